What follows belongs to an exercise in optimizing a design on an open flow for small area, a short achievable clock period and few clock cycles; a production flow would make more cautious choices.
The RTL was checked by simulation tests, not by an equivalence proof against the original design.
The runs stand in the order in which they began. Some may have run side by side, so a run need not build on the results above it, and the first need not be the original design.
Some runs may be left out. An edit can pass the tests and still lose a function that they never use.
No activity file was given, so power comes from the tool's default toggle rates.

## flow/design.v

```verilog
package ipt_pkg;
  localparam int TABLE_ENTRIES = 64;
  localparam int IDX_W = $clog2(TABLE_ENTRIES);
  localparam int CNT_W = $clog2(TABLE_ENTRIES + 1);
  localparam logic [31:0] WORD_NOP = 32'hD503201F;
  localparam logic [31:0] WORD_B = 32'h14000000;
  localparam logic [31:0] OPC_MASK = 32'hFC000000;
  localparam logic [25:0] IMM26_MASK = 26'h3FFFFFF;
  typedef enum logic [2:0] {
    FUNC_APPLY_WORD = 3'd0,
    FUNC_APPLY_BRANCH = 3'd1,
    FUNC_APPLY_NOP = 3'd2,
    FUNC_REVERT = 3'd3,
    FUNC_REVERT_ALL = 3'd4,
    FUNC_STATS = 3'd5
  } func_t;
  typedef enum logic [2:0] {
    STAT_OK = 3'd0,
    STAT_DISABLED = 3'd1,
    STAT_BAD_ADDR = 3'd2,
    STAT_DUPLICATE = 3'd3,
    STAT_FULL = 3'd4,
    STAT_RANGE = 3'd5,
    STAT_NOT_FOUND = 3'd6
  } status_t;
  typedef enum logic [1:0] {
    CFG_ENABLED = 2'd0,
    CFG_BASE = 2'd1,
    CFG_SIZE = 2'd2
  } cfg_idx_t;
  typedef enum logic [1:0] {
    S_IDLE,
    S_SCAN,
    S_FINISH
  } state_t;
  typedef struct packed {
    logic [63:0] addr;
    logic [31:0] original;
    logic [31:0] patched;
  } entry_t;
  typedef struct packed {
    logic shift;
    logic head_clr;
    logic load;
    logic [IDX_W-1:0] load_idx;
    entry_t load_entry;
  } chain_ctrl_t;
endpackage
module ipt_cell (
  input  logic            clk,
  input  logic            rst_n,
  input  logic            take,
  input  ipt_pkg::entry_t din,
  input  logic            din_act,
  output ipt_pkg::entry_t dout,
  output logic            act
);
  ipt_pkg::entry_t data_r;
  logic act_r;
  always_ff @(posedge clk) begin
    if (!rst_n) begin
      act_r <= 1'b0;
    end else if (take) begin
      act_r <= din_act;
    end
  end
  always_ff @(posedge clk) begin
    if (take) begin
      data_r <= din;
    end
  end
  assign dout = data_r;
  assign act = act_r;
endmodule
module ipt_chain (
  input  logic                 clk,
  input  logic                 rst_n,
  input  ipt_pkg::chain_ctrl_t ctrl,
  output ipt_pkg::entry_t      head,
  output logic                 head_act
);
  localparam int EW = 128;
  logic [ipt_pkg::TABLE_ENTRIES*EW-1:0] q;
  logic [ipt_pkg::TABLE_ENTRIES-1:0] q_act;
  for (genvar i = 0; i < ipt_pkg::TABLE_ENTRIES; i++) begin : g_cell
    logic sel;
    logic take;
    ipt_pkg::entry_t nb;
    logic nb_act;
    ipt_pkg::entry_t din;
    logic din_act;
    assign sel = ctrl.load && (ctrl.load_idx == ipt_pkg::IDX_W'(i));
    assign take = ctrl.shift || sel;
    if (i == ipt_pkg::TABLE_ENTRIES - 1) begin : g_tail
      assign nb = q[0 +: EW];
      assign nb_act = q_act[0] && !ctrl.head_clr;
    end else begin : g_mid
      assign nb = q[(i+1)*EW +: EW];
      assign nb_act = q_act[i+1];
    end
    assign din = sel ? ctrl.load_entry : nb;
    assign din_act = sel ? 1'b1 : nb_act;
    ipt_cell u_cell (
      .clk    (clk),
      .rst_n  (rst_n),
      .take   (take),
      .din    (din),
      .din_act(din_act),
      .dout   (q[i*EW +: EW]),
      .act    (q_act[i])
    );
  end
  assign head = q[0 +: EW];
  assign head_act = q_act[0];
endmodule
module instruction_patch_table (
  input  logic        clk,
  input  logic        rst_n,
  input  logic        start,
  output logic        busy,
  input  logic [2:0]  in_func,
  input  logic [63:0] in_target_addr,
  input  logic [63:0] in_branch_target,
  input  logic [31:0] in_new_instr,
  input  logic [31:0] in_current_word,
  output logic        out_valid,
  output logic [2:0]  out_status,
  output logic        out_write_valid,
  output logic [63:0] out_write_offset,
  output logic [31:0] out_write_data,
  output logic [6:0]  out_active_total,
  output logic [6:0]  out_nop_total,
  output logic [6:0]  out_branch_total,
  output logic        out_last,
  input  logic        cfg_valid,
  output logic        cfg_ready,
  input  logic [1:0]  cfg_index,
  input  logic [63:0] cfg_data
);
  ipt_pkg::state_t state_r, state_nxt;
  logic [ipt_pkg::IDX_W-1:0] step_r, step_nxt;
  logic [ipt_pkg::CNT_W-1:0] count_r, count_nxt;
  logic [2:0] func_r, func_nxt;
  logic [63:0] addr_r, addr_nxt;
  logic [63:0] off_r, off_nxt;
  logic [31:0] word_r, word_nxt;
  logic [31:0] cur_r, cur_nxt;
  logic dup_r, dup_nxt;
  logic found_r, found_nxt;
  logic [31:0] orig_r, orig_nxt;
  logic pend_r, pend_nxt;
  logic [63:0] pend_off_r, pend_off_nxt;
  logic [31:0] pend_data_r, pend_data_nxt;
  logic [ipt_pkg::CNT_W-1:0] pend_tot_r, pend_tot_nxt;
  logic [ipt_pkg::CNT_W-1:0] act_cnt_r, act_cnt_nxt;
  logic [ipt_pkg::CNT_W-1:0] nop_cnt_r, nop_cnt_nxt;
  logic [ipt_pkg::CNT_W-1:0] br_cnt_r, br_cnt_nxt;
  logic enabled_r;
  logic [63:0] base_r;
  logic [63:0] size_r;
  logic out_valid_r, out_valid_nxt;
  ipt_pkg::status_t out_status_r, out_status_nxt;
  logic out_wv_r, out_wv_nxt;
  logic [63:0] out_off_r, out_off_nxt;
  logic [31:0] out_data_r, out_data_nxt;
  logic [6:0] out_act_r, out_act_nxt;
  logic [6:0] out_nop_r, out_nop_nxt;
  logic [6:0] out_br_r, out_br_nxt;
  logic out_last_r, out_last_nxt;
  ipt_pkg::chain_ctrl_t ctrl;
  ipt_pkg::entry_t head;
  logic head_act;
  logic head_hit;
  logic accept;
  logic [63:0] in_off;
  logic [63:0] br_diff;
  logic range_ok;
  logic addr_ok;
  logic [31:0] br_word;
  ipt_chain u_chain (
    .clk     (clk),
    .rst_n   (rst_n),
    .ctrl    (ctrl),
    .head    (head),
    .head_act(head_act)
  );
  assign accept = start && !busy;
  assign in_off = in_target_addr - base_r;
  assign br_diff = in_branch_target - in_target_addr;
  assign range_ok = (&br_diff[63:25]) || !(|br_diff[63:25]);
  assign br_word = ipt_pkg::WORD_B | {6'd0, br_diff[27:2] & ipt_pkg::IMM26_MASK};
  assign addr_ok = (size_r >= 64'd4) && (in_target_addr >= base_r) &&
                   (in_off < (size_r - 64'd3)) && (in_off[1:0] == 2'b00);
  assign head_hit = head_act && (head.addr == addr_r);
  always_ff @(posedge clk) begin
    if (!rst_n) begin
      enabled_r <= 1'b1;
      base_r <= '0;
      size_r <= '0;
    end else if (cfg_valid && cfg_ready) begin
      case (cfg_index)
        ipt_pkg::CFG_ENABLED: enabled_r <= cfg_data[0];
        ipt_pkg::CFG_BASE: base_r <= cfg_data;
        ipt_pkg::CFG_SIZE: size_r <= cfg_data;
        default: ;
      endcase
    end
  end
  always_ff @(posedge clk) begin
    if (!rst_n) begin
      state_r <= ipt_pkg::S_IDLE;
      step_r <= '0;
      count_r <= '0;
      out_valid_r <= 1'b0;
    end else begin
      state_r <= state_nxt;
      step_r <= step_nxt;
      count_r <= count_nxt;
      out_valid_r <= out_valid_nxt;
    end
  end
  always_ff @(posedge clk) begin
    func_r <= func_nxt;
    addr_r <= addr_nxt;
    off_r <= off_nxt;
    word_r <= word_nxt;
    cur_r <= cur_nxt;
    dup_r <= dup_nxt;
    found_r <= found_nxt;
    orig_r <= orig_nxt;
    pend_r <= pend_nxt;
    pend_off_r <= pend_off_nxt;
    pend_data_r <= pend_data_nxt;
    pend_tot_r <= pend_tot_nxt;
    act_cnt_r <= act_cnt_nxt;
    nop_cnt_r <= nop_cnt_nxt;
    br_cnt_r <= br_cnt_nxt;
    out_status_r <= out_status_nxt;
    out_wv_r <= out_wv_nxt;
    out_off_r <= out_off_nxt;
    out_data_r <= out_data_nxt;
    out_act_r <= out_act_nxt;
    out_nop_r <= out_nop_nxt;
    out_br_r <= out_br_nxt;
    out_last_r <= out_last_nxt;
  end
  always_comb begin
    state_nxt = state_r;
    step_nxt = step_r;
    count_nxt = count_r;
    func_nxt = func_r;
    addr_nxt = addr_r;
    off_nxt = off_r;
    word_nxt = word_r;
    cur_nxt = cur_r;
    dup_nxt = dup_r;
    found_nxt = found_r;
    orig_nxt = orig_r;
    pend_nxt = pend_r;
    pend_off_nxt = pend_off_r;
    pend_data_nxt = pend_data_r;
    pend_tot_nxt = pend_tot_r;
    act_cnt_nxt = act_cnt_r;
    nop_cnt_nxt = nop_cnt_r;
    br_cnt_nxt = br_cnt_r;
    out_valid_nxt = 1'b0;
    out_status_nxt = ipt_pkg::STAT_OK;
    out_wv_nxt = 1'b0;
    out_off_nxt = '0;
    out_data_nxt = '0;
    out_act_nxt = '0;
    out_nop_nxt = '0;
    out_br_nxt = '0;
    out_last_nxt = 1'b1;
    ctrl = '0;
    case (state_r)
      ipt_pkg::S_IDLE: begin
        if (accept) begin
          func_nxt = in_func;
          addr_nxt = in_target_addr;
          off_nxt = in_off;
          cur_nxt = in_current_word;
          word_nxt = in_new_instr;
          dup_nxt = 1'b0;
          found_nxt = 1'b0;
          pend_nxt = 1'b0;
          pend_tot_nxt = '0;
          act_cnt_nxt = '0;
          nop_cnt_nxt = '0;
          br_cnt_nxt = '0;
          step_nxt = '0;
          case (in_func)
            ipt_pkg::FUNC_APPLY_WORD, ipt_pkg::FUNC_APPLY_BRANCH, ipt_pkg::FUNC_APPLY_NOP: begin
              if (in_func == ipt_pkg::FUNC_APPLY_BRANCH) begin
                word_nxt = br_word;
              end else if (in_func == ipt_pkg::FUNC_APPLY_NOP) begin
                word_nxt = ipt_pkg::WORD_NOP;
              end
              if (in_func == ipt_pkg::FUNC_APPLY_BRANCH && !range_ok) begin
                out_valid_nxt = 1'b1;
                out_status_nxt = ipt_pkg::STAT_RANGE;
              end else if (!enabled_r) begin
                out_valid_nxt = 1'b1;
                out_status_nxt = ipt_pkg::STAT_DISABLED;
              end else if (!addr_ok) begin
                out_valid_nxt = 1'b1;
                out_status_nxt = ipt_pkg::STAT_BAD_ADDR;
              end else begin
                state_nxt = ipt_pkg::S_SCAN;
              end
            end
            ipt_pkg::FUNC_REVERT, ipt_pkg::FUNC_REVERT_ALL, ipt_pkg::FUNC_STATS: state_nxt = ipt_pkg::S_SCAN;
            default: ;
          endcase
        end
      end
      ipt_pkg::S_SCAN: begin
        ctrl.shift = 1'b1;
        step_nxt = step_r + 1'b1;
        if (step_r == ipt_pkg::IDX_W'(ipt_pkg::TABLE_ENTRIES - 1)) begin
          state_nxt = ipt_pkg::S_FINISH;
        end
        case (func_r)
          ipt_pkg::FUNC_REVERT: begin
            if (head_hit && !found_r) begin
              found_nxt = 1'b1;
              orig_nxt = head.original;
              ctrl.head_clr = 1'b1;
            end
          end
          ipt_pkg::FUNC_REVERT_ALL: begin
            if (head_act) begin
              ctrl.head_clr = 1'b1;
              if (pend_r) begin
                out_valid_nxt = 1'b1;
                out_wv_nxt = 1'b1;
                out_off_nxt = pend_off_r;
                out_data_nxt = pend_data_r;
                out_act_nxt = 7'(pend_tot_r);
                out_last_nxt = 1'b0;
              end
              pend_nxt = 1'b1;
              pend_off_nxt = head.addr - base_r;
              pend_data_nxt = head.original;
              pend_tot_nxt = pend_tot_r + 1'b1;
            end
          end
          ipt_pkg::FUNC_STATS: begin
            if (head_act) begin
              act_cnt_nxt = act_cnt_r + 1'b1;
              if (head.patched == ipt_pkg::WORD_NOP) begin
                nop_cnt_nxt = nop_cnt_r + 1'b1;
              end else if ((head.patched & ipt_pkg::OPC_MASK) == ipt_pkg::WORD_B) begin
                br_cnt_nxt = br_cnt_r + 1'b1;
              end
            end
          end
          default: dup_nxt = dup_r || head_hit;
        endcase
      end
      ipt_pkg::S_FINISH: begin
        state_nxt = ipt_pkg::S_IDLE;
        out_valid_nxt = 1'b1;
        case (func_r)
          ipt_pkg::FUNC_REVERT: begin
            if (found_r) begin
              out_wv_nxt = 1'b1;
              out_off_nxt = off_r;
              out_data_nxt = orig_r;
            end else begin
              out_status_nxt = ipt_pkg::STAT_NOT_FOUND;
            end
          end
          ipt_pkg::FUNC_REVERT_ALL: begin
            if (pend_r) begin
              out_wv_nxt = 1'b1;
              out_off_nxt = pend_off_r;
              out_data_nxt = pend_data_r;
              out_act_nxt = 7'(pend_tot_r);
            end
          end
          ipt_pkg::FUNC_STATS: begin
            out_act_nxt = 7'(act_cnt_r);
            out_nop_nxt = 7'(nop_cnt_r);
            out_br_nxt = 7'(br_cnt_r);
          end
          default: begin
            if (dup_r) begin
              out_status_nxt = ipt_pkg::STAT_DUPLICATE;
            end else if (count_r >= ipt_pkg::CNT_W'(ipt_pkg::TABLE_ENTRIES)) begin
              out_status_nxt = ipt_pkg::STAT_FULL;
            end else begin
              ctrl.load = 1'b1;
              ctrl.load_idx = count_r[ipt_pkg::IDX_W-1:0];
              ctrl.load_entry.addr = addr_r;
              ctrl.load_entry.original = cur_r;
              ctrl.load_entry.patched = word_r;
              count_nxt = count_r + 1'b1;
              out_wv_nxt = 1'b1;
              out_off_nxt = off_r;
              out_data_nxt = word_r;
            end
          end
        endcase
      end
      default: state_nxt = ipt_pkg::S_IDLE;
    endcase
  end
  assign busy = (state_r != ipt_pkg::S_IDLE);
  assign cfg_ready = 1'b1;
  assign out_valid = out_valid_r;
  assign out_status = out_status_r;
  assign out_write_valid = out_wv_r;
  assign out_write_offset = out_off_r;
  assign out_write_data = out_data_r;
  assign out_active_total = out_act_r;
  assign out_nop_total = out_nop_r;
  assign out_branch_total = out_br_r;
  assign out_last = out_last_r;
endmodule
```

## flow/run.sh

```bash
#!/bin/bash
# synth_recipe.tcl (not shown) runs the flow's synth.tcl, then flattens the netlist and writes it again
# the make line also repeats each setting of config.mk as NAME=value (left out here)
make -C /OpenROAD-flow-scripts/flow DESIGN_CONFIG=/design/flow/config.mk WORK_HOME=/design/flow/orfs CLKGATE_MAP_FILE= SYNTH_SCRIPT=/design/flow/synth_recipe.tcl finish
```

## flow/config.mk

```make
export PLATFORM = sky130hd
export DESIGN_NAME = instruction_patch_table
export DESIGN_NICKNAME = instruction_patch_table
export VERILOG_FILES = /design/flow/design.v
export SDC_FILE = /design/flow/constraint.sdc
export NUM_CORES = 8
export LEC_CHECK = 0
export CAP_MARGIN = 20
export CORE_MARGIN = 2
export CORE_UTILIZATION = 30
export SLEW_MARGIN = 20
```

## flow/constraint.sdc

```tcl
create_clock -name core_clock -period 10.0 [get_ports {clk}]
set_input_delay 2.0000 -clock core_clock [delete_from_list [all_inputs] [get_ports {clk}]]
set_output_delay 2.0000 -clock core_clock [all_outputs]
set_load 0.01 [all_outputs]
```

==> reports/metrics.yaml, run 1 <==
run_status: "finished clean"
cts_tree: "built"
tightestPinTransition_ns: 1.34
period_needed_ns: 8.94
area_growth_pct: 14.3
grt_pass1_wl_um: 1730000
port_buffers: 388
final_cells: 42965
synth_top_area_share_pct: 67.7
die_y_um: 1130
place.detailed.hpwl_um: 741000
grt_max_degree: 164
end_kind: "register"
path_clk_slew_ns: 0.07
clock_latency_ns: 1.24
cts_hold_buf: 0
final_max_slew_viol_count: 0
syn_area_mm2: 0.379
synth_top_flop_cell: "edfxtp_1"
avgViaCountPerCell: 5.24
root_buffer: "clkbuf_16"
cpMostUsedCell: "a21oi_1"
ant_nets: 0
fin_nets: 25846
drc: 0
clock.fmax_mhz: 112
hp-class: "reg -> reg"
grt.total_usage_pct: 18.6
gr-total-overflow: 0
syn_nets: 26085
numCtsBuffers: 898
nFillCells: 120402
critPathLaunchType: "primary input"
leakagePower_nw: 143
synth_cells: 25553
async_flop_share_pct: 0
power.density_mw_per_mm2: 285
drive_above_1_share_pct: 29.1
rsz0062_at_grt: "no"
yosysWarnings: 2
fin_crit_sh_pct: 89.4
floorplan.rows: 412
die_w_um: 1130
dpl.cell_count: 41175
grt_pass1_vias: 225201
worst_slack_ns: 1.06
final_cell_mix: "edfxtp_1, mux2_2, nand2_1, o21ai_0, clkbuf_16"
mostFrequentLayoutCell: "edfxtp_1"
crit_fanout: 4
start_util_pct: 30.1
setup_violations: 0
die-area_mm2: 1.27
postCtsSetupBuffers: 0
fin_util_pct: 34.4
syn_area_per_cell_um2: 14.8
dpl_worst_slack_ns: -0.112
routabilityCongestion: 0.892
hold_violations: 0
placed_area_mm2: 0.403
htree_levels: 6
crit_arrival_ns: 10.00
clock_path_buffers: 5
dr.first_iter.drc_count: 26529
required_ns: 11.06
synth-edff-count: 8546
vdd_drop_max_mv: 0.362
slew_headroom_pct: 10.4
synth_area_leaders: "edfxtp_1, mux2_2, o21ai_0"
cts_resized: 0
clock_sinks: 8877
slowest_delay_ns: 0.85
worst-path-buf-inv: 3
stdcell_area_mm2: 0.433
maxCapViolations: 0
fin_skew_ns: 0.137
total_power_mw: 123
ys_seq_area_share_pct: 69.5
vias: 225236
ys_types: 106
first_pass_iters: 8
yosys_register_bits: 8877
crit_type: "in -> reg"
io_pins: 390
synth_top_area_cell: "edfxtp_1"
cp_top_family: "compound AO/OA/AOI/OAI gates"
wire_per_inst_um: 28.8
antenna_found_initial: 86
cp_slowest_cell: "a2111oi_1"
routed_wirelength_um: 1240000
core_mm2: 1.26
worst paths after layout:
check	slack (ns)	endpoint	start	depth (start not counted)
max	1.06	state_r[0]	in_target_addr[1]	29
min	0.45	u_chain.g_cell[43].u_cell.data_r[110]	u_chain.g_cell[44].u_cell.data_r[110]	2
max reg2reg	2.04	state_r[0]	base_r[1]	29
min reg2reg	0.45	u_chain.g_cell[43].u_cell.data_r[110]	u_chain.g_cell[44].u_cell.data_r[110]	2
per-stage QoR:
stage,setup TNS (ns),hold WS [ns]
finish,0,0.445
global route,0,0.474
CTS,0,0.440
detailed placement,-0.152,0.457
global placement,-2.52,0.451
floorplan,-8548.93,0.443
registers in the layout, summed over array words and instances, names as in the netlist, 32 cells and up:
register                      count
u_chain.g_cell.u_cell.data_r   8192
off_r                            64
out_data_r                       32
cur_r                            32
size_r                           64
pend_off_r                       64
out_off_r                        64
base_r                           64
pend_data_r                      32
u_chain.g_cell.u_cell.act_r      64
orig_r                           32
addr_r                           64
word_r                           32
kinds of logic after synthesis:
family	share of synthesized area, %
flip-flops	69.5
multiplexers	16.1
AND/OR/NAND/NOR	4.66
AO/OA/AOI/OAI	5.74
buffers and inverters	2.42
XOR/XNOR	0.694
adder cells (fa/ha/maj)	0.886
other	0.000990
synth_stat cells, types with 28 or more instances:
library cell / n
and3_1: 40
buf_1: 113
inv_1: 202
nor2_1: 232
buf_2: 47
o21ai_0: 3020
nor4_1: 38
o21bai_1: 28
nand3_1: 79
xor2_1: 101
nand4_1: 72
clkbuf_1: 2034
edfxtp_1: 8546
nand2_1: 3479
mux2_2: 5395
dfxtp_1: 331
a21boi_0: 192
xnor2_1: 199
ha_1: 265
a21oi_1: 234
and2_1: 38
mux2i_1: 30
a21o_1: 112
nor3_1: 68
nand2b_1: 43
a22oi_1: 106
nor2b_1: 111
o21a_1: 72
final cells by class:
| cell class | count | area (um2) | share of cell area, % |
|---|---|---|---|
| Sequential cell | 8877 | 263000 | 60.8 |
| Clock buffer | 1130 | 23800 | 5.50 |
| Antenna cell | 128 | 320 | 0.0740 |
| Multi-Input combinational cell | 14262 | 108000 | 24.9 |
| Inverter | 202 | 771 | 0.178 |
| Tap cell | 16767 | 21000 | 4.85 |
| Clock inverter | 526 | 5560 | 1.28 |
| Timing Repair Buffer | 1073 | 10300 | 2.38 |
routing by layer:
layer | vias to the layer above | GRT usage [%] | wire length, um
li1 | 94429 | - | -
met2 | 9769 | 30.6 | 582000
met1 | 119131 | 24.6 | 516000
met5 | - | 0 | 114
met4 | 16 | 7.66 | 55100
met3 | 1891 | 2.77 | 86000
report_power, final:
group          total [mW]  internal (mW)  switching, mW
registers            61.8           58.4           3.47
logic                27.4           7.80           19.6
clock network        34.3           19.2           15.0
worst min-delay path: stages, from the launching register on:
cell and delay (ns):
edfxtp_1 0.32, nand2_1 0.04, o21ai_0 0.06
Testbench counts, summed over its fixed seeds: cycles 317,848.
==> run 2: changes to the inputs <==
==> flow/design.v (replaced) <==
package ipt_pkg;
  localparam int TABLE_ENTRIES = 64;
  localparam int IDX_W = $clog2(TABLE_ENTRIES);
  localparam int CNT_W = $clog2(TABLE_ENTRIES + 1);
  localparam logic [31:0] WORD_NOP = 32'hD503201F;
  localparam logic [5:0]  OPC_B = 6'b000101;
  localparam logic [2:0] FUNC_APPLY_WORD = 3'd0;
  localparam logic [2:0] FUNC_APPLY_BRANCH = 3'd1;
  localparam logic [2:0] FUNC_APPLY_NOP = 3'd2;
  localparam logic [2:0] FUNC_REVERT = 3'd3;
  localparam logic [2:0] FUNC_REVERT_ALL = 3'd4;
  localparam logic [2:0] FUNC_STATS = 3'd5;
  localparam logic [2:0] STAT_OK = 3'd0;
  localparam logic [2:0] STAT_DISABLED = 3'd1;
  localparam logic [2:0] STAT_BAD_ADDR = 3'd2;
  localparam logic [2:0] STAT_DUPLICATE = 3'd3;
  localparam logic [2:0] STAT_FULL = 3'd4;
  localparam logic [2:0] STAT_RANGE = 3'd5;
  localparam logic [2:0] STAT_NOT_FOUND = 3'd6;
endpackage
module ipt_cell (
  input  logic        clk,
  input  logic        we,
  input  logic        keep,
  input  logic [63:0] w_addr,
  input  logic [31:0] w_orig,
  input  logic        w_nop,
  input  logic        w_br,
  input  logic [63:0] key,
  output logic        eq,
  output logic [63:0] addr,
  output logic [31:0] orig,
  output logic        is_nop,
  output logic        is_br
);
  logic [63:0] addr_r;
  logic [31:0] orig_r;
  logic nop_r;
  logic br_r;
  always_ff @(posedge clk) begin
    addr_r <= (addr_r & {64{keep}}) | (w_addr & {64{we}});
    orig_r <= (orig_r & {32{keep}}) | (w_orig & {32{we}});
    nop_r <= (nop_r & keep) | (w_nop & we);
    br_r <= (br_r & keep) | (w_br & we);
  end
  assign eq = (addr_r == key);
  assign addr = addr_r;
  assign orig = orig_r;
  assign is_nop = nop_r;
  assign is_br = br_r;
endmodule
module ipt_chain (
  input  logic        clk,
  input  logic [6:0]  fill,
  input  logic [6:0]  fill_k,
  input  logic [63:0] w_addr,
  input  logic [31:0] w_orig,
  input  logic        w_nop,
  input  logic        w_br,
  input  logic [63:0] key,
  output logic [63:0] eq,
  input  logic [63:0] sel,
  output logic [31:0] rd_orig,
  output logic        rd_nop,
  output logic        rd_br,
  output logic [63:0] rd_addr
);
  logic [64*64-1:0] a_q;
  logic [64*32-1:0] o_q;
  logic [63:0] n_q;
  logic [63:0] b_q;
  for (genvar i = 0; i < 64; i++) begin : g_cell
    logic we;
    logic keep;
    assign we = (fill == 7'(i));
    assign keep = (fill_k != 7'(i));
    ipt_cell u_cell (
      .clk   (clk),
      .we    (we),
      .keep  (keep),
      .w_addr(w_addr),
      .w_orig(w_orig),
      .w_nop (w_nop),
      .w_br  (w_br),
      .key   (key),
      .eq    (eq[i]),
      .addr  (a_q[i*64 +: 64]),
      .orig  (o_q[i*32 +: 32]),
      .is_nop(n_q[i]),
      .is_br (b_q[i])
    );
  end
  logic [64*98-1:0] t0;
  logic [64*98-1:0] t1;
  for (genvar i = 0; i < 64; i++) begin : g_rd
    assign t0[i*98 +: 98] = {o_q[i*32 +: 32], n_q[i], b_q[i], a_q[i*64 +: 64]} & {98{sel[i]}};
  end
  always_comb begin
    t1 = t0;
    for (int w = 32; w >= 1; w = w / 2) begin
      for (int i = 0; i < w; i++) begin
        t1[i*98 +: 98] = t1[i*98 +: 98] | t1[(i+w)*98 +: 98];
      end
    end
  end
  assign {rd_orig, rd_nop, rd_br, rd_addr} = t1[0 +: 98];
endmodule
module instruction_patch_table (
  input  logic        clk,
  input  logic        rst_n,
  input  logic        start,
  output logic        busy,
  input  logic [2:0]  in_func,
  input  logic [63:0] in_target_addr,
  input  logic [63:0] in_branch_target,
  input  logic [31:0] in_new_instr,
  input  logic [31:0] in_current_word,
  output logic        out_valid,
  output logic [2:0]  out_status,
  output logic        out_write_valid,
  output logic [63:0] out_write_offset,
  output logic [31:0] out_write_data,
  output logic [6:0]  out_active_total,
  output logic [6:0]  out_nop_total,
  output logic [6:0]  out_branch_total,
  output logic        out_last,
  input  logic        cfg_valid,
  output logic        cfg_ready,
  input  logic [1:0]  cfg_index,
  input  logic [63:0] cfg_data
);
  logic enabled_r;
  logic [63:0] base_r;
  logic [63:0] size_r;
  always_ff @(posedge clk) begin
    if (!rst_n) begin
      enabled_r <= 1'b1;
      base_r <= '0;
      size_r <= '0;
    end else if (cfg_valid) begin
      case (cfg_index)
        2'd0: enabled_r <= cfg_data[0];
        2'd1: base_r <= cfg_data;
        2'd2: size_r <= cfg_data;
        default: ;
      endcase
    end
  end
  logic [63:0] act_r;           
  logic [6:0] fill_r;           
  logic [6:0] fill_k_r;         
  logic [6:0] act_cnt_r;        
  logic [6:0] nop_cnt_r;
  logic [6:0] br_cnt_r;
  logic busy_r;                 
  logic [6:0] ra_k_r;           
  logic y_valid;                
  logic y_apply, y_rev, y_ra, y_stats, y_step;
  logic [63:0] y_addr;
  logic [31:0] y_cur;
  logic [31:0] y_data;          
  logic y_fnop, y_fbr;          
  logic y_rbad;                 
  logic y_inwin;                
  logic y_last;                 
  logic [63:0] eq_r;            
  logic [63:0] match;
  logic hit, full, ins, rfound;
  logic [64:0] y_off;
  assign match = eq_r & act_r;
  assign hit = |match;
  assign full = fill_r[6];
  assign ins = y_valid && y_apply && !y_rbad && enabled_r && y_inwin && !hit && !full;
  assign rfound = y_valid && y_rev && hit;
  assign y_off = {1'b0, y_addr} - {1'b0, base_r};
  logic accept;
  logic [2:0] f;
  logic [63:0] a;
  logic [64:0] off;
  logic in_win;
  logic [63:0] d;
  logic range_ok;
  logic [31:0] pword;
  logic w_nop, w_br;
  logic [63:0] eq;
  logic eq_prev, fwd;
  logic [63:0] pre;
  logic [63:0] low;
  logic [63:0] sel;
  logic [31:0] rd_orig;
  logic rd_nop, rd_br;
  logic [63:0] rd_addr;
  logic ra_have;
  assign busy = busy_r;
  assign accept = start && !busy_r;
  assign f = in_func;
  assign a = in_target_addr;
  assign off = {1'b0, a} - {1'b0, base_r};
  assign in_win = !off[64] && (off[63:2] < size_r[63:2]) && (off[1:0] == 2'b00);
  assign d = in_branch_target - a;
  assign range_ok = (&d[63:25]) || !(|d[63:25]);
  always_comb begin
    case (f)
      ipt_pkg::FUNC_APPLY_BRANCH: pword = {ipt_pkg::OPC_B, d[27:2]};
      ipt_pkg::FUNC_APPLY_NOP: pword = ipt_pkg::WORD_NOP;
      default: pword = in_new_instr;
    endcase
  end
  assign w_nop = (pword == ipt_pkg::WORD_NOP);
  assign w_br = !w_nop && (pword[31:26] == ipt_pkg::OPC_B);
  assign eq_prev = (a == y_addr);
  assign fwd = eq_prev && ins;
  always_comb begin
    pre = {act_r[62:0], 1'b0};
    for (int s = 1; s < 64; s = s * 2) begin
      pre = pre | (pre << s);
    end
  end
  assign low = act_r & ~pre;
  assign ra_have = (act_cnt_r != 7'd0);
  assign sel = busy_r ? low : (eq & act_r);
  ipt_chain u_chain (
    .clk    (clk),
    .fill   (fill_r),
    .fill_k (fill_k_r),
    .w_addr (y_addr),
    .w_orig (y_cur),
    .w_nop  (y_fnop),
    .w_br   (y_fbr),
    .key    (a),
    .eq     (eq),
    .sel    (sel),
    .rd_orig(rd_orig),
    .rd_nop (rd_nop),
    .rd_br  (rd_br),
    .rd_addr(rd_addr)
  );
  always_ff @(posedge clk) begin
    if (!rst_n) begin
      y_valid <= 1'b0;
    end else if (busy_r) begin
      y_valid <= ra_have;
    end else begin
      y_valid <= accept && (f <= ipt_pkg::FUNC_STATS);
    end
  end
  always_ff @(posedge clk) begin
    y_apply <= (f <= ipt_pkg::FUNC_APPLY_NOP) && !busy_r;
    y_rev <= (f == ipt_pkg::FUNC_REVERT) && !busy_r;
    y_ra <= (f == ipt_pkg::FUNC_REVERT_ALL) && !busy_r;
    y_stats <= (f == ipt_pkg::FUNC_STATS) && !busy_r;
    y_step <= busy_r;
    y_rbad <= (f == ipt_pkg::FUNC_APPLY_BRANCH) && !range_ok;
    y_inwin <= in_win;
    y_last <= (act_cnt_r == 7'd1);
    y_cur <= in_current_word;
    for (int i = 0; i < 64; i++) begin
      eq_r[i] <= (fill_r == 7'(i)) ? eq_prev : eq[i];
    end
    if (busy_r) begin
      y_addr <= rd_addr;
      y_data <= rd_orig;
      y_fnop <= rd_nop;
      y_fbr <= rd_br;
    end else if (f <= ipt_pkg::FUNC_APPLY_NOP) begin
      y_addr <= a;
      y_data <= pword;
      y_fnop <= w_nop;
      y_fbr <= w_br;
    end else begin
      y_addr <= a;
      y_data <= rd_orig | (y_cur & {32{fwd}});
      y_fnop <= rd_nop | (y_fnop && fwd);
      y_fbr <= rd_br | (y_fbr && fwd);
    end
  end
  always_ff @(posedge clk) begin
    if (!rst_n) begin
      act_r <= '0;
      fill_r <= '0;
      fill_k_r <= '0;
      act_cnt_r <= '0;
      nop_cnt_r <= '0;
      br_cnt_r <= '0;
      busy_r <= 1'b0;
      ra_k_r <= '0;
    end else begin
      busy_r <= busy_r ? (act_cnt_r >= 7'd2) : (accept && f == ipt_pkg::FUNC_REVERT_ALL);
      if (busy_r) begin
        act_r <= act_r & ~low;
        if (ra_have) begin
          act_cnt_r <= act_cnt_r - 7'd1;
        end
      end else if (ins) begin
        fill_r <= fill_r + 7'd1;
        fill_k_r <= fill_k_r + 7'd1;
        act_r <= act_r | (64'd1 << fill_r[5:0]);
        act_cnt_r <= act_cnt_r + 7'd1;
        nop_cnt_r <= nop_cnt_r + 7'(y_fnop);
        br_cnt_r <= br_cnt_r + 7'(y_fbr);
      end else if (rfound) begin
        act_r <= act_r & ~match;
        act_cnt_r <= act_cnt_r - 7'd1;
        nop_cnt_r <= nop_cnt_r - 7'(y_fnop);
        br_cnt_r <= br_cnt_r - 7'(y_fbr);
      end
      if (y_valid && y_ra) begin
        nop_cnt_r <= '0;
        br_cnt_r <= '0;
        ra_k_r <= '0;
      end else if (y_valid && y_step) begin
        ra_k_r <= ra_k_r + 7'd1;
      end
    end
  end
  logic o_valid;
  logic [2:0] o_status;
  logic o_wv;
  logic [63:0] o_off;
  logic [31:0] o_data;
  logic [6:0] o_act;
  logic [6:0] o_nop;
  logic [6:0] o_br;
  logic o_last;
  always_ff @(posedge clk) begin
    if (!rst_n) begin
      o_valid <= 1'b0;
    end else begin
      o_valid <= y_valid && !(y_ra && (act_cnt_r != 7'd0));
    end
  end
  always_ff @(posedge clk) begin
    o_status <= ipt_pkg::STAT_OK;
    o_wv <= 1'b0;
    o_off <= '0;
    o_data <= '0;
    o_act <= '0;
    o_nop <= '0;
    o_br <= '0;
    o_last <= 1'b1;
    if (y_step) begin
      o_wv <= 1'b1;
      o_off <= y_off[63:0];
      o_data <= y_data;
      o_act <= ra_k_r + 7'd1;
      o_last <= y_last;
    end else if (y_rev) begin
      if (hit) begin
        o_wv <= 1'b1;
        o_off <= y_off[63:0];
        o_data <= y_data;
      end else begin
        o_status <= ipt_pkg::STAT_NOT_FOUND;
      end
    end else if (y_stats) begin
      o_act <= act_cnt_r;
      o_nop <= nop_cnt_r;
      o_br <= br_cnt_r;
    end else if (y_apply) begin
      if (y_rbad) begin
        o_status <= ipt_pkg::STAT_RANGE;
      end else if (!enabled_r) begin
        o_status <= ipt_pkg::STAT_DISABLED;
      end else if (!y_inwin) begin
        o_status <= ipt_pkg::STAT_BAD_ADDR;
      end else if (hit) begin
        o_status <= ipt_pkg::STAT_DUPLICATE;
      end else if (full) begin
        o_status <= ipt_pkg::STAT_FULL;
      end else begin
        o_wv <= 1'b1;
        o_off <= y_off[63:0];
        o_data <= y_data;
      end
    end
  end
  assign cfg_ready = 1'b1;
  assign out_valid = o_valid;
  assign out_status = o_status;
  assign out_write_valid = o_wv;
  assign out_write_offset = o_off;
  assign out_write_data = o_data;
  assign out_active_total = o_act;
  assign out_nop_total = o_nop;
  assign out_branch_total = o_br;
  assign out_last = o_last;
endmodule
--- a/flow/config.mk
+++ b/flow/config.mk
@@ -5,7 +5,10 @@
 export SDC_FILE = /design/flow/constraint.sdc
 export NUM_CORES = 8
 export LEC_CHECK = 0
+export ABC_CLOCK_PERIOD_IN_PS = 3000
 export CAP_MARGIN = 20
 export CORE_MARGIN = 2
-export CORE_UTILIZATION = 30
+export CORE_UTILIZATION = 60
+export GPL_TIMING_DRIVEN = 1
+export SETUP_SLACK_MARGIN = 5
 export SLEW_MARGIN = 20
==> reports/metrics.yaml, run 2 <==
synth_top_flop_cell: "dfxtp_1"
die_w_um: 718  # -36%
error: "[ERROR GRT-0116] Global routing finished with congestion. Check the congestion regions in the DRC Viewer."
root_buffer: "clkbuf_16"
ys_seq_area_share_pct: 44.7  # -25 points
routabilityCongestion: 1.35  # +51%
die_y_um: 718  # -36%
yosysMostFrequentCell: "dfxtp_1"
yosys_register_bits: 6832  # -23%
clock_path_buffers: 4  # -1
synthTopCellsByCount: "dfxtp_1, a22o_1, xnor2_1"
haltStage: "5_1_grt"
numCtsBuffers: 696  # -22%
grt_max_degree: 101
syn_area_mm2: 0.306  # -19%
synth_top_area_cell: "dfxtp_1"
cts_hold_buf: 0  # unchanged
run_status: "stopped before the end"
htree_levels: 6  # unchanged
grt.total_usage_pct: 97.7
synth-edff-count: 0  # -100%
syn_nets: 30705  # +18%
start_util_pct: 60.2  # +30 points
yosysWarnings: 3  # +1
clock_sinks: 6832  # -23%
floorplan.rows: 262  # -36%
synth_area_leaders: "dfxtp_1, a22o_1, xnor2_1"
gr-total-overflow: 15711
io_pins: 390  # unchanged
synth_cells: 30158  # +18%
async_flop_share_pct: 0  # unchanged
grt_pass1_vias: 368239
ys_types: 110  # +3.8%
place.detailed.hpwl_um: 1460000  # +97%
syn_area_per_cell_um2: 10.1  # -32%
port_buffers: 388  # unchanged
synth_top_area_share_pct: 44.7  # -23 points
grt_pass1_wl_um: 3590000
dpl_worst_slack_ns: 1.36  # +1.47 ns
-- run 2: changes by cell type after synthesis, moves of 934 or more --
cell      change
dfxtp_1    +6501
o21ai_0    -2749
nand2_1    -2183
edfxtp_1   -8546
a22o_1     +6601
xor2_1     +1531
xnor2_1    +2502
mux2_2     -5370
nand4_1    +1139
a22oi_1     +934
-- run 2: kinds of logic after synthesis --
kind of cell             count (synthesis)  synth area share, %
AO/OA/AOI/OAI                        10427                 28.7
XOR/XNOR                              4333                 12.4
adder cells (fa/ha/maj)                282                 1.16
buffers and inverters                 3678                 5.09
flip-flops                            6832                 44.7
multiplexers                            44                0.154
other                                    1              0.00123
AND/OR/NAND/NOR                       4561                 7.84
-- run 2: power groups by stage --
stage / logic (mW) / clock network (mW) / registers [mW]
floorplan: 2.92 / 0 / 28.3
global placement: 5.75 / 0 / 28.7
detailed placement: 5.75 / 0 / 28.7
CTS: 6.91 / 27.6 / 28.1
-- run 2: stage by stage --
step	power (mW)	instances	util [%]	hold slack, ns	instance area (um2)
after detailed placement	34.4	35089	62.5	0.406	318000
after CTS	62.6	37552	73.0	0.422	371000
after global placement	34.4	35065	62.4	0.398	317000
after floorplan	31.3	30158	-	0.386	307000
-- run 2: repair_timing --
action,4_1_cts
resized for setup,2420
cloned,213
pin swaps,687
endpoints found under the hold margin,0
setup buffers,979
setup endpoints to repair,203
-- run 2: worst max path at each step --
stage | cells after the start | slack, ns | end
2_1_floorplan | 30 | 3.20 | y_inwin
3_3_place_gp | 15 | 0.50 | y_addr[35]
3_5_place_dp | 17 | 1.36 | y_addr[50]
4_1_cts | 25 | 4.04 | y_inwin
-- run 2: layer usage --
metal | GRT usage [%] | overflow
met1 | 96.8 | 2280
met2 | 104 | 7000
met3 | 93.3 | 2242
met4 | 97.8 | 3901
met5 | 83.2 | 288
Testbench counts for the RTL of run 2, summed over its fixed seeds: cycles 6,661.
==> run 3: changes to the inputs <==
--- a/flow/design.v
+++ b/flow/design.v
@@ -53,6 +53,7 @@
   input  logic        clk,
   input  logic [6:0]  fill,
   input  logic [6:0]  fill_k,
+  input  logic        adv,
   input  logic [63:0] w_addr,
   input  logic [31:0] w_orig,
   input  logic        w_nop,
@@ -72,8 +73,13 @@
   for (genvar i = 0; i < 64; i++) begin : g_cell
     logic we;
     logic keep;
-    assign we = (fill == 7'(i));
-    assign keep = (fill_k != 7'(i));
+    if (i == 0) begin : g_first
+      assign we = !adv && (fill == 7'd0);
+      assign keep = adv || (fill_k != 7'd0);
+    end else begin : g_rest
+      assign we = adv ? (fill == 7'(i - 1)) : (fill == 7'(i));
+      assign keep = adv ? (fill_k != 7'(i - 1)) : (fill_k != 7'(i));
+    end
     ipt_cell u_cell (
       .clk   (clk),
       .we    (we),
@@ -132,6 +138,7 @@
   logic enabled_r;
   logic [63:0] base_r;
   logic [63:0] size_r;
+  logic [64:0] lim_r;           
   always_ff @(posedge clk) begin
     if (!rst_n) begin
       enabled_r <= 1'b1;
@@ -146,6 +153,9 @@
       endcase
     end
   end
+  always_ff @(posedge clk) begin
+    lim_r <= {1'b0, base_r} + {1'b0, size_r} - 65'd3;
+  end
   logic [63:0] act_r;           
   logic [6:0] fill_r;           
   logic [6:0] fill_k_r;         
@@ -153,50 +163,47 @@
   logic [6:0] nop_cnt_r;
   logic [6:0] br_cnt_r;
   logic busy_r;                 
+  logic busy_o_r;               
   logic [6:0] ra_k_r;           
   logic y_valid;                
   logic y_apply, y_rev, y_ra, y_stats, y_step;
   logic [63:0] y_addr;
-  logic [31:0] y_cur;
   logic [31:0] y_data;          
   logic y_fnop, y_fbr;          
   logic y_rbad;                 
-  logic y_inwin;                
+  logic y_ge_base;              
   logic y_last;                 
   logic [63:0] eq_r;            
   logic [63:0] match;
-  logic hit, full, ins, rfound;
+  logic hit, full, ins, rfound, y_inwin;
   logic [64:0] y_off;
   assign match = eq_r & act_r;
   assign hit = |match;
   assign full = fill_r[6];
+  assign y_inwin = y_ge_base && ({1'b0, y_addr} < lim_r) && (size_r >= 64'd4);
   assign ins = y_valid && y_apply && !y_rbad && enabled_r && y_inwin && !hit && !full;
   assign rfound = y_valid && y_rev && hit;
   assign y_off = {1'b0, y_addr} - {1'b0, base_r};
   logic accept;
   logic [2:0] f;
   logic [63:0] a;
-  logic [64:0] off;
-  logic in_win;
   logic [63:0] d;
   logic range_ok;
   logic [31:0] pword;
   logic w_nop, w_br;
   logic [63:0] eq;
-  logic eq_prev, fwd;
   logic [63:0] pre;
   logic [63:0] low;
   logic [63:0] sel;
   logic [31:0] rd_orig;
   logic rd_nop, rd_br;
   logic [63:0] rd_addr;
-  logic ra_have;
-  assign busy = busy_r;
+  logic [63:0] sel_r;           
+  logic rvalid;
+  assign busy = busy_o_r;
   assign accept = start && !busy_r;
   assign f = in_func;
   assign a = in_target_addr;
-  assign off = {1'b0, a} - {1'b0, base_r};
-  assign in_win = !off[64] && (off[63:2] < size_r[63:2]) && (off[1:0] == 2'b00);
   assign d = in_branch_target - a;
   assign range_ok = (&d[63:25]) || !(|d[63:25]);
   always_comb begin
@@ -206,27 +213,34 @@
       default: pword = in_new_instr;
     endcase
   end
-  assign w_nop = (pword == ipt_pkg::WORD_NOP);
-  assign w_br = !w_nop && (pword[31:26] == ipt_pkg::OPC_B);
-  assign eq_prev = (a == y_addr);
-  assign fwd = eq_prev && ins;
+  assign w_nop = (f == ipt_pkg::FUNC_APPLY_NOP) ||
+                 (f == ipt_pkg::FUNC_APPLY_WORD && in_new_instr == ipt_pkg::WORD_NOP);
+  assign w_br = (f == ipt_pkg::FUNC_APPLY_BRANCH) ||
+                (f == ipt_pkg::FUNC_APPLY_WORD && in_new_instr != ipt_pkg::WORD_NOP &&
+                 in_new_instr[31:26] == ipt_pkg::OPC_B);
+  logic [63:0] lsrc;
+  assign lsrc = act_r & ~(sel_r & {64{busy_r}});
   always_comb begin
-    pre = {act_r[62:0], 1'b0};
+    pre = {lsrc[62:0], 1'b0};
     for (int s = 1; s < 64; s = s * 2) begin
       pre = pre | (pre << s);
     end
   end
-  assign low = act_r & ~pre;
-  assign ra_have = (act_cnt_r != 7'd0);
-  assign sel = busy_r ? low : (eq & act_r);
+  assign low = lsrc & ~pre;
+  assign rvalid = |(sel_r & act_r);
+  always_ff @(posedge clk) begin
+    sel_r <= low;
+  end
+  assign sel = busy_r ? sel_r : (match & {64{y_rev}});
   ipt_chain u_chain (
     .clk    (clk),
     .fill   (fill_r),
     .fill_k (fill_k_r),
-    .w_addr (y_addr),
-    .w_orig (y_cur),
-    .w_nop  (y_fnop),
-    .w_br   (y_fbr),
+    .adv    (ins),
+    .w_addr (a),
+    .w_orig (in_current_word),
+    .w_nop  (w_nop),
+    .w_br   (w_br),
     .key    (a),
     .eq     (eq),
     .sel    (sel),
@@ -239,7 +253,7 @@
     if (!rst_n) begin
       y_valid <= 1'b0;
     end else if (busy_r) begin
-      y_valid <= ra_have;
+      y_valid <= rvalid;
     end else begin
       y_valid <= accept && (f <= ipt_pkg::FUNC_STATS);
     end
@@ -251,27 +265,19 @@
     y_stats <= (f == ipt_pkg::FUNC_STATS) && !busy_r;
     y_step <= busy_r;
     y_rbad <= (f == ipt_pkg::FUNC_APPLY_BRANCH) && !range_ok;
-    y_inwin <= in_win;
+    y_ge_base <= (a >= base_r) && (a[1:0] == base_r[1:0]);
     y_last <= (act_cnt_r == 7'd1);
-    y_cur <= in_current_word;
-    for (int i = 0; i < 64; i++) begin
-      eq_r[i] <= (fill_r == 7'(i)) ? eq_prev : eq[i];
-    end
+    eq_r <= eq;
     if (busy_r) begin
       y_addr <= rd_addr;
       y_data <= rd_orig;
       y_fnop <= rd_nop;
       y_fbr <= rd_br;
-    end else if (f <= ipt_pkg::FUNC_APPLY_NOP) begin
+    end else begin
       y_addr <= a;
       y_data <= pword;
       y_fnop <= w_nop;
       y_fbr <= w_br;
-    end else begin
-      y_addr <= a;
-      y_data <= rd_orig | (y_cur & {32{fwd}});
-      y_fnop <= rd_nop | (y_fnop && fwd);
-      y_fbr <= rd_br | (y_fbr && fwd);
     end
   end
   always_ff @(posedge clk) begin
@@ -283,12 +289,16 @@
       nop_cnt_r <= '0;
       br_cnt_r <= '0;
       busy_r <= 1'b0;
+      busy_o_r <= 1'b0;
       ra_k_r <= '0;
     end else begin
-      busy_r <= busy_r ? (act_cnt_r >= 7'd2) : (accept && f == ipt_pkg::FUNC_REVERT_ALL);
+      busy_r <= busy_r ? (rvalid ? (act_cnt_r >= 7'd2) : (act_cnt_r != 7'd0)) :
+                         (accept && f == ipt_pkg::FUNC_REVERT_ALL);
+      busy_o_r <= busy_o_r ? (rvalid ? (act_cnt_r >= 7'd2) : (act_cnt_r != 7'd0)) :
+                             (start && f == ipt_pkg::FUNC_REVERT_ALL);
       if (busy_r) begin
-        act_r <= act_r & ~low;
-        if (ra_have) begin
+        act_r <= act_r & ~sel_r;
+        if (rvalid) begin
           act_cnt_r <= act_cnt_r - 7'd1;
         end
       end else if (ins) begin
@@ -301,8 +311,8 @@
       end else if (rfound) begin
         act_r <= act_r & ~match;
         act_cnt_r <= act_cnt_r - 7'd1;
-        nop_cnt_r <= nop_cnt_r - 7'(y_fnop);
-        br_cnt_r <= br_cnt_r - 7'(y_fbr);
+        nop_cnt_r <= nop_cnt_r - 7'(rd_nop);
+        br_cnt_r <= br_cnt_r - 7'(rd_br);
       end
       if (y_valid && y_ra) begin
         nop_cnt_r <= '0;
@@ -348,7 +358,7 @@
       if (hit) begin
         o_wv <= 1'b1;
         o_off <= y_off[63:0];
-        o_data <= y_data;
+        o_data <= rd_orig;
       end else begin
         o_status <= ipt_pkg::STAT_NOT_FOUND;
       end
--- a/flow/config.mk
+++ b/flow/config.mk
@@ -8,7 +8,10 @@
 export ABC_CLOCK_PERIOD_IN_PS = 3000
 export CAP_MARGIN = 20
 export CORE_MARGIN = 2
-export CORE_UTILIZATION = 60
+export CORE_UTILIZATION = 38
+export CTS_CLUSTER_DIAMETER = 100
+export CTS_CLUSTER_SIZE = 20
+export GPL_ROUTABILITY_DRIVEN = 1
 export GPL_TIMING_DRIVEN = 1
 export SETUP_SLACK_MARGIN = 5
 export SLEW_MARGIN = 20
==> reports/metrics.yaml, run 3 <==
run_status: "stopped before the end"
haltStage: "5_1_grt"
error: "[ERROR GRT-0116] Global routing finished with congestion. Check the congestion regions in the DRC Viewer."
synth_area_leaders: "dfxtp_1, a22o_1, xor2_1"
ys_types: 90  # -18%
ys_seq_area_share_pct: 45.2  # +0.54 points
async_flop_share_pct: 0  # unchanged
grt_pass1_vias: 385789
synth_top_area_share_pct: 45.2  # +0.54 points
die_y_um: 903  # +26%
place.detailed.hpwl_um: 2390000  # +64%
synthTopCellsByCount: "a22o_1, dfxtp_1, xor2_1"
numCtsBuffers: 406  # -42%
syn_nets: 30716  # +0.036%
io_pins: 390  # unchanged
root_buffer: "clkbuf_16"
die_w_um: 903  # +26%
grt_max_degree: 98
grt.total_usage_pct: 90.8
start_util_pct: 38.1  # -22 points
synth_top_area_cell: "dfxtp_1"
yosysMostFrequentCell: "a22o_1"
synth_cells: 30040  # -0.39%
synth-edff-count: 0  # unchanged
yosysWarnings: 3  # unchanged
syn_area_per_cell_um2: 10.2  # +0.66%
clock_sinks: 6932  # +1.5%
synth_top_flop_cell: "dfxtp_1"
gr-total-overflow: 20360
grt_pass1_wl_um: 4990000
yosys_register_bits: 6932  # +1.5%
clock_path_buffers: 4  # unchanged
syn_area_mm2: 0.307  # +0.26%
htree_levels: 5  # -1
port_buffers: 388  # unchanged
routabilityCongestion: 1.51  # +12%
floorplan.rows: 330  # +26%
cts_hold_buf: 0  # unchanged
run 3: worst min path at each step:
stage,start,to
3_5_place_dp,y_last,o_last
4_1_cts,y_last,o_last
3_3_place_gp,y_last,o_last
2_1_floorplan,busy_r,y_step
run 3: stage by stage:
step | util [%] | setup WS (ns) | power [mW] | instance area [um2] | instances
after CTS | 44.0 | 4.52 | 56.0 | 355000 | 40723
after floorplan | - | 4.12 | 33.2 | 308000 | 30040
after global placement | 41.5 | 0.730 | 37.9 | 334000 | 39844
after detailed placement | 41.7 | 2.48 | 37.9 | 336000 | 39931
run 3: logic make-up after synthesis:
kind of cell,Yosys count,share of synthesized area [%]
AO/OA/AOI/OAI,10681,29.1
XOR/XNOR,4296,12.3
adder cells (fa/ha/maj),411,1.69
buffers and inverters,3794,4.76
flip-flops,6932,45.2
multiplexers,15,0.0518
other,1,0.00122
AND/OR/NAND/NOR,3910,6.93
run 3: timing repair:
item                       in CTS
setup endpoints to repair    6542
setup buffers                 218
resized for setup             745
pin swaps                     129
cloned                         51
run 3: power groups by stage:
stage / Combinational, mW / Sequential, mW / Clock, mW
4_1_cts: 7.37 / 30.0 / 18.6
3_5_place_dp: 7.21 / 30.6 / 0
3_3_place_gp: 7.26 / 30.7 / 0
2_1_floorplan: 3.47 / 29.7 / 0
run 3: layer usage:
metal / track usage (%) / overflow
met1: 91.3 / 2626
met2: 99.0 / 10743
met3: 85.4 / 2301
met4: 85.5 / 4428
met5: 70.3 / 262
Testbench counts for the RTL of run 3, summed over its fixed seeds: cycles 6,668.
==> run 4: changes to the inputs <==
==> flow/design.v (replaced) <==
package ipt_pkg;
  localparam int TABLE_ENTRIES = 64;
  localparam int IDX_W = $clog2(TABLE_ENTRIES);
  localparam int CNT_W = $clog2(TABLE_ENTRIES + 1);
  localparam logic [31:0] WORD_NOP = 32'hD503201F;
  localparam logic [5:0]  OPC_B = 6'b000101;
  localparam logic [2:0] FUNC_APPLY_WORD = 3'd0;
  localparam logic [2:0] FUNC_APPLY_BRANCH = 3'd1;
  localparam logic [2:0] FUNC_APPLY_NOP = 3'd2;
  localparam logic [2:0] FUNC_REVERT = 3'd3;
  localparam logic [2:0] FUNC_REVERT_ALL = 3'd4;
  localparam logic [2:0] FUNC_STATS = 3'd5;
  localparam logic [2:0] STAT_OK = 3'd0;
  localparam logic [2:0] STAT_DISABLED = 3'd1;
  localparam logic [2:0] STAT_BAD_ADDR = 3'd2;
  localparam logic [2:0] STAT_DUPLICATE = 3'd3;
  localparam logic [2:0] STAT_FULL = 3'd4;
  localparam logic [2:0] STAT_RANGE = 3'd5;
  localparam logic [2:0] STAT_NOT_FOUND = 3'd6;
endpackage
module ipt_cell (
  input  logic        clk,
  input  logic        we,
  input  logic        keep,
  input  logic [63:0] w_addr,
  input  logic [31:0] w_orig,
  input  logic        w_nop,
  input  logic        w_br,
  input  logic [7:0]  pkey,
  output logic        peq,
  output logic [63:0] addr,
  output logic [31:0] orig,
  output logic        is_nop,
  output logic        is_br
);
  logic [63:0] addr_r;
  logic [31:0] orig_r;
  logic nop_r;
  logic br_r;
  always_ff @(posedge clk) begin
    addr_r <= (addr_r & {64{keep}}) | (w_addr & {64{we}});
    orig_r <= (orig_r & {32{keep}}) | (w_orig & {32{we}});
    nop_r <= (nop_r & keep) | (w_nop & we);
    br_r <= (br_r & keep) | (w_br & we);
  end
  assign peq = (addr_r[9:2] == pkey);
  assign addr = addr_r;
  assign orig = orig_r;
  assign is_nop = nop_r;
  assign is_br = br_r;
endmodule
module ipt_chain (
  input  logic        clk,
  input  logic [6:0]  fill,
  input  logic [6:0]  fill_k,
  input  logic [63:0] w_addr,
  input  logic [31:0] w_orig,
  input  logic        w_nop,
  input  logic        w_br,
  input  logic [7:0]  pkey,
  output logic [63:0] peq,
  input  logic [63:0] sel,
  output logic [31:0] rd_orig,
  output logic        rd_nop,
  output logic        rd_br,
  output logic [63:0] rd_addr
);
  logic [64*64-1:0] a_q;
  logic [64*32-1:0] o_q;
  logic [63:0] n_q;
  logic [63:0] b_q;
  for (genvar i = 0; i < 64; i++) begin : g_cell
    logic we;
    logic keep;
    assign we = (fill == 7'(i));
    assign keep = (fill_k != 7'(i));
    ipt_cell u_cell (
      .clk   (clk),
      .we    (we),
      .keep  (keep),
      .w_addr(w_addr),
      .w_orig(w_orig),
      .w_nop (w_nop),
      .w_br  (w_br),
      .pkey  (pkey),
      .peq   (peq[i]),
      .addr  (a_q[i*64 +: 64]),
      .orig  (o_q[i*32 +: 32]),
      .is_nop(n_q[i]),
      .is_br (b_q[i])
    );
  end
  logic [64*98-1:0] t0;
  logic [64*98-1:0] t1;
  for (genvar i = 0; i < 64; i++) begin : g_rd
    assign t0[i*98 +: 98] = {o_q[i*32 +: 32], n_q[i], b_q[i], a_q[i*64 +: 64]} & {98{sel[i]}};
  end
  always_comb begin
    t1 = t0;
    for (int w = 32; w >= 1; w = w / 2) begin
      for (int i = 0; i < w; i++) begin
        t1[i*98 +: 98] = t1[i*98 +: 98] | t1[(i+w)*98 +: 98];
      end
    end
  end
  assign {rd_orig, rd_nop, rd_br, rd_addr} = t1[0 +: 98];
endmodule
module ipt_two (
  input  logic [63:0] v,
  output logic        two
);
  logic [63:0] any;
  logic [63:0] dup;
  always_comb begin
    any = v;
    dup = '0;
    for (int w = 32; w >= 1; w = w / 2) begin
      for (int i = 0; i < w; i++) begin
        dup[i] = dup[i] | dup[i + w] | (any[i] & any[i + w]);
        any[i] = any[i] | any[i + w];
      end
    end
  end
  assign two = dup[0];
endmodule
module ipt_add #(
  parameter int W = 64
) (
  input  logic [W-1:0] a,
  input  logic [W-1:0] b,
  input  logic         ci,
  output logic [W-1:0] s,
  output logic         co
);
  logic [W-1:0] g;
  logic [W-1:0] p;
  logic [W-1:0] gg;
  logic [W-1:0] pp;
  logic [W:0] c;
  always_comb begin
    g = a & b;
    p = a ^ b;
    gg = g;
    pp = p;
    gg[0] = g[0] | (p[0] & ci);
    for (int d = 1; d < W; d = d * 2) begin
      for (int i = W - 1; i >= d; i--) begin
        gg[i] = gg[i] | (pp[i] & gg[i - d]);
        pp[i] = pp[i] & pp[i - d];
      end
    end
    c[0] = ci;
    for (int i = 0; i < W; i++) begin
      c[i + 1] = gg[i];
    end
  end
  assign s = p ^ c[W-1:0];
  assign co = c[W];
endmodule
module ipt_lt #(
  parameter int W = 64
) (
  input  logic [W-1:0] a,
  input  logic [W-1:0] b,
  output logic         lt
);
  localparam int N = 1 << $clog2(W);
  logic [N-1:0] l;
  logic [N-1:0] e;
  always_comb begin
    l = '0;
    e = '1;
    for (int i = 0; i < W; i++) begin
      l[i] = !a[i] && b[i];
      e[i] = (a[i] == b[i]);
    end
    for (int w = 1; w < N; w = w * 2) begin
      for (int i = 0; i < N; i = i + 2 * w) begin
        l[i] = l[i + w] | (e[i + w] & l[i]);
        e[i] = e[i + w] & e[i];
      end
    end
  end
  assign lt = l[0];
endmodule
module ipt_inc_eq #(
  parameter int W = 39
) (
  input  logic [W-1:0] x,
  input  logic [W-1:0] y,
  output logic         eq
);
  localparam int N = 1 << $clog2(W);
  logic [N-1:0] ap;     
  logic [N-1:0] dn;     
  logic [N-1:0] ae;     
  always_comb begin
    ap = '1;
    dn = '0;
    ae = '1;
    for (int i = 0; i < W; i++) begin
      ap[i] = x[i] && !y[i];
      dn[i] = !x[i] && y[i];
      ae[i] = (x[i] == y[i]);
    end
    for (int w = 1; w < N; w = w * 2) begin
      for (int i = 0; i < N; i = i + 2 * w) begin
        dn[i] = (dn[i] & ae[i + w]) | (ap[i] & dn[i + w]);
        ap[i] = ap[i] & ap[i + w];
        ae[i] = ae[i] & ae[i + w];
      end
    end
  end
  assign eq = dn[0] | ap[0];
endmodule
module instruction_patch_table (
  input  logic        clk,
  input  logic        rst_n,
  input  logic        start,
  output logic        busy,
  input  logic [2:0]  in_func,
  input  logic [63:0] in_target_addr,
  input  logic [63:0] in_branch_target,
  input  logic [31:0] in_new_instr,
  input  logic [31:0] in_current_word,
  output logic        out_valid,
  output logic [2:0]  out_status,
  output logic        out_write_valid,
  output logic [63:0] out_write_offset,
  output logic [31:0] out_write_data,
  output logic [6:0]  out_active_total,
  output logic [6:0]  out_nop_total,
  output logic [6:0]  out_branch_total,
  output logic        out_last,
  input  logic        cfg_valid,
  output logic        cfg_ready,
  input  logic [1:0]  cfg_index,
  input  logic [63:0] cfg_data
);
  logic enabled_r;
  logic [63:0] base_r;
  logic [63:0] size_r;
  logic [64:0] lim_r;           
  logic sz4_r;                  
  always_ff @(posedge clk) begin
    if (!rst_n) begin
      enabled_r <= 1'b1;
      base_r <= '0;
      size_r <= '0;
    end else if (cfg_valid) begin
      case (cfg_index)
        2'd0: enabled_r <= cfg_data[0];
        2'd1: base_r <= cfg_data;
        2'd2: size_r <= cfg_data;
        default: ;
      endcase
    end
  end
  logic [64:0] lim_s, lim_c, lim_nx;
  assign lim_s = {1'b0, base_r} ^ {1'b0, size_r} ^ {65{1'b1}} ^ 65'd2;
  assign lim_c = {({1'b0, base_r} & {1'b0, size_r}) |
                  (({1'b0, base_r} | {1'b0, size_r}) & ({65{1'b1}} ^ 65'd2)), 1'b0};
  ipt_add #(.W(65)) u_add_lim (
    .a (lim_s),
    .b (lim_c[64:0]),
    .ci(1'b0),
    .s (lim_nx),
    .co()
  );
  always_ff @(posedge clk) begin
    lim_r <= lim_nx;
    sz4_r <= |size_r[63:2];
  end
  logic [63:0] act_r;           
  logic [6:0] fill_r;           
  logic [6:0] fill_k_r;         
  logic [6:0] act_cnt_r;        
  logic [6:0] nop_cnt_r;
  logic [6:0] br_cnt_r;
  logic [6:0] ra_k_r;           
  logic busy_r;
  logic busy_o_r;               
  logic ra_r;                   
  logic slow_r;                 
  logic [63:0] sel_r;           
  logic [63:0] rem_r;           
  logic ph_r;                   
  logic cmp_r;                  
  logic v_valid;
  logic v_apply, v_rev, v_ra, v_stats;
  logic [63:0] v_addr;
  logic [31:0] v_cur;
  logic [31:0] v_pword;
  logic v_nop, v_br;
  logic v_rbad;                 
  logic [63:0] rsel_r;          
  logic eq_prev_r;              
  logic mode_r;                 
  logic y_valid;
  logic y_apply, y_rev, y_stats, y_step;
  logic [63:0] y_addr;
  logic [31:0] y_cur;
  logic [31:0] y_data;          
  logic y_fnop, y_fbr;          
  logic y_rbad;
  logic y_inwin;
  logic [63:0] y_csel;          
  logic y_hitc;
  logic y_fwd;                  
  logic [31:0] y_pcur;          
  logic y_pnop, y_pbr;
  logic y_last;                 
  logic hit, full, ins, rfound;
  assign hit = y_fwd || (y_hitc && |(y_csel & act_r));
  assign full = fill_r[6];
  assign ins = y_valid && y_apply && !y_rbad && enabled_r && y_inwin && !hit && !full;
  assign rfound = y_valid && y_rev && hit;
  logic accept;
  logic [2:0] f;
  logic [63:0] a;
  logic [27:0] d;
  logic [31:0] pword;
  logic w_nop, w_br;
  logic [63:0] pm;
  logic [63:0] fill_dec;
  logic [63:0] csup;
  logic multi_x;
  assign accept = start && !busy_r;
  assign f = in_func;
  assign a = in_target_addr;
  ipt_add #(.W(28)) u_add_d (
    .a (in_branch_target[27:0]),
    .b (~a[27:0]),
    .ci(1'b1),
    .s (d),
    .co()
  );
  logic [63:25] th, ah;
  logic b25, t_p1, t_m1, range_ok;
  assign th = in_branch_target[63:25];
  assign ah = a[63:25];
  ipt_lt #(.W(25)) u_lt_b25 (
    .a (in_branch_target[24:0]),
    .b (a[24:0]),
    .lt(b25)
  );
  ipt_inc_eq #(.W(39)) u_inc_p1 (
    .x (ah),
    .y (th),
    .eq(t_p1)
  );
  ipt_inc_eq #(.W(39)) u_inc_m1 (
    .x (th),
    .y (ah),
    .eq(t_m1)
  );
  assign range_ok = (th == ah) || (b25 ? t_p1 : t_m1);
  always_comb begin
    case (f)
      ipt_pkg::FUNC_APPLY_BRANCH: pword = {ipt_pkg::OPC_B, d[27:2]};
      ipt_pkg::FUNC_APPLY_NOP: pword = ipt_pkg::WORD_NOP;
      default: pword = in_new_instr;
    endcase
  end
  assign w_nop = (f == ipt_pkg::FUNC_APPLY_NOP) ||
                 (f == ipt_pkg::FUNC_APPLY_WORD && in_new_instr == ipt_pkg::WORD_NOP);
  assign w_br = (f == ipt_pkg::FUNC_APPLY_BRANCH) ||
                (f == ipt_pkg::FUNC_APPLY_WORD && in_new_instr != ipt_pkg::WORD_NOP &&
                 in_new_instr[31:26] == ipt_pkg::OPC_B);
  logic [63:0] pmx;
  logic peq_y;
  for (genvar i = 0; i < 64; i++) begin : g_dec
    assign fill_dec[i] = (fill_r == 7'(i));
  end
  assign peq_y = (a[9:2] == y_addr[9:2]);
  assign pmx = (pm & ~fill_dec) | (fill_dec & {64{peq_y}});
  assign csup = pmx & (act_r | fill_dec);
  ipt_two u_two_x (
    .v  (csup),
    .two(multi_x)
  );
  logic [63:0] cand;
  logic cand_any, cand_multi, fwd;
  logic [63:0] pre_1, low_1, src_2, pre_2, low_2, low_nx;
  logic [63:0] lsrc_b, pre_b, low_b;
  logic [63:0] rsel;
  logic [31:0] rd_orig;
  logic rd_nop, rd_br;
  logic [63:0] rd_addr;
  logic cmp;
  logic rvalid;
  logic normal, go_slow, issue_v, slow_done;
  assign cand = rsel_r;
  assign cand_any = |cand;
  ipt_two u_two_v (
    .v  (cand),
    .two(cand_multi)
  );
  assign fwd = eq_prev_r && ins;
  always_comb begin
    pre_1 = {act_r[62:0], 1'b0};
    for (int s = 1; s < 64; s = s * 2) begin
      pre_1 = pre_1 | (pre_1 << s);
    end
  end
  assign low_1 = act_r & ~pre_1;
  assign src_2 = act_r & ~low_1;
  always_comb begin
    pre_2 = {src_2[62:0], 1'b0};
    for (int s = 1; s < 64; s = s * 2) begin
      pre_2 = pre_2 | (pre_2 << s);
    end
  end
  assign low_2 = src_2 & ~pre_2;
  assign lsrc_b = slow_r ? rem_r : cand;
  always_comb begin
    pre_b = {lsrc_b[62:0], 1'b0};
    for (int s = 1; s < 64; s = s * 2) begin
      pre_b = pre_b | (pre_b << s);
    end
  end
  assign low_b = lsrc_b & ~pre_b;
  assign rsel = rsel_r;
  assign rvalid = ra_r && |(sel_r & act_r);
  logic [63:0] clrvec;
  logic ra0, v1, step_now, removed1, ra_empty;
  logic [6:0] cnt_a;            
  assign clrvec = y_fwd ? (fill_dec >> 1) : y_csel;
  assign v1 = |(sel_r & act_r) && !(rfound && |(clrvec & sel_r));
  assign cnt_a = act_cnt_r + 7'(ins) - 7'(rfound);
  logic c_ge2, c_ge3, c_eq1;
  assign ra_empty = !ins && (rfound ? (act_cnt_r == 7'd1) : (act_cnt_r == 7'd0));
  assign c_eq1 = ins ? (act_cnt_r == 7'd0) : (rfound ? (act_cnt_r == 7'd2) : (act_cnt_r == 7'd1));
  assign c_ge2 = ins ? (act_cnt_r >= 7'd1) : (rfound ? (act_cnt_r >= 7'd3) : (act_cnt_r >= 7'd2));
  assign c_ge3 = ins ? (act_cnt_r >= 7'd2) : (rfound ? (act_cnt_r >= 7'd4) : (act_cnt_r >= 7'd3));
  assign step_now = rvalid || (ra0 && v1);
  assign removed1 = step_now || (rfound && |(clrvec & low_1));
  logic miss2;
  assign miss2 = rfound && |(clrvec & low_2);
  always_comb begin
    if (removed1) begin
      low_nx = (low_2 != '0) ? low_2 : (fill_dec & {64{ins}});
    end else begin
      low_nx = (low_1 != '0) ? low_1 : (fill_dec & {64{ins}});
    end
  end
  ipt_chain u_chain (
    .clk    (clk),
    .fill   (fill_r),
    .fill_k (fill_k_r),
    .w_addr (y_addr),
    .w_orig (y_cur),
    .w_nop  (y_fnop),
    .w_br   (y_fbr),
    .pkey   (a[9:2]),
    .peq    (pm),
    .sel    (rsel),
    .rd_orig(rd_orig),
    .rd_nop (rd_nop),
    .rd_br  (rd_br),
    .rd_addr(rd_addr)
  );
  assign cmp = (rd_addr[63:10] == v_addr[63:10]) && (rd_addr[1:0] == v_addr[1:0]);
  logic v_lt_base, v_lt_lim, v_inwin;
  ipt_lt #(.W(64)) u_lt_base (
    .a (v_addr),
    .b (base_r),
    .lt(v_lt_base)
  );
  ipt_lt #(.W(64)) u_lt_lim (
    .a (v_addr),
    .b (lim_r[63:0]),
    .lt(v_lt_lim)
  );
  assign v_inwin = sz4_r && !v_lt_base && (lim_r[64] || v_lt_lim) &&
                   (v_addr[1:0] == base_r[1:0]);
  assign normal = !ra_r && !slow_r;
  assign ra0 = normal && v_valid && v_ra;
  assign go_slow = normal && v_valid && (v_apply || v_rev) && cand_multi;
  assign slow_done = slow_r && ph_r && (rem_r == '0);
  assign issue_v = (normal && v_valid && !v_ra && !go_slow) || slow_done;
  logic ra_next, slow_next, busy_nxt, busy_o_nxt;
  logic ra_more;               
  assign ra_more = rvalid ? (act_cnt_r >= 7'd2) : (act_cnt_r != 7'd0);
  assign ra_next = ra_r ? ra_more : (ra0 && (v1 ? c_ge2 : !ra_empty));
  assign slow_next = slow_r ? !slow_done : go_slow;
  assign busy_nxt = (accept && (f == ipt_pkg::FUNC_REVERT_ALL ||
                                (f <= ipt_pkg::FUNC_REVERT && multi_x))) ||
                    (ra0 && ((v1 && !miss2) ? c_ge3 : c_ge2)) || go_slow || slow_r ||
                    (ra_r && (rvalid ? (act_cnt_r >= 7'd3) : (act_cnt_r >= 7'd2)));
  assign busy_o_nxt = (start && !busy_o_r && (f == ipt_pkg::FUNC_REVERT_ALL ||
                                              (f <= ipt_pkg::FUNC_REVERT && multi_x))) ||
                      (ra0 && ((v1 && !miss2) ? c_ge3 : c_ge2)) || go_slow || slow_r ||
                      (ra_r && (rvalid ? (act_cnt_r >= 7'd3) : (act_cnt_r >= 7'd2)));
  always_ff @(posedge clk) begin
    if (!rst_n) begin
      busy_r <= 1'b0;
      busy_o_r <= 1'b0;
      ra_r <= 1'b0;
      slow_r <= 1'b0;
      v_valid <= 1'b0;
      y_valid <= 1'b0;
      mode_r <= 1'b0;
    end else begin
      busy_r <= busy_nxt;
      busy_o_r <= busy_o_nxt;
      ra_r <= ra_next;
      slow_r <= slow_next;
      mode_r <= ra_next || slow_next;
      v_valid <= busy_r ? (v_valid && !issue_v && !ra0) : (accept && (f <= ipt_pkg::FUNC_STATS));
      y_valid <= issue_v || (ra0 && (v1 || ra_empty)) || rvalid;
    end
  end
  logic [63:0] sel_nx;
  logic [63:0] act_nx;
  always_comb begin
    if (ra_r || ra0 || (accept && f == ipt_pkg::FUNC_REVERT_ALL)) begin
      sel_nx = low_nx;
    end else if (slow_r && !ph_r) begin
      sel_nx = sel_r;
    end else begin
      sel_nx = low_b;
    end
  end
  always_ff @(posedge clk) begin
    sel_r <= sel_nx;
    rsel_r <= ((ra_r && ra_more) || ra0 || slow_next || (accept && f == ipt_pkg::FUNC_REVERT_ALL)) ?
              sel_nx : (pmx & act_nx);
    if (!(slow_r && !ph_r)) begin
      rem_r <= lsrc_b & ~low_b;
    end
    ph_r <= slow_r && !ph_r;
    cmp_r <= cmp;
  end
  always_ff @(posedge clk) begin
    if (!busy_r) begin
      v_apply <= (f <= ipt_pkg::FUNC_APPLY_NOP);
      v_rev <= (f == ipt_pkg::FUNC_REVERT);
      v_ra <= (f == ipt_pkg::FUNC_REVERT_ALL);
      v_stats <= (f == ipt_pkg::FUNC_STATS);
      v_addr <= a;
      v_cur <= in_current_word;
      v_pword <= pword;
      v_nop <= w_nop;
      v_br <= w_br;
      v_rbad <= (f == ipt_pkg::FUNC_APPLY_BRANCH) && !range_ok;
    end
  end
  always_ff @(posedge clk) begin
    eq_prev_r <= (a == v_addr);
  end
  always_ff @(posedge clk) begin
    y_apply <= v_apply;
    y_rev <= v_rev;
    y_stats <= v_stats;
    y_step <= ra_r || (ra0 && v1);
    y_rbad <= v_rbad;
    y_inwin <= v_inwin;
    y_cur <= v_cur;
    y_last <= ra0 ? c_eq1 : (act_cnt_r == 7'd1);
    if (ra_r || ra0) begin
      y_addr <= rd_addr;
      y_data <= rd_orig;
      y_fnop <= rd_nop;
      y_fbr <= rd_br;
      y_csel <= sel_r;
      y_hitc <= 1'b0;
    end else if (slow_r) begin
      y_addr <= v_addr;
      if (ph_r && cmp_r) begin
        y_data <= v_apply ? v_pword : rd_orig;
        y_fnop <= v_apply ? v_nop : rd_nop;
        y_fbr <= v_apply ? v_br : rd_br;
        y_csel <= sel_r;
        y_hitc <= 1'b1;
      end else if (v_apply) begin
        y_data <= v_pword;
        y_fnop <= v_nop;
        y_fbr <= v_br;
      end
    end else if (go_slow) begin
      y_hitc <= 1'b0;
    end else begin
      y_addr <= v_addr;
      y_data <= v_apply ? v_pword : rd_orig;
      y_fnop <= v_apply ? v_nop : rd_nop;
      y_fbr <= v_apply ? v_br : rd_br;
      y_csel <= cand;
      y_hitc <= cand_any && cmp;
    end
  end
  always_ff @(posedge clk) begin
    if (!mode_r) begin
      y_fwd <= fwd;
      y_pcur <= y_cur;
      y_pnop <= y_fnop;
      y_pbr <= y_fbr;
    end
  end
  assign act_nx = ((act_r | (fill_dec & {64{ins}})) & ~(clrvec & {64{rfound}})) &
                  ~(sel_r & {64{step_now}});
  always_ff @(posedge clk) begin
    if (!rst_n) begin
      act_r <= '0;
      fill_r <= '0;
      fill_k_r <= '0;
      act_cnt_r <= '0;
      nop_cnt_r <= '0;
      br_cnt_r <= '0;
      ra_k_r <= '0;
    end else begin
      act_r <= act_nx;
      act_cnt_r <= cnt_a - 7'(step_now);
      if (ins) begin
        fill_r <= fill_r + 7'd1;
        fill_k_r <= fill_k_r + 7'd1;
        nop_cnt_r <= nop_cnt_r + 7'(y_fnop);
        br_cnt_r <= br_cnt_r + 7'(y_fbr);
      end else if (rfound) begin
        nop_cnt_r <= nop_cnt_r - 7'(y_fwd ? y_pnop : y_fnop);
        br_cnt_r <= br_cnt_r - 7'(y_fwd ? y_pbr : y_fbr);
      end
      if (ra0) begin
        nop_cnt_r <= '0;
        br_cnt_r <= '0;
        ra_k_r <= '0;
      end else if (y_valid && y_step) begin
        ra_k_r <= ra_k_r + 7'd1;
      end
    end
  end
  logic o_valid;
  logic [2:0] o_status;
  logic o_wv;
  logic [63:0] o_off;
  logic [31:0] o_data;
  logic [6:0] o_act;
  logic [6:0] o_nop;
  logic [6:0] o_br;
  logic o_last;
  logic [63:0] y_off;
  ipt_add #(.W(64)) u_add_yoff (
    .a (y_addr),
    .b (~base_r),
    .ci(1'b1),
    .s (y_off),
    .co()
  );
  always_ff @(posedge clk) begin
    if (!rst_n) begin
      o_valid <= 1'b0;
    end else begin
      o_valid <= y_valid;
    end
  end
  always_ff @(posedge clk) begin
    o_status <= ipt_pkg::STAT_OK;
    o_wv <= 1'b0;
    o_off <= '0;
    o_data <= '0;
    o_act <= '0;
    o_nop <= '0;
    o_br <= '0;
    o_last <= 1'b1;
    if (y_step) begin
      o_wv <= 1'b1;
      o_off <= y_off;
      o_data <= y_data;
      o_act <= ra_k_r + 7'd1;
      o_last <= y_last;
    end else if (y_rev) begin
      if (hit) begin
        o_wv <= 1'b1;
        o_off <= y_off;
        o_data <= y_fwd ? y_pcur : y_data;
      end else begin
        o_status <= ipt_pkg::STAT_NOT_FOUND;
      end
    end else if (y_stats) begin
      o_act <= act_cnt_r;
      o_nop <= nop_cnt_r;
      o_br <= br_cnt_r;
    end else if (y_apply) begin
      if (y_rbad) begin
        o_status <= ipt_pkg::STAT_RANGE;
      end else if (!enabled_r) begin
        o_status <= ipt_pkg::STAT_DISABLED;
      end else if (!y_inwin) begin
        o_status <= ipt_pkg::STAT_BAD_ADDR;
      end else if (hit) begin
        o_status <= ipt_pkg::STAT_DUPLICATE;
      end else if (full) begin
        o_status <= ipt_pkg::STAT_FULL;
      end else begin
        o_wv <= 1'b1;
        o_off <= y_off;
        o_data <= y_data;
      end
    end
  end
  assign busy = busy_o_r;
  assign cfg_ready = 1'b1;
  assign out_valid = o_valid;
  assign out_status = o_status;
  assign out_write_valid = o_wv;
  assign out_write_offset = o_off;
  assign out_write_data = o_data;
  assign out_active_total = o_act;
  assign out_nop_total = o_nop;
  assign out_branch_total = o_br;
  assign out_last = o_last;
endmodule
--- a/flow/config.mk
+++ b/flow/config.mk
@@ -8,7 +8,7 @@
 export ABC_CLOCK_PERIOD_IN_PS = 3000
 export CAP_MARGIN = 20
 export CORE_MARGIN = 2
-export CORE_UTILIZATION = 38
+export CORE_UTILIZATION = 45
 export CTS_CLUSTER_DIAMETER = 100
 export CTS_CLUSTER_SIZE = 20
 export GPL_ROUTABILITY_DRIVEN = 1
==> reports/metrics.yaml, run 4 <==
run_status: "finished with violations"
so_faults: "antenna rules, capacitance limit, slew limit"
fin_nets: 27146
routabilityCongestion: 1.10  # -27%
highest_layer: "met5"
die-area_mm2: 0.655
synth_cells: 27379  # -8.9%
first_pass_iters: 14
drive_above_1_share_pct: 10.1
wire_per_inst_um: 60.9
synth-edff-count: 395  # +395
crit_type: "reg -> reg"
port_buffers: 388  # unchanged
synthTopCellsByCount: "a22o_1, dfxtp_1, clkbuf_1"
hold_violations: 0
tightestPinTransition_ns: 1.67
yosysWarnings: 10  # +7
largest_reg_flops: 4096
setup_violations: 0
start_util_pct: 45.2  # +7.1 points
wl_met3_um: 415000
floorplan.rows: 295  # -11%
drc: 0
critPathLaunchType: "register"
grt.total_usage_pct: 62.7
vdd_drop_max_mv: 0.198
clock_path_buffers: 4  # unchanged
syn_area_mm2: 0.292  # -4.9%
clock_latency_ns: 1.29
nFillCells: 58111
ant_nets: 13
ys_types: 99  # +10%
grt_max_degree: 110
wl_met2_um: 764000
rsz0062_at_grt: "yes"
regMostFlops: "u_chain.g_cell.u_cell.addr_r"
cpMostUsedCell: "buf_4"
routedLengthMet1_um: 745000
mostFrequentLayoutCell: "a22o_1"
path_clk_slew_ns: 0.09
top_regs: "u_chain.g_cell.u_cell.addr_r x4096, u_chain.g_cell.u_cell.orig_r x2048, lim_r x65"
yosys_register_bits: 7269  # +4.9%
gr-total-overflow: 0
htree_levels: 5  # unchanged
clock.fmax_mhz: 175
fin_skew_ns: 0.205
final_cell_mix: "a22o_1, dfxtp_1, a221oi_1, buf_4, nand2_1"
synth_top_area_cell: "dfxtp_1"
power.density_mw_per_mm2: 185
grt_pass1_vias: 265016
core_mm2: 0.646
root_buffer: "clkbuf_16"
final_max_slew_viol_count: 101
fin_crit_sh_pct: 57.1
syn_area_per_cell_um2: 10.7  # +4.4%
dr.first_iter.drc_count: 82984
cp_slowest_cell: "or4_1"
maxCapViolations: 1
end_kind: "register"
area_growth_pct: 11.3
clock_sinks: 7269  # +4.9%
crit_fanout: 54
cp_cell_sequence: "buf_4 -> buf_4 -> buf_12 -> a221oi_1 -> nand4_1 -> or4_1 -> xnor2_1 -> nand4_1 -> nor4_2 -> buf_4 -> a21oi_1 -> nor2_1"
cp_top_family: "simple AND/OR/NAND/NOR gates"
period_needed_ns: 5.71
ys_seq_area_share_pct: 51.2  # +6.0 points
hp-class: "reg -> reg"
yosysMostFrequentCell: "a22o_1"
synth_top_area_share_pct: 47.1  # +1.9 points
antenna_found_initial: 407
place.detailed.hpwl_um: 1310000  # -45%
synth_area_leaders: "dfxtp_1, a22o_1, a221oi_1"
crit_arrival_ns: 6.75
cts_tree: "built"
die_y_um: 809  # -10%
syn_nets: 28126  # -8.4%
worst_slack_ns: 4.29
avgViaCountPerCell: 8.96
leakagePower_nw: 126
numCtsBuffers: 421  # +3.7%
slew_headroom_pct: -11.6
total_power_mw: 60.1
vias: 321704
worst-path-buf-inv: 4
io_pins: 390  # unchanged
required_ns: 11.04
synth_top_flop_cell: "dfxtp_1"
slowest_delay_ns: 1.06
grt_pass1_wl_um: 2740000
async_flop_share_pct: 0  # unchanged
routed_wirelength_um: 2190000
fin_setup_tns_ns: 0
die_w_um: 809  # -10%
dpl_worst_slack_ns: 3.05  # +0.571 ns
-- run 4: cells by family after synthesis --
kind of cell	count (synthesis)	share of synthesized area, %
fa+ha+maj	486	2.10
other cells	1	0.00128
mux	165	0.608
flops	7269	51.2
simple gates	3524	6.23
xor+xnor	805	2.42
compound gates	11365	32.6
buf+inv	3764	4.85
-- run 4: power by group --
group	switching, mW	internal [mW]	leakage, nW
sequential	1.29	30.3	60.0
combinational	7.04	2.34	59.9
clock	11.1	7.99	5.83
total	19.5	40.7	126
-- run 4: per-stage QoR --
step           area (um2)  std cells  util [%]  hold slack (ns)
2_1_floorplan      292000      27379         -            0.323
3_3_place_gp       307000      34446      47.5            0.324
3_5_place_dp       307000      34456      47.5            0.327
4_1_cts            321000      35068      49.7            0.325
5_1_grt            323000      35309      50.1            0.302
6_report           325000      35907      50.3            0.255
-- run 4: worst paths after layout --
check | startpoint | endpoint | slack, ns | cells after the start
max | rsel_r[17] | y_hitc | 4.29 | 12
min | v_cur[27] | y_cur[27] | 0.25 | 0
max reg2reg | rsel_r[17] | y_hitc | 4.29 | 12
min reg2reg | v_cur[27] | y_cur[27] | 0.25 | 0
-- run 4: what timing repair did --
action / 4_1_cts / 5_1_grt
setup buffers: 52 / 46
resized for setup: 249 / 253
cloned: 9 / 9
hold buffers: 0 / 0
setup endpoints to repair: 311 / 236
pin swaps: 31 / 55
-- run 4: cell type report --
cell class,count,area [um2],share of cell area (%)
Timing Repair Buffer,1785,16600,5.12
Inverter,575,2180,0.671
Antenna cell,767,1920,0.591
Clock buffer,490,11000,3.39
Tap cell,8613,10800,3.32
Sequential cell,7269,150000,46.1
Multi-Input combinational cell,16347,132000,40.5
Clock inverter,61,951,0.293
-- run 4: worst reg2reg max path, stage by stage (launching register included) --
cell and delay [ns]:
dfxtp_4 0.48, buf_4 0.28, buf_4 0.31, buf_12 0.26, a221oi_1 1.45, nand4_1 0.16, or4_1 1.06, xnor2_1 0.76
nand4_1 0.19, nor4_2 0.18, buf_4 0.23, a21oi_1 0.10, nor2_1 0.14
-- run 4: layer usage --
| metal | vias to the layer above | global-route usage [%] |
|---|---|---|
| met2 | 44005 | 76.7 |
| li1 | 105577 | - |
| met4 | 192 | 50.9 |
| met1 | 156852 | 72.7 |
| met5 | - | 11.8 |
| met3 | 15078 | 42.7 |
Testbench counts for the RTL of run 4, summed over its fixed seeds: cycles 6,614.
==> run 5: changes to the inputs <==
--- a/flow/config.mk
+++ b/flow/config.mk
@@ -8,7 +8,7 @@
 export ABC_CLOCK_PERIOD_IN_PS = 3000
 export CAP_MARGIN = 20
 export CORE_MARGIN = 2
-export CORE_UTILIZATION = 45
+export CORE_UTILIZATION = 35
 export CTS_CLUSTER_DIAMETER = 100
 export CTS_CLUSTER_SIZE = 20
 export GPL_ROUTABILITY_DRIVEN = 1
==> reports/metrics.yaml, run 5 <==
numCtsBuffers: 434  # +3.1%
slew_headroom_pct: -16.2  # -4.5 points
start_util_pct: 35.1  # -10 points
fin_nets: 27193  # +0.17%
dr.first_iter.drc_count: 76835  # -7.4%
syn_nets: 28126  # unchanged
cp_cell_sequence: "buf_4 -> buf_12 -> a22o_1 -> a221oi_1 -> nand4_1 -> or4_1 -> xnor2_1 -> nor4_1 -> nand4_1 -> nor4_2 -> buf_4 -> a21oi_1 -> nor2_1"
yosysWarnings: 10  # unchanged
power.density_mw_per_mm2: 185  # about the same
so_faults: "antenna rules, slew limit"
r2r_cells: 13  # +1
clock_path_buffers: 4  # unchanged
core_mm2: 0.832  # +29%
syn_area_per_cell_um2: 10.7  # unchanged
wire_per_inst_um: 57.8  # -5.0%
cp_top_family: "simple AND/OR/NAND/NOR gates"
mostFrequentLayoutCell: "a22o_1"
die_w_um: 917  # +13%
r2r_end: "y_hitc"
antenna_found_initial: 411  # +0.98%
dpl.cell_count: 36991  # +7.4%
routabilityCongestion: 1.08  # -2.3%
htree_levels: 5  # unchanged
first_pass_iters: 14  # unchanged
crit_arrival_ns: 6.44  # -0.31 ns
die_y_um: 917  # +13%
async_flop_share_pct: 0  # unchanged
final_cell_mix: "a22o_1, dfxtp_1, a221oi_1, buf_4, nand2_1"
floorplan.rows: 335  # +14%
drc: 0  # unchanged
grt_max_degree: 93  # -15%
synth-edff-count: 395  # unchanged
rr_startpoint: "rsel_r[60]"
clock.fmax_mhz: 189  # +7.8%
yosys_register_bits: 7269  # unchanged
hold_violations: 0  # unchanged
synth_top_area_cell: "dfxtp_1"
slowest_delay_ns: 1.16  # +0.10 ns
run_status: "finished with violations"
vias: 316369  # -1.7%
io_pins: 390  # unchanged
final_max_slew_viol_count: 88  # -13%
fin_crit_sh_pct: 53.0  # -4.2 points
fin_skew_ns: 0.145  # -0.0597 ns
nFillCells: 80210  # +38%
leakagePower_nw: 126  # +0.29%
syn_area_mm2: 0.292  # unchanged
place.detailed.hpwl_um: 1340000  # +2.6%
ys_seq_area_share_pct: 51.2  # unchanged
min_from: "v_cur[26]"
clock_latency_ns: 1.28  # about the same
crit_fanout: 47  # -13%
routed_wirelength_um: 2220000  # +1.4%
grt.total_usage_pct: 49.4  # -13 points
clock_sinks: 7269  # unchanged
avgViaCountPerCell: 8.26  # -7.8%
synth_area_leaders: "dfxtp_1, a22o_1, a221oi_1"
drive_above_1_share_pct: 10.3  # +0.17 points
period_needed_ns: 5.30  # -0.415 ns
regMostFlops: "u_chain.g_cell.u_cell.addr_r"
path_clk_slew_ns: 0.09  # about the same
final_cells: 38311  # +6.7%
cts_hold_buf: 0  # unchanged
min_delay_path_depth: 0  # unchanged
cp_slowest_cell: "or4_1"
ys_types: 99  # unchanged
synth_top_flop_cell: "dfxtp_1"
vdd_drop_max_mv: 0.173  # -13%
root_buffer: "clkbuf_16"
synth_top_area_share_pct: 47.1  # unchanged
yosysMostFrequentCell: "a22o_1"
maxCapViolations: 0  # -1
rsz0062_at_grt: "yes"
worst-path-buf-inv: 3  # -1
end_kind: "register"
gr-total-overflow: 0  # unchanged
setup_violations: 0  # unchanged
required_ns: 11.15  # +0.11 ns
crit_type: "reg -> reg"
ant_nets: 2  # -11
tightestPinTransition_ns: 1.74  # +0.0677 ns
critPathLaunchType: "register"
top_regs: "u_chain.g_cell.u_cell.addr_r x4096, u_chain.g_cell.u_cell.orig_r x2048, lim_r x65"
synth_cells: 27379  # unchanged
port_buffers: 388  # unchanged
largest_reg_flops: 4096  # unchanged
die-area_mm2: 0.841  # +28%
r2r_slack_ns: 4.70  # +0.42 ns
area_growth_pct: 12.4
grt_pass1_wl_um: 2780000  # +1.4%
hp-class: "reg -> reg"
synthTopCellsByCount: "a22o_1, dfxtp_1, clkbuf_1"
fin_setup_tns_ns: 0  # unchanged
holdPathEnd: "y_cur[26]"
grt_pass1_vias: 263993  # -0.39%
cts_tree: "built"
[run 5: cell count changes in the layout (fill, tap and decap cells not counted), moves of 8 or more]
cell     before   now
a31oi_1      78    87
buf_16       17     9
buf_4      1183  1238
buf_6        62    54
diode_2     767   594
inv_6        12    22
nand2_1     811   802
nand2_2       4    13
or4_1        43    51
[run 5: final cells by class]
| cell class | count | area [um2] | area share [%] |
|---|---|---|---|
| repair buffers | 1819 | 16600 | 5.07 |
| flip-flops and latches | 7269 | 150000 | 45.7 |
| well taps | 11121 | 13900 | 4.24 |
| clock buffers | 496 | 11200 | 3.41 |
| inverters | 575 | 2180 | 0.665 |
| multi-input cells | 16347 | 131000 | 40.1 |
| diodes | 594 | 1490 | 0.453 |
| clock inverters | 90 | 1330 | 0.407 |
[run 5: what timing repair did]
item,4_1_cts,5_1_grt
resized for setup,279,219
setup endpoints to repair,460,152
pin swaps,25,47
cloned,3,6
setup buffers,50,67
[run 5: worst max-delay path by stage]
stage | startpoint | to | slack (ns) | cells after the start
detailed placement | act_r[1] | busy_r | 3.14 | 14
global route | act_r[1] | rsel_r[25] | 4.91 | 17
floorplan | in_target_addr[9] | busy_o_r | 5.01 | 15
global placement | in_target_addr[9] | busy_o_r | 2.88 | 14
CTS | slow_r | rsel_r[46] | 4.98 | 13
finish | rsel_r[60] | y_hitc | 4.70 | 13
[run 5: worst register-to-register path, stage by stage, from the launching register on]
cell and delay, ns:
dfxtp_4 0.45, buf_4 0.30, buf_12 0.23, a22o_1 0.93, a221oi_1 0.40, nand4_1 0.25, or4_1 1.16, xnor2_1 0.32
nor4_1 0.29, nand4_1 0.17, nor4_2 0.29, buf_4 0.25, a21oi_1 0.13, nor2_1 0.11
[run 5: report_power, final]
part	total [mW]	switching (mW)	leakage [nW]	internal, mW
sequential	31.5	1.21	60.0	30.3
combinational	9.40	7.06	60.0	2.34
clock	19.8	11.6	6.09	8.19
[run 5: routing by layer]
layer / wire length (um) / global-route usage (%)
met5: 5070 / 3.26
met4: 235000 / 38.6
met3: 387000 / 27.4
met2: 811000 / 64.1
met1: 778000 / 59.2
[run 5: cells by family after synthesis]
group	share of synthesized area, %
AOI/OAI and AO/OA	32.6
muxes	0.608
DFF	51.2
and+or+nand+nor	6.23
other	0.00128
xor gates and xnor gates	2.42
adders and majority gates	2.10
buffers and inverters	4.85
[run 5: stage by stage]
step / setup slack, ns / area [um2] / utilization, % / hold slack (ns) / power (mW)
floorplan: 5.01 / 292000 / - / 0.323 / 35.9
global placement: 2.88 / 310000 / 37.3 / 0.326 / 40.4
detailed placement: 3.14 / 310000 / 37.3 / 0.327 / 40.5
CTS: 4.98 / 324000 / 39.0 / 0.302 / 59.2
global route: 4.91 / 327000 / 39.3 / 0.312 / 61.0
finish: 4.70 / 328000 / 39.4 / 0.316 / 60.7

afterwards: timing with drivers on the ports:
Ports are ideal in the flow. The routed layouts listed here were re-timed in OpenROAD.
Step 1 assumes that a clkbuf_16 drives the clock port and a buf_2 every other input.
Step 2 adds t to the input delays and takes it off the output delays; t is the mean of the earliest and latest rising clock arrival at the registers after step 1. Input paths then give back, and output paths get back, about the clock's delay inside the block.
Slacks: no drivers / after step 1 / after step 2; pairs: no drivers / after step 1.
run | t, ns | setup slack, ns | worst hold slack (ns)
run 1 | 1.335 | 1.057 / 1.184 / -0.151 | 0.445 / 0.445 / 0.445
run 4 | 1.354 | 4.287 / 4.287 / 3.565 | 0.255 / 0.255 / 0.255
run 5 | 1.396 | 4.703 / 4.703 / 3.656 | 0.316 / 0.316 / 0.316
With both steps, setup timing fails in run 1, where it was met with ideal ports. For run 1, which loses most, drivers alone change the setup slack by +0.127 ns; drivers and shift together by -1.208 ns.
